Source: an optimization exercise on an open RTL-to-GDS flow (aim: small area). Production flows keep margins and buffers that such runs may drop.
At most, simulation tests tie the RTL to the original design; equivalence was not proved.
The runs stand in the order in which they began. Some may have run side by side, so a run need not build on the results above it, and the first need not be the original design.
The series may have gaps, and a smaller design here may also do less where the tests do not look.
Function not checked in run 4: the RTL went through the layout flow alone.
Power is estimated from default activity; no workload was simulated.

==> flow/run.sh <==
#!/bin/bash
# synth_recipe.tcl (not shown) runs the flow's synth.tcl, then flattens the netlist and writes it again
# the make line also repeats each setting of config.mk as NAME=value (left out here)
make -C /OpenROAD-flow-scripts/flow DESIGN_CONFIG=/design/flow/config.mk WORK_HOME=/design/flow/orfs CLKGATE_MAP_FILE= SYNTH_SCRIPT=/design/flow/synth_recipe.tcl finish
==> flow/config.mk <==
export PLATFORM = sky130hd
export DESIGN_NAME = regfile_multiport
export DESIGN_NICKNAME = regfile_multiport
export VERILOG_FILES = /design/flow/design.v
export SDC_FILE = /design/flow/constraint.sdc
export NUM_CORES = 4
export LEC_CHECK = 0
export CAP_MARGIN = 20
export CORE_MARGIN = 2
export CORE_UTILIZATION = 40
export SLEW_MARGIN = 20
export SYNTH_HIERARCHICAL = 1
export SYNTH_MINIMUM_KEEP_SIZE = 0
==> flow/constraint.sdc <==
create_clock -name core_clock -period 5.0 [get_ports {clk}]
set_input_delay 1.0000 -clock core_clock [delete_from_list [all_inputs] [get_ports {clk}]]
set_output_delay 1.0000 -clock core_clock [all_outputs]
set_load 0.01 [all_outputs]
==> flow/design.v <==
package regfile_pkg;
  localparam int DATA_W_DEF  = 32;
  localparam int ADDR_W_DEF  = 5;
  localparam int NUM_RD_DEF  = 2;
endpackage
module regfile_rd_bit
#(
  parameter int N = 33
) (
  input  logic [N-1:0] sel,
  input  logic [N-1:0] din,
  output logic         dout
);
  localparam int G = (N + 2) / 3;
  logic [3*G-1:0] s3, d3;
  logic [G-1:0]   grp_n;
  always_comb begin
    s3 = '0;
    d3 = '0;
    s3[N-1:0] = sel;
    d3[N-1:0] = din;
  end
  for (genvar g = 0; g < G; g++) begin : g_grp
    regfile_aoi222 u_aoi (
      .a1(s3[3*g]),   .a2(d3[3*g]),
      .b1(s3[3*g+1]), .b2(d3[3*g+1]),
      .c1(s3[3*g+2]), .c2(d3[3*g+2]),
      .y (grp_n[g])
    );
  end
  assign dout = ~&grp_n;
endmodule
module regfile_aoi222 (
  input  logic a1, a2, b1, b2, c1, c2,
  output logic y
);
  assign y = ~((a1 & a2) | (b1 & b2) | (c1 & c2));
endmodule
module regfile_wr_bit (
  input  logic we,
  input  logic we_n,
  input  logic wd,
  input  logic q,
  output logic d
);
  assign d = (we & wd) | (we_n & q);
endmodule
import regfile_pkg::*;
module regfile_multiport
#(
  parameter int DATA_W  = regfile_pkg::DATA_W_DEF,
  parameter int ADDR_W  = regfile_pkg::ADDR_W_DEF,
  parameter int NUM_RD  = regfile_pkg::NUM_RD_DEF
) (
  input  logic                     clk,
  input  logic                     reset_n,
  input  logic [NUM_RD-1:0]        rd_en,
  input  logic [NUM_RD*ADDR_W-1:0] rd_addr,
  output logic [NUM_RD*DATA_W-1:0] rd_data,
  output logic [NUM_RD-1:0]        rd_valid,
  input  logic                     wr_en,
  input  logic [ADDR_W-1:0]        wr_addr,
  input  logic [DATA_W-1:0]        wr_data,
  input  logic                     clr_req,
  output logic                     busy
);
  localparam int DEPTH = 1 << ADDR_W;
  localparam int NT    = DEPTH + 1;    
  logic [DATA_W-1:0] data_q [DEPTH];
  logic [DATA_W-1:0] data_d [DEPTH];
  logic [DEPTH-1:0]  valid_q, valid_d;
  logic [DEPTH-1:0]  hit, wen, wen_n;
  logic              busy_q;
  logic [ADDR_W-1:0] cnt_q;
  logic              int_we;
  logic [ADDR_W-1:0] int_addr;
  logic [DATA_W-1:0] rd_data_q [NUM_RD];
  logic [DATA_W-1:0] rd_data_d [NUM_RD];
  logic [NUM_RD-1:0] rd_valid_q;
  always_ff @(posedge clk or negedge reset_n) begin
    if (!reset_n) begin
      busy_q <= 1'b0;
      cnt_q  <= '0;
    end else begin
      if (busy_q) begin
        cnt_q <= cnt_q + 1'b1;
        if (&cnt_q) busy_q <= 1'b0;
      end else if (clr_req) begin
        busy_q <= 1'b1;
      end
    end
  end
  assign int_we   = busy_q | (wr_en & (wr_addr != '0));
  assign int_addr = busy_q ? cnt_q : wr_addr;
  always_comb begin
    hit     = '0;
    wen     = '0;
    wen_n   = '1;
    valid_d = '0;
    for (int k = 1; k < DEPTH; k++) begin
      hit[k]     = int_we && (int_addr == k);
      wen[k]     = hit[k] && !busy_q;
      wen_n[k]   = !wen[k];
      valid_d[k] = hit[k] ? !busy_q : valid_q[k];
    end
  end
  always_ff @(posedge clk or negedge reset_n) begin
    if (!reset_n) valid_q <= '0;
    else          valid_q <= valid_d;
  end
  for (genvar k = 1; k < DEPTH; k++) begin : g_row
    for (genvar b = 0; b < DATA_W; b++) begin : g_bit
      regfile_wr_bit u_wr (
        .we  (wen[k]),
        .we_n(wen_n[k]),
        .wd  (wr_data[b]),
        .q   (data_q[k][b]),
        .d   (data_d[k][b])
      );
    end
    always_ff @(posedge clk) data_q[k] <= data_d[k];
  end
  for (genvar i = 0; i < NUM_RD; i++) begin : g_rd
    logic [ADDR_W-1:0] ra;
    logic [NT-1:0]     sel;
    assign ra = rd_addr[i*ADDR_W +: ADDR_W];
    always_comb begin
      sel    = '0;
      sel[0] = !rd_en[i];
      for (int k = 1; k < DEPTH; k++)
        sel[k] = rd_en[i] && (ra == k) && valid_q[k] && !hit[k];
      sel[DEPTH] = rd_en[i] && (ra != '0) && int_we && !busy_q && (int_addr == ra);
    end
    for (genvar b = 0; b < DATA_W; b++) begin : g_bit
      logic [NT-1:0] din;
      always_comb begin
        din        = '0;
        din[0]     = rd_data_q[i][b];
        for (int k = 1; k < DEPTH; k++) din[k] = data_q[k][b];
        din[DEPTH] = wr_data[b];
      end
      regfile_rd_bit #(.N(NT)) u_rd (
        .sel (sel),
        .din (din),
        .dout(rd_data_d[i][b])
      );
    end
  end
  always_ff @(posedge clk or negedge reset_n) begin
    if (!reset_n) begin
      rd_valid_q <= '0;
      for (int i = 0; i < NUM_RD; i++) rd_data_q[i] <= '0;
    end else begin
      rd_valid_q <= rd_en;
      for (int i = 0; i < NUM_RD; i++) rd_data_q[i] <= rd_data_d[i];
    end
  end
  always_comb begin
    for (int i = 0; i < NUM_RD; i++) rd_data[i*DATA_W +: DATA_W] = rd_data_q[i];
  end
  assign rd_valid = rd_valid_q;
  assign busy     = busy_q;
endmodule
==> results of run 1 <==
area by class of cell:
type | count | area, um^2 | area share [%]
Antenna cell | 7 | 17.5 | 0.0343
Clock buffer | 161 | 3280 | 6.42
Clock inverter | 48 | 622 | 1.22
Inverter | 34 | 128 | 0.250
Multi-Input combinational cell | 2216 | 19200 | 37.6
Sequential cell | 1095 | 22400 | 43.9
Tap cell | 1380 | 1730 | 3.38
Timing Repair Buffer | 380 | 3690 | 7.22
worst max-delay path: stages (launching register included):
cell                       delay [ns]
sky130_fd_sc_hd__dfrtp_1         0.80
sky130_fd_sc_hd__buf_4           0.33
sky130_fd_sc_hd__and3b_1         0.26
sky130_fd_sc_hd__o22ai_1         0.86
sky130_fd_sc_hd__o21ai_0         0.41
sky130_fd_sc_hd__nor3_2          0.90
sky130_fd_sc_hd__buf_4           0.39
sky130_fd_sc_hd__a222oi_1        0.13
sky130_fd_sc_hd__nand4_1         0.27
sky130_fd_sc_hd__or3_1           0.18
metrics by stage:
step	worst slack (ns)	power, W
after floorplan	-0.00384	0.0123
after detailed placement	0.230	0.0133
final	0.414	0.0222
after global placement	0.167	0.0133
after global routing	0.356	0.0229
after CTS	0.784	0.0221
registers in the layout, indices dropped and copies added (netlist names):
name / flops
data_q: 992
valid_q: 31
busy_q: 1
rd_valid_q: 2
cnt_q: 5
rd_data_q: 64
power groups by stage:
stage	clock (W)	combinational [W]	sequential (W)
floorplan	0	0.00140	0.0109
finish	0.00891	0.00220	0.0111
CTS	0.00892	0.00213	0.0110
global route	0.00931	0.00234	0.0112
global placement	0	0.00207	0.0112
detailed placement	0	0.00212	0.0112
Yosys stat by module, one instance, submodules excluded, a selection:
module / flip-flops and latches / times used / area, um^2 / cells inside
regfile_wr_bit: 0 / 992 / 8.76 / 1
regfile_multiport: 1095 / 1 / 24300 / 1411
regfile_aoi222: 0 / 704 / 10.0 / 1
cell usage after synthesis, drive strengths merged:
cell type	number	area [um^2]
o221ai	1	26.3
a222oi	704	7050
xor2	5	43.8
nand3	69	345
or2	32	200
o21ai	30	188
nand4b	5	43.8
or4	1	11.3
nor2	9	33.8
a22o	992	8690
inv	34	128
a21oi	2	10.0
nor3	52	260
buf	5	43.8
nor3b	7	52.6
nand4	133	832
o22ai	15	93.8
and3	3	18.8
mux2i	5	50.1
clkbuf	13	48.8
and3b	6	52.6
dfxtp	992	19900
mux2	4	45.0
dfrtp	103	2580
nand2b	8	50.1
nand2	38	143
o31ai	1	7.51
nor4	16	100
xnor2	5	43.8
a21boi	1	11.3
ha	2	25.0
nand3b	1	7.51
or3	69	432
kinds of logic (layout without fill, tap and decap cells):
logic type	Yosys count	count (layout)	synth area share, %
buf+inv	52	623	0.530
fa+ha+maj	2	2	0.0603
simple gates	449	449	6.22
compound gates	1746	1746	38.7
xor+xnor	10	10	0.211
flops	1095	1095	54.0
other cells	0	7	0
mux	9	9	0.229
worst paths after layout:
kind / startpoint / end / slack, ns
min in group core_clock: data_q[4][26]$_DFF_P_ / data_q[4][26]$_DFF_P_ / 0.50
hold reg to reg: data_q[4][26]$_DFF_P_ / data_q[4][26]$_DFF_P_ / 0.50
max in group asynchronous: reset_n / rd_data_q[0][26]$_DFF_PN0_ / 3.63
setup / recovery: busy_q$_DFF_PN0_ / rd_data_q[0][25]$_DFF_PN0_ / 0.41
hold / removal: reset_n / rd_data_q[0][25]$_DFF_PN0_ / 0.19
setup reg to reg: busy_q$_DFF_PN0_ / rd_data_q[0][25]$_DFF_PN0_ / 0.41
layer usage:
| metal | up-vias | GRT usage (%) | share of wire (%) |
|---|---|---|---|
| met5 | - | 0 | 0.0066 |
| met4 | 2 | 14.9 | 4.5 |
| met3 | 675 | 12.1 | 15 |
| met2 | 3738 | 52.7 | 43 |
| met1 | 20300 | 46.0 | 37 |
| li1 | 16600 | - | - |
==> reports/qor.txt, run 1 <==
Biggest fanout along the worst timing path: 22
First-pass iteration count of the detailed router: 15
Final HPWL from detailed placement: 120 mm
Clock sink count: 1095
GRT Util Overall: 35.2%
Final routed DRC violation total: 0
Area growth, synth to finish: 23.2%
H-Tree Depth: 3
Required time reported for the critical path endpoint: 5.66 ns
Average via count per standard cell: 7.77
Count of hold-fix buffers inserted at cts: 0
Synthesized Nets: 3418
Final cell count without fillers: 5321
Filler Cell Count: 9047
Wire per inst: 37.2 um
Core region area: 103000 um^2
Net switching component of the power: 0.00586 W
GR Overflow Total: 0
DP Area: 47200 um^2
Clock latency at the later pin of the worst-skew pair: 0.72 ns
First-pass GRT wire length: 279 mm
Worst Hold Class: input pin to async pin
Status: no timing/DRC/antenna violations
Setup repair after global routing missed its margin: false
Power per cell area: 434 nW/um^2
Antenna violations before repair: 11
Pleak: 19.5 nW
Peak ir drop on the vdd network: 0.331 mV
Starting density of the core: 40.2%
FMAX: 218 MHz
Cts repair resizes: 0
Finished Core Util: 49.5%
Worst Skew: 0.0277 ns
Placed Cells incl. Taps: 5105
Share of the clock period used by the worst path after layout: 91.7%
Count of maximum capacitance violations: 0
Clock power frac: 40.1%
Type of element launching the critical path: flop
CTS root buffer: sky130_fd_sc_hd__clkbuf_16
Die area: 106000 um^2
Total setup violations reported at the end of the flow: 0
Internal power: 0.0163 W
Cell count after synthesis: 3363
Yosys reg bits: 1095
Final count of pins violating max slew: 0
Sequential cell fraction of total power: 50.0%
Max Root-Sink Buffers: 3
Switching power as a share of total power: 26.4%
Final #Nets: 3894
Largest net degree at the start of global routing: 47
Sequential cell area fraction in the yosys report: 54.0%
Worst EP arrival: 5.25 ns
Highest-count cells in the layout ignoring fill and taps: 992 x sky130_fd_sc_hd__a22o_1, 992 x sky130_fd_sc_hd__dfxtp_1, 704 x sky130_fd_sc_hd__a222oi_1
Critical path endpoint category: flop
Cell Rows: 118
Iteration-0 DRC Markers: 9336
Routed vias: 41400
Number of cells on the worst reg-to-reg path: 9
Finished Cell Area: 51100 um^2
Pin slew with the least headroom to its limit: 1.25 ns
Combinational fraction of design power: 9.9%
Die Y: 326 um
GPL Wtd Cong: 0.994
Total clock buffers created by CTS: 112
Count of synthesis-stage warnings from yosys: 14
Ratio of cells with drive above 1 in the final layout: 14.3%
I/O pins: 120
Post-synth cell types: 37
Die extent in x: 326 um
Slew HR: 16.0%
Worst hold margin: 0.193 ns
Mean Syn Cell Area: 12.3 um^2
Register clock-pin slew on the reported worst setup and hold paths: 0.06 ns
Via count of the first global-routing pass: 38200
Buffer count from post-CTS setup fixing: 0
Final wirelength: 198 mm
Classification of the worst setup path: flop to flop
IO buf count: 119
Cell area after synthesis: 41500 um^2
Sum Neg Setup Slack: 0 ns
Clock tree from TritonCTS: built
Time the final worst path needs with I/O delays and setup: 4.59 ns
Final ANT Viol Nets: 0
Number of failing hold endpoints at the final stage: 0
==> run 2, diff against run 1 <==
==> flow/flow/run.sh (new file) <==
#!/bin/bash
# Standard ORFS layout with two changes: port buffers use the smallest
# buffer cell, and clock tree synthesis inserts no dummy loads.
set -euo pipefail
cat >> config.mk <<'EOC'
export BUFFER_PORTS_ARGS = -buffer_cell sky130_fd_sc_hd__buf_1
export CTS_ARGS = -sink_clustering_enable -repair_clock_nets -dont_use_dummy_load -buf_list "sky130_fd_sc_hd__clkbuf_4 sky130_fd_sc_hd__clkbuf_8 sky130_fd_sc_hd__clkbuf_16"
EOC
bash standard.sh > standard.log 2>&1
==> flow/standard.sh (new file) <==
#!/bin/bash
# synth_recipe.tcl (not shown) runs the flow's synth.tcl, then flattens the netlist and writes it again
# the make line also repeats each setting of config.mk as NAME=value (left out here)
make -C /OpenROAD-flow-scripts/flow DESIGN_CONFIG=/design/flow/config.mk WORK_HOME=/design/flow/orfs CLKGATE_MAP_FILE= SYNTH_SCRIPT=/design/flow/synth_recipe.tcl "${@:-finish}"
--- a/flow/config.mk
+++ b/flow/config.mk
@@ -11,3 +11,5 @@
 export SLEW_MARGIN = 20
 export SYNTH_HIERARCHICAL = 1
 export SYNTH_MINIMUM_KEEP_SIZE = 0
+export BUFFER_PORTS_ARGS = -buffer_cell sky130_fd_sc_hd__buf_1
+export CTS_ARGS = -sink_clustering_enable -repair_clock_nets -dont_use_dummy_load -buf_list "sky130_fd_sc_hd__clkbuf_4 sky130_fd_sc_hd__clkbuf_8 sky130_fd_sc_hd__clkbuf_16"
removed: flow/run.sh
==> reports/qor.txt, run 2 <==
Status: no timing/DRC/antenna violations (unchanged)
Worst EP arrival: 5.07 ns (was 5.25 ns)
Simple-gate area share of the yosys netlist: 6.22% (unchanged)
Area growth, synth to finish: 16.8% (was 23.2%)
Count of maximum capacitance violations: 0 (unchanged)
Finished Core Util: 47.0% (was 49.5%)
I/O pins: 120 (unchanged)
Clock power frac: 35.2% (was 40.1%)
CTS root buffer: sky130_fd_sc_hd__clkbuf_16 (unchanged)
Number of failing hold endpoints at the final stage: 0 (unchanged)
Sequential cell area fraction in the yosys report: 54.0% (unchanged)
FMAX: 220 MHz (was 218 MHz)
Switching power as a share of total power: 26.6% (was 26.4%)
Die extent in x: 326 um (unchanged)
Critical path endpoint category: flop (unchanged)
First-pass iteration count of the detailed router: 22 (was 15)
Synthesized Nets: 3418 (unchanged)
Power per cell area: 422 nW/um^2 (was 434 nW/um^2)
Commonest register cell after synthesis: sky130_fd_sc_hd__dfxtp_1 (unchanged)
Adder-Cell Fraction of Synth Area: 0.0603% (unchanged)
Placed Cells incl. Taps: 5044 (was 5105)
Cell count after synthesis: 3363 (unchanged)
Final wirelength: 188 mm (was 198 mm)
Dominant combinational cell family by area after synthesis: compound AO/OA/AOI/OAI gates (unchanged)
Clock latency at the later pin of the worst-skew pair: 0.71 ns (was 0.72 ns)
Minimum setup slack among reg-to-reg paths: 0.45 ns (was 0.41 ns)
Mux share of post-synthesis cell area: 0.229% (unchanged)
Count of hold-fix buffers inserted at cts: 0 (unchanged)
Clock sink count: 1095 (unchanged)
Area share of the leading cell type in the synthesized netlist: 47.8% (unchanged)
Biggest fanout along the worst timing path: 32 (was 22)
Number of cells on the worst reg-to-reg path: 9 (unchanged)
GR Overflow Total: 0 (unchanged)
Share of flip-flops with an asynchronous set or reset: 9.41% (unchanged)
Pin slew with the least headroom to its limit: 1.14 ns (was 1.25 ns)
Classification of the worst setup path: flop to flop (unchanged)
Final #Nets: 3835 (was 3894)
Registers with the most flip-flops: data_q x992, rd_data_q x64, valid_q x31 (unchanged)
Number of synthesized flops with an enable pin: 0 (unchanged)
Largest Register: data_q (unchanged)
Source of the worst register-to-register timing path: busy_q$_DFF_PN0_ (unchanged)
Yosys reg bits: 1095 (unchanged)
Type of element launching the critical path: flop (unchanged)
Required time reported for the critical path endpoint: 5.51 ns (was 5.66 ns)
Worst r2r dst: rd_data_q[1][20]$_DFF_PN0_ (was rd_data_q[0][25]$_DFF_PN0_)
Average via count per standard cell: 7.86 (was 7.77)
Post-synth cell types: 37 (unchanged)
Most common library cells after synthesis: 992 x sky130_fd_sc_hd__a22o_1, 992 x sky130_fd_sc_hd__dfxtp_1, 704 x sky130_fd_sc_hd__a222oi_1, 133 x sky130_fd_sc_hd__nand4_1, 103 x sky130_fd_sc_hd__dfrtp_1 (unchanged)
Compound-cell area share of the yosys netlist: 38.7% (unchanged)
Cts repair resizes: 0 (unchanged)
Routed vias: 40600 (was 41400)
GPL Wtd Cong: 0.983 (was 0.994)
Via count of the first global-routing pass: 37000 (was 38200)
Worst Skew: 0.0826 ns (was 0.0277 ns)
Mean Syn Cell Area: 12.3 um^2 (unchanged)
Final cell count without fillers: 5159 (was 5321)
Cell taking the most area after synthesis: sky130_fd_sc_hd__dfxtp_1 (unchanged)
Largest net degree at the start of global routing: 104 (was 47)
Starting density of the core: 40.2% (unchanged)
Sequential cell fraction of total power: 54.5% (was 50.0%)
Final HPWL from detailed placement: 119 mm (was 120 mm)
Count of synthesis-stage warnings from yosys: 14 (unchanged)
First-pass GRT wire length: 269 mm (was 279 mm)
Time the final worst path needs with I/O delays and setup: 4.55 ns (was 4.59 ns)
Largest register FFs: 992 (unchanged)
Post-Place Setup Slack: 0.377 ns (was 0.230 ns)
Pleak: 18.4 nW (was 19.5 nW)
Register clock-pin slew on the reported worst setup and hold paths: 0.06 ns (about the same)
Ratio of cells with drive above 1 in the final layout: 11.8% (was 14.3%)
Core region area: 103000 um^2 (unchanged)
Setup slack after layout: 0.448 ns (was 0.414 ns)
Worst hold margin: 0.294 ns (was 0.193 ns)
Slew HR: 23.9% (was 16.0%)
Max Root-Sink Buffers: 3 (unchanged)
Buffer count from post-CTS setup fixing: 0 (unchanged)
Die area: 106000 um^2 (unchanged)
Setup repair after global routing missed its margin: false (unchanged)
Area contributors post-synth: sky130_fd_sc_hd__dfxtp_1 48%, sky130_fd_sc_hd__a22o_1 21%, sky130_fd_sc_hd__a222oi_1 17% (unchanged)
Combinational fraction of design power: 10.3% (was 9.9%)
Clock tree from TritonCTS: built (unchanged)
Final ANT Viol Nets: 0 (unchanged)
Total clock buffers created by CTS: 113 (was 112)
Internal power: 0.0150 W (was 0.0163 W)
Filler Cell Count: 9292 (was 9047)
Area of combinational cells with multiple inputs: 19200 um^2 (about the same)
Die Y: 326 um (unchanged)
Net switching component of the power: 0.00545 W (was 0.00586 W)
Highest-count cells in the layout ignoring fill and taps: 992 x sky130_fd_sc_hd__a22o_1, 992 x sky130_fd_sc_hd__dfxtp_1, 704 x sky130_fd_sc_hd__a222oi_1 (unchanged)
Total setup violations reported at the end of the flow: 0 (unchanged)
H-Tree Depth: 3 (unchanged)
Cell Rows: 118 (unchanged)
Final routed DRC violation total: 0 (unchanged)
GRT Util Overall: 33.6% (was 35.2%)
Launch point of the critical path: busy_q$_DFF_PN0_ (unchanged)
Combined flip-flop and latch cell area: 22400 um^2 (unchanged)
Cell area after synthesis: 41500 um^2 (unchanged)
Final count of pins violating max slew: 0 (unchanged)
Share of the clock period used by the worst path after layout: 91.0% (was 91.7%)
Antenna violations before repair: 21 (was 11)
Xor-xnor portion of the synthesized cell area: 0.211% (unchanged)
Worst Hold Class: input pin to async pin (unchanged)
IO buf count: 119 (unchanged)
Iteration-0 DRC Markers: 9457 (was 9336)
Peak ir drop on the vdd network: 0.317 mV (was 0.331 mV)
Wire per inst: 36.5 um (was 37.2 um)
==> run 2: cell count changes in the layout (fill, tap and decap cells not counted), sizes merged <==
cell / before / now
clkdlybuf4s50: 117 / 0
clkinvlp: 6 / 0
bufinv: 12 / 0
inv: 35 / 34
buf: 263 / 304
diode: 7 / 1
clkbuf: 161 / 129
clkinv: 29 / 0
==> run 2: layout make-up <==
cell class / instances / area share [%]
clock buffer: 113 / 5.83
multi-input combinational: 2216 / 39.6
timing repair buffer: 320 / 4.45
antenna: 1 / 0.00516
inverter: 34 / 0.263
sequential: 1095 / 46.3
tap: 1380 / 3.56
==> run 2: worst max path at each step <==
stage	endpoint	slack [ns]	depth (start not counted)
floorplan	rd_data_q[1][0]$_DFF_PN0_	-0.004	8
global placement	rd_data_q[0][18]$_DFF_PN0_	0.38	10
detailed placement	rd_data_q[0][18]$_DFF_PN0_	0.38	10
CTS	rd_data_q[1][3]$_DFF_PN0_	0.80	9
global route	rd_data_q[1][3]$_DFF_PN0_	0.33	9
finish	rd_data_q[1][20]$_DFF_PN0_	0.45	9
==> run 2: metal layers <==
layer	track usage (%)	wire (um)	up-vias
met5	0	92	-
met4	11.0	6600	14
met3	12.1	30700	514
met2	48.8	77900	3809
met1	46.0	73100	19800
li1	-	-	16400
==> run 2: power groups by stage <==
stage | Combinational (W) | Clock, W | Sequential, W
after floorplan | 0.00140 | 0 | 0.0109
final | 0.00210 | 0.00721 | 0.0112
after global placement | 0.00197 | 0 | 0.0112
after detailed placement | 0.00203 | 0 | 0.0112
after global routing | 0.00224 | 0.00755 | 0.0113
after CTS | 0.00203 | 0.00724 | 0.0111
==> run 2: stage by stage <==
| stage | TNS, ns | instance area, um^2 | power [W] |
|---|---|---|---|
| final | 0 | 48500 | 0.0205 |
| after global routing | 0 | 48500 | 0.0211 |
| after CTS | 0 | 48500 | 0.0204 |
| after detailed placement | 0 | 45700 | 0.0133 |
| after global placement | 0 | 45700 | 0.0132 |
| after floorplan | -0.243 | 41500 | 0.0123 |
==> run 2: critical path, stage by stage (launching register included) <==
cell and delay, ns:
sky130_fd_sc_hd__dfrtp_1 0.69, sky130_fd_sc_hd__buf_4 0.29, sky130_fd_sc_hd__nor3b_1 0.45, sky130_fd_sc_hd__o22ai_1 0.45
sky130_fd_sc_hd__o21ai_0 0.60, sky130_fd_sc_hd__nor3_2 0.17, sky130_fd_sc_hd__buf_12 0.21, sky130_fd_sc_hd__a222oi_1 0.63
sky130_fd_sc_hd__nand4_1 0.41, sky130_fd_sc_hd__or3_1 0.49
==> run 2: Yosys stat by module (local to each module, per instance), a selection <==
module / cell area (um^2) / flops+latches / cells / copies in the design
regfile_multiport: 24300 / 1095 / 1411 / 1
regfile_aoi222: 10.0 / 0 / 1 / 704
regfile_wr_bit: 8.76 / 0 / 1 / 992
==> run 2: cell families (layout without fill, tap and decap cells) <==
logic type                 count (synthesis)  count (layout)
AOI/OAI and AO/OA                       1746            1746
adders and majority gates                  2               2
xor gates and xnor gates                  10              10
muxes                                      9               9
other                                      0               1
DFF                                     1095            1095
and+or+nand+nor                          449             449
buffers and inverters                     52             467
==> run 3, diff against run 2 <==
==> flow/flow/run.sh (replaced) <==
#!/bin/bash
# Standard ORFS layout with two changes: port buffers use the smallest
# buffer cell, and clock tree synthesis builds larger sink clusters and
# inserts no dummy loads.
set -euo pipefail
cat >> config.mk <<'EOC'
export BUFFER_PORTS_ARGS = -buffer_cell sky130_fd_sc_hd__buf_1
export CTS_ARGS = -sink_clustering_enable -repair_clock_nets -dont_use_dummy_load -buf_list "sky130_fd_sc_hd__clkbuf_8 sky130_fd_sc_hd__clkbuf_16" -sink_clustering_size 30 -sink_clustering_max_diameter 80
EOC
bash standard.sh > standard.log 2>&1
--- a/flow/config.mk
+++ b/flow/config.mk
@@ -12,4 +12,4 @@
 export SYNTH_HIERARCHICAL = 1
 export SYNTH_MINIMUM_KEEP_SIZE = 0
 export BUFFER_PORTS_ARGS = -buffer_cell sky130_fd_sc_hd__buf_1
-export CTS_ARGS = -sink_clustering_enable -repair_clock_nets -dont_use_dummy_load -buf_list "sky130_fd_sc_hd__clkbuf_4 sky130_fd_sc_hd__clkbuf_8 sky130_fd_sc_hd__clkbuf_16"
+export CTS_ARGS = -sink_clustering_enable -repair_clock_nets -dont_use_dummy_load -buf_list "sky130_fd_sc_hd__clkbuf_8 sky130_fd_sc_hd__clkbuf_16" -sink_clustering_size 30 -sink_clustering_max_diameter 80
==> reports/qor.txt, run 3 <==
Time the final worst path needs with I/O delays and setup: 4.54 ns (was 4.55 ns)
Sequential cell fraction of total power: 62.9% (was 54.5%)
Buffer count from post-CTS setup fixing: 0 (unchanged)
Worst EP arrival: 5.14 ns (was 5.07 ns)
Cell Rows: 118 (unchanged)
Sequential cell area fraction in the yosys report: 54.0% (unchanged)
Count of maximum capacitance violations: 0 (unchanged)
Net switching component of the power: 0.00493 W (was 0.00545 W)
Starting density of the core: 40.2% (unchanged)
Worst hold margin: 0.353 ns (was 0.294 ns)
Final routed DRC violation total: 0 (unchanged)
Iteration-0 DRC Markers: 9889 (was 9457)
Worst Skew: 0.0661 ns (was 0.0826 ns)
Peak ir drop on the vdd network: 0.288 mV (was 0.317 mV)
Xor-xnor portion of the synthesized cell area: 0.211% (unchanged)
Mean Syn Cell Area: 12.3 um^2 (unchanged)
Worst Hold Class: input pin to async pin (unchanged)
Cell taking the most area after synthesis: sky130_fd_sc_hd__dfxtp_1 (unchanged)
Status: no timing/DRC/antenna violations (unchanged)
Ratio of cells with drive above 1 in the final layout: 10.1% (was 11.8%)
Setup repair after global routing missed its margin: false (unchanged)
Number of failing hold endpoints at the final stage: 0 (unchanged)
H-Tree Depth: 2 (was 3)
Source of the worst register-to-register timing path: busy_q$_DFF_PN0_ (unchanged)
CTS root buffer: sky130_fd_sc_hd__clkbuf_16 (unchanged)
Cell count after synthesis: 3363 (unchanged)
Worst r2r dst: rd_data_q[0][18]$_DFF_PN0_ (was rd_data_q[1][20]$_DFF_PN0_)
Minimum setup slack among reg-to-reg paths: 0.46 ns (was 0.45 ns)
Via count of the first global-routing pass: 36500 (was 37000)
Power per cell area: 378 nW/um^2 (was 422 nW/um^2)
Internal power: 0.0128 W (was 0.0150 W)
Final cell count without fillers: 5095 (was 5159)
Simple-gate area share of the yosys netlist: 6.22% (unchanged)
Clock sink count: 1095 (unchanged)
Synthesized Nets: 3418 (unchanged)
Die extent in x: 326 um (unchanged)
Area contributors post-synth: sky130_fd_sc_hd__dfxtp_1 48%, sky130_fd_sc_hd__a22o_1 21%, sky130_fd_sc_hd__a222oi_1 17% (unchanged)
Final HPWL from detailed placement: 119 mm (unchanged)
Pleak: 17.6 nW (was 18.4 nW)
Commonest register cell after synthesis: sky130_fd_sc_hd__dfxtp_1 (unchanged)
Count of hold-fix buffers inserted at cts: 0 (unchanged)
Max Root-Sink Buffers: 3 (unchanged)
Most common library cells after synthesis: 992 x sky130_fd_sc_hd__a22o_1, 992 x sky130_fd_sc_hd__dfxtp_1, 704 x sky130_fd_sc_hd__a222oi_1, 133 x sky130_fd_sc_hd__nand4_1, 103 x sky130_fd_sc_hd__dfrtp_1 (unchanged)
First-pass GRT wire length: 267 mm (was 269 mm)
Slew HR: 20.8% (was 23.9%)
Die area: 106000 um^2 (unchanged)
Number of synthesized flops with an enable pin: 0 (unchanged)
Cell at the slowest stage of the critical path: sky130_fd_sc_hd__o22ai_1 (was sky130_fd_sc_hd__dfrtp_1)
Largest register FFs: 992 (unchanged)
Largest Register: data_q (unchanged)
Number of buffers and inverters on the critical path: 3 (was 2)
Clock tree from TritonCTS: built (unchanged)
Area share of the leading cell type in the synthesized netlist: 47.8% (unchanged)
Final #Nets: 3768 (was 3835)
Core region area: 103000 um^2 (unchanged)
Antenna violations before repair: 20 (was 21)
I/O pins: 120 (unchanged)
Largest net degree at the start of global routing: 104 (unchanged)
Critical path cell sequence: buf_4, and3_1, o22ai_1, o21ai_0, nor3_2, buf_4, buf_4, a222oi_1, nand4_1, or3_1 (was buf_4, nor3b_1, o22ai_1, o21ai_0, nor3_2, buf_12, a222oi_1, nand4_1, or3_1)
First-pass iteration count of the detailed router: 17 (was 22)
FMAX: 220 MHz (about the same)
Placed Cells incl. Taps: 5044 (unchanged)
Final count of pins violating max slew: 0 (unchanged)
Most frequent CP cell: sky130_fd_sc_hd__buf_4
Type of element launching the critical path: flop (unchanged)
Pin slew with the least headroom to its limit: 1.19 ns (was 1.14 ns)
Max incr delay on CP: 0.80 ns (was 0.69 ns)
GPL Wtd Cong: 0.983 (unchanged)
Share of flip-flops with an asynchronous set or reset: 9.41% (unchanged)
Switching power as a share of total power: 27.9% (was 26.6%)
Die Y: 326 um (unchanged)
CP delay by family, top: simple AND/OR/NAND/NOR gates (was compound AO/OA/AOI/OAI gates)
Registers with the most flip-flops: data_q x992, rd_data_q x64, valid_q x31 (unchanged)
Cell area after synthesis: 41500 um^2 (unchanged)
Combinational fraction of design power: 11.8% (was 10.3%)
Average via count per standard cell: 7.90 (was 7.86)
Wire per inst: 36.7 um (was 36.5 um)
Count of synthesis-stage warnings from yosys: 14 (unchanged)
Power Total: 0.0177 W (was 0.0205 W)
Compound-cell area share of the yosys netlist: 38.7% (unchanged)
Critical path endpoint category: flop (unchanged)
Yosys reg bits: 1095 (unchanged)
Total clock buffers created by CTS: 47 (was 113)
Clock latency at the later pin of the worst-skew pair: 0.68 ns (was 0.71 ns)
Final wirelength: 187 mm (was 188 mm)
Cts repair resizes: 0 (unchanged)
Register clock-pin slew on the reported worst setup and hold paths: 0.12 ns (was 0.06 ns)
Dominant combinational cell family by area after synthesis: compound AO/OA/AOI/OAI gates (unchanged)
GR Overflow Total: 0 (unchanged)
Final ANT Viol Nets: 0 (unchanged)
GRT Util Overall: 33.2% (was 33.6%)
Classification of the worst setup path: flop to flop (unchanged)
IO buf count: 119 (unchanged)
Number of cells on the worst reg-to-reg path: 10 (was 9)
Required time reported for the critical path endpoint: 5.60 ns (was 5.51 ns)
Mux share of post-synthesis cell area: 0.229% (unchanged)
Highest-count cells in the layout ignoring fill and taps: 992 x sky130_fd_sc_hd__a22o_1, 992 x sky130_fd_sc_hd__dfxtp_1, 704 x sky130_fd_sc_hd__a222oi_1 (unchanged)
Clock power frac: 25.2% (was 35.2%)
Post-synth cell types: 37 (unchanged)
Area growth, synth to finish: 12.8% (was 16.8%)
Adder-Cell Fraction of Synth Area: 0.0603% (unchanged)
Share of the clock period used by the worst path after layout: 90.8% (was 91.0%)
Routed vias: 40300 (was 40600)
Biggest fanout along the worst timing path: 20 (was 32)
Total setup violations reported at the end of the flow: 0 (unchanged)
run 3: cell type report:
class,instances,area [um^2]
Tap cell,1380,1730
Antenna cell,4,10.0
Sequential cell,1095,22400
Clock buffer,47,1180
Timing Repair Buffer,319,2140
Multi-Input combinational cell,2216,19200
Inverter,34,128
Fill cell,9425,56400
run 3: per-stage QoR:
step	setup TNS, ns	instance area [um^2]	worst slack (ns)	util, %
global route	0	46800	0.339	45.4
floorplan	-0.243	41500	-0.00384	-
global placement	0	45700	0.377	44.2
CTS	0	46800	0.814	45.4
detailed placement	0	45700	0.377	44.2
finish	0	46800	0.462	45.4
run 3: Yosys stat by module (local to each module, per instance), excerpt:
module,times used,area [um^2],flip-flops and latches
regfile_aoi222,704,10.0,0
regfile_multiport,1,24300,1095
regfile_wr_bit,992,8.76,0
run 3: logic make-up after synthesis:
family,Yosys count
AOI/OAI and AO/OA,1746
DFF,1095
and+or+nand+nor,449
buffers and inverters,52
xor gates and xnor gates,10
muxes,9
adders and majority gates,2
run 3: worst max path at each step:
stage | from | endpoint | slack [ns] | depth (start not counted)
finish | busy_q$_DFF_PN0_ | rd_data_q[0][18]$_DFF_PN0_ | 0.46 | 10
floorplan | wr_addr[0] | rd_data_q[1][0]$_DFF_PN0_ | -0.004 | 8
CTS | busy_q$_DFF_PN0_ | rd_data_q[1][3]$_DFF_PN0_ | 0.81 | 9
global placement | wr_addr[0] | rd_data_q[0][18]$_DFF_PN0_ | 0.38 | 10
global route | busy_q$_DFF_PN0_ | rd_data_q[1][3]$_DFF_PN0_ | 0.34 | 9
detailed placement | wr_addr[0] | rd_data_q[0][18]$_DFF_PN0_ | 0.38 | 10
run 3: routing by layer:
| layer | vias up | global-route usage [%] | wire length, um |
|---|---|---|---|
| li1 | 16200 | - | - |
| met1 | 19900 | 46.1 | 73200 |
| met2 | 3605 | 48.6 | 77900 |
| met3 | 508 | 11.4 | 29300 |
| met4 | 10 | 9.88 | 6540 |
| met5 | - | 0 | 78 |
run 3: worst reg2reg max path: stages (launching register included):
cell                       delay [ns]
sky130_fd_sc_hd__dfrtp_1         0.59
sky130_fd_sc_hd__buf_4           0.29
sky130_fd_sc_hd__and3_1          0.24
sky130_fd_sc_hd__o22ai_1         0.80
sky130_fd_sc_hd__o21ai_0         0.40
sky130_fd_sc_hd__nor3_2          0.80
sky130_fd_sc_hd__buf_4           0.51
sky130_fd_sc_hd__buf_4           0.24
sky130_fd_sc_hd__a222oi_1        0.10
sky130_fd_sc_hd__nand4_1         0.36
sky130_fd_sc_hd__or3_1           0.19
run 3: power groups by stage:
stage               clock network, W  logic (W)  registers, W
floorplan                          0    0.00140        0.0109
global placement                   0    0.00197        0.0112
detailed placement                 0    0.00203        0.0112
CTS                          0.00449    0.00203        0.0111
global route                 0.00477    0.00224        0.0113
finish                       0.00446    0.00210        0.0111
==> run 4, diff against run 3 <==
--- a/flow/design.v
+++ b/flow/design.v
@@ -69,11 +69,9 @@
   logic [DATA_W-1:0] data_q [DEPTH];
   logic [DATA_W-1:0] data_d [DEPTH];
   logic [DEPTH-1:0]  valid_q, valid_d;
-  logic [DEPTH-1:0]  hit, wen, wen_n;
+  logic [DEPTH-1:0]  swp, pw, wen, wen_n, vq_ns;
   logic              busy_q;
   logic [ADDR_W-1:0] cnt_q;
-  logic              int_we;
-  logic [ADDR_W-1:0] int_addr;
   logic [DATA_W-1:0] rd_data_q [NUM_RD];
   logic [DATA_W-1:0] rd_data_d [NUM_RD];
   logic [NUM_RD-1:0] rd_valid_q;
@@ -90,18 +88,20 @@
       end
     end
   end
-  assign int_we   = busy_q | (wr_en & (wr_addr != '0));
-  assign int_addr = busy_q ? cnt_q : wr_addr;
   always_comb begin
-    hit     = '0;
+    swp     = '0;
+    pw      = '0;
     wen     = '0;
     wen_n   = '1;
+    vq_ns   = '0;
     valid_d = '0;
     for (int k = 1; k < DEPTH; k++) begin
-      hit[k]     = int_we && (int_addr == k);
-      wen[k]     = hit[k] && !busy_q;
-      wen_n[k]   = !wen[k];
-      valid_d[k] = hit[k] ? !busy_q : valid_q[k];
+      swp[k]     = busy_q && (cnt_q == k);
+      pw[k]      = wr_en && !busy_q && (wr_addr == k);
+      wen[k]     = pw[k];
+      wen_n[k]   = !pw[k];
+      vq_ns[k]   = valid_q[k] && !swp[k];
+      valid_d[k] = pw[k] || vq_ns[k];
     end
   end
   always_ff @(posedge clk or negedge reset_n) begin
@@ -128,8 +128,8 @@
       sel    = '0;
       sel[0] = !rd_en[i];
       for (int k = 1; k < DEPTH; k++)
-        sel[k] = rd_en[i] && (ra == k) && valid_q[k] && !hit[k];
-      sel[DEPTH] = rd_en[i] && (ra != '0) && int_we && !busy_q && (int_addr == ra);
+        sel[k] = rd_en[i] && (ra == k) && vq_ns[k] && !pw[k];
+      sel[DEPTH] = rd_en[i] && (ra != '0) && wr_en && !busy_q && (wr_addr == ra);
     end
     for (genvar b = 0; b < DATA_W; b++) begin : g_bit
       logic [NT-1:0] din;
--- a/flow/config.mk
+++ b/flow/config.mk
@@ -7,7 +7,7 @@
 export LEC_CHECK = 0
 export CAP_MARGIN = 20
 export CORE_MARGIN = 2
-export CORE_UTILIZATION = 40
+export CORE_UTILIZATION = 48
 export SLEW_MARGIN = 20
 export SYNTH_HIERARCHICAL = 1
 export SYNTH_MINIMUM_KEEP_SIZE = 0
==> reports/qor.txt, run 4 <==
Required time reported for the critical path endpoint: 5.54 ns (was 5.60 ns)
Total setup violations reported at the end of the flow: 0 (unchanged)
Starting density of the core: 48.2% (was 40.2%)
Share of flip-flops with an asynchronous set or reset: 9.41% (unchanged)
Final wirelength: 212 mm (was 187 mm)
Cell area after synthesis: 41700 um^2 (was 41500 um^2)
Registers with the most flip-flops: data_q x992, rd_data_q x64, valid_q x31 (unchanged)
CTS root buffer: sky130_fd_sc_hd__clkbuf_16 (unchanged)
Routed wire length on met3: 29.6 mm (was 29.3 mm)
Register clock-pin slew on the reported worst setup and hold paths: 0.11 ns (was 0.12 ns)
Final HPWL from detailed placement: 128 mm (was 119 mm)
Die Y: 299 um (was 326 um)
Total clock buffers created by CTS: 49 (was 47)
Sum Neg Setup Slack: 0 ns (unchanged)
Core region area: 86500 um^2 (was 103000 um^2)
Filler Cell Count: 7448 (was 9425)
Post-route met1 wirelength: 72.8 mm (was 73.2 mm)
Routed vias: 42100 (was 40300)
Final ANT Viol Nets: 0 (unchanged)
Cell taking the most area after synthesis: sky130_fd_sc_hd__dfxtp_1 (unchanged)
Buffer count from post-CTS setup fixing: 0 (unchanged)
Cts repair resizes: 0 (unchanged)
Largest Register: data_q (unchanged)
Number of synthesized flops with an enable pin: 0 (unchanged)
Final count of pins violating max slew: 0 (unchanged)
Area of combinational cells with multiple inputs: 19600 um^2 (was 19200 um^2)
I/O pins: 120 (unchanged)
Via count of the first global-routing pass: 40600 (was 36500)
Pin slew with the least headroom to its limit: 1.16 ns (was 1.19 ns)
Count of maximum capacitance violations: 0 (unchanged)
Worst Skew: 0.0748 ns (was 0.0661 ns)
GPL Wtd Cong: 1.02 (was 0.983)
Final routed DRC violation total: 0 (unchanged)
Post-synth cell types: 50 (was 37)
Largest net degree at the start of global routing: 94 (was 104)
Share of the clock period used by the worst path after layout: 89.7% (was 90.8%)
Post-Place Setup Slack: 0.631 ns (was 0.377 ns)
Final #Nets: 3804 (was 3768)
Die extent in x: 299 um (was 326 um)
Area contributors post-synth: sky130_fd_sc_hd__dfxtp_1 48%, sky130_fd_sc_hd__a22o_1 21%, sky130_fd_sc_hd__a222oi_1 17% (unchanged)
Most common library cells after synthesis: 992 x sky130_fd_sc_hd__a22o_1, 992 x sky130_fd_sc_hd__dfxtp_1, 704 x sky130_fd_sc_hd__a222oi_1, 134 x sky130_fd_sc_hd__nand4_1, 103 x sky130_fd_sc_hd__dfrtp_1 (was 992 x sky130_fd_sc_hd__a22o_1, 992 x sky130_fd_sc_hd__dfxtp_1, 704 x sky130_fd_sc_hd__a222oi_1, 133 x sky130_fd_sc_hd__nand4_1, 103 x sky130_fd_sc_hd__dfrtp_1)
Area share of the leading cell type in the synthesized netlist: 47.6% (was 47.8%)
Antenna violations before repair: 11 (was 20)
Placed Cells incl. Taps: 4847 (was 5044)
Worst EP arrival: 5.02 ns (was 5.14 ns)
FMAX: 223 MHz (was 220 MHz)
Biggest fanout along the worst timing path: 23 (was 20)
First-pass GRT wire length: 297 mm (was 267 mm)
Pleak: 17.5 nW (was 17.6 nW)
IO buf count: 119 (unchanged)
Commonest register cell after synthesis: sky130_fd_sc_hd__dfxtp_1 (unchanged)
Die area: 89300 um^2 (was 106000 um^2)
Final cell count without fillers: 4908 (was 5095)
Type of element launching the critical path: flop (unchanged)
Setup slack after layout: 0.517 ns (was 0.462 ns)
Cell count after synthesis: 3408 (was 3363)
Time the final worst path needs with I/O delays and setup: 4.48 ns (was 4.54 ns)
Classification of the worst setup path: flop to flop (unchanged)
Total length of routed met2 wires: 89.2 mm (was 77.9 mm)
Combined flip-flop and latch cell area: 22400 um^2 (unchanged)
Largest register FFs: 992 (unchanged)
GRT Util Overall: 45.3% (was 33.2%)
Power per cell area: 373 nW/um^2 (was 378 nW/um^2)
GR Overflow Total: 0 (unchanged)
Highest-count cells in the layout ignoring fill and taps: 992 x sky130_fd_sc_hd__a22o_1, 992 x sky130_fd_sc_hd__dfxtp_1, 704 x sky130_fd_sc_hd__a222oi_1 (unchanged)
Average via count per standard cell: 8.57 (was 7.90)
Peak ir drop on the vdd network: 0.376 mV (was 0.288 mV)
Number of failing hold endpoints at the final stage: 0 (unchanged)
Count of synthesis-stage warnings from yosys: 14 (unchanged)
Worst Hold Class: input pin to async pin (unchanged)
Iteration-0 DRC Markers: 10500 (was 9889)
Slew HR: 22.5% (was 20.8%)
Ratio of cells with drive above 1 in the final layout: 10.0% (was 10.1%)
Clock tree from TritonCTS: built (unchanged)
Wire per inst: 43.3 um (was 36.7 um)
Setup repair after global routing missed its margin: false (unchanged)
Area growth, synth to finish: 12.5% (was 12.8%)
Max Root-Sink Buffers: 3 (unchanged)
Count of hold-fix buffers inserted at cts: 0 (unchanged)
Cell Rows: 108 (was 118)
H-Tree Depth: 2 (unchanged)
Clock latency at the later pin of the worst-skew pair: 0.68 ns (about the same)
Top sig layer: met5 (unchanged)
First-pass iteration count of the detailed router: 15 (was 17)
Status: no timing/DRC/antenna violations (unchanged)
Synthesized Nets: 3467 (was 3418)
Yosys reg bits: 1095 (unchanged)
Critical path endpoint category: flop (unchanged)
Sequential cell area fraction in the yosys report: 53.8% (was 54.0%)
Clock sink count: 1095 (unchanged)
Mean Syn Cell Area: 12.2 um^2 (was 12.3 um^2)
==> run 4: cell count changes after synthesis, sizes merged, moves of 6 or more <==
cell,change
nand2,+38
nor3,-9
nor4b,+11
buf,+11
or2,-31
o22ai,-15
nand3,+34
nor2b,+14
clkbuf,-6
nor4,-9
==> run 4: cell families after synthesis <==
group	share of synthesized area [%]
AOI/OAI and AO/OA	38.3
DFF	53.8
and+or+nand+nor	6.94
buffers and inverters	0.600
xor gates and xnor gates	0.231
adders and majority gates	0.180
muxes	0.0240
==> run 4: final cells by class <==
class,instances,area share (%)
well taps,1155,3.08
repair buffers,309,4.39
diodes,10,0.0533
clock buffers,49,2.61
multi-input cells,2253,41.8
flip-flops and latches,1095,47.8
inverters,37,0.296
==> run 4: routing by layer <==
metal  global-route usage [%]  vias up
li1                         -    16400
met1                     56.7    20600
met2                     66.8     4101
met3                     10.8      958
met4                     36.4        6
met5                        0        -
==> run 4: path summary, 6_finish.rpt <==
check | end | from | cells after the start | slack (ns)
max | rd_data_q[0][9]$_DFF_PN0_ | busy_q$_DFF_PN0_ | 7 | 0.52
min | cnt_q[4]$_DFFE_PN0P_ | reset_n | 1 | 0.20
max reg2reg | rd_data_q[0][9]$_DFF_PN0_ | busy_q$_DFF_PN0_ | 7 | 0.52
min reg2reg | data_q[16][21]$_DFF_P_ | data_q[16][21]$_DFF_P_ | 1 | 0.50
max in group asynchronous | valid_q[30]$_DFF_PN0_ | reset_n | 2 | 3.74
min in group core_clock | data_q[16][21]$_DFF_P_ | data_q[16][21]$_DFF_P_ | 1 | 0.50
==> run 4: critical path, stage by stage (launching register included) <==
cell,delay [ns]
sky130_fd_sc_hd__dfrtp_1,0.82
sky130_fd_sc_hd__nand3b_1,0.66
sky130_fd_sc_hd__o21ai_0,0.61
sky130_fd_sc_hd__nor3_2,0.27
sky130_fd_sc_hd__buf_4,0.32
sky130_fd_sc_hd__a222oi_1,0.38
sky130_fd_sc_hd__nand4_1,0.69
sky130_fd_sc_hd__or3_1,0.61
==> run 4: stage by stage <==
stage / total power [W] / hold slack (ns) / util, % / area (um^2)
2_1_floorplan: 0.0119 / 0.460 / - / 41800
3_3_place_gp: 0.0129 / 0.473 / 52.8 / 45700
3_5_place_dp: 0.0130 / 0.478 / 52.8 / 45700
4_1_cts: 0.0174 / 0.178 / 54.2 / 46900
5_1_grt: 0.0180 / 0.192 / 54.2 / 46900
6_report: 0.0175 / 0.198 / 54.3 / 46900
==> run 4: per-module statistics from Yosys (local to each module, per instance), a selection <==
module / flops+latches / cells / times used / cell area [um^2]
regfile_wr_bit: 0 / 1 / 992 / 8.76
regfile_aoi222: 0 / 1 / 704 / 10.0
regfile_multiport: 1095 / 1456 / 1 / 24500
==> run 4: report_power, final <==
group          total [W]  leakage, nW  switching (W)  internal, W
logic            0.00204         7.52        0.00114     0.000902
registers         0.0109         9.41       0.000992      0.00989
clock network    0.00460        0.604        0.00284      0.00176
==> run 5, diff against run 4 <==
--- a/flow/design.v
+++ b/flow/design.v
@@ -69,9 +69,11 @@
   logic [DATA_W-1:0] data_q [DEPTH];
   logic [DATA_W-1:0] data_d [DEPTH];
   logic [DEPTH-1:0]  valid_q, valid_d;
-  logic [DEPTH-1:0]  swp, pw, wen, wen_n, vq_ns;
+  logic [DEPTH-1:0]  hit, wen, wen_n;
   logic              busy_q;
   logic [ADDR_W-1:0] cnt_q;
+  logic              int_we;
+  logic [ADDR_W-1:0] int_addr;
   logic [DATA_W-1:0] rd_data_q [NUM_RD];
   logic [DATA_W-1:0] rd_data_d [NUM_RD];
   logic [NUM_RD-1:0] rd_valid_q;
@@ -88,20 +90,18 @@
       end
     end
   end
+  assign int_we   = busy_q | (wr_en & (wr_addr != '0));
+  assign int_addr = busy_q ? cnt_q : wr_addr;
   always_comb begin
-    swp     = '0;
-    pw      = '0;
+    hit     = '0;
     wen     = '0;
     wen_n   = '1;
-    vq_ns   = '0;
     valid_d = '0;
     for (int k = 1; k < DEPTH; k++) begin
-      swp[k]     = busy_q && (cnt_q == k);
-      pw[k]      = wr_en && !busy_q && (wr_addr == k);
-      wen[k]     = pw[k];
-      wen_n[k]   = !pw[k];
-      vq_ns[k]   = valid_q[k] && !swp[k];
-      valid_d[k] = pw[k] || vq_ns[k];
+      hit[k]     = int_we && (int_addr == k);
+      wen[k]     = hit[k] && !busy_q;
+      wen_n[k]   = !wen[k];
+      valid_d[k] = hit[k] ? !busy_q : valid_q[k];
     end
   end
   always_ff @(posedge clk or negedge reset_n) begin
@@ -128,8 +128,8 @@
       sel    = '0;
       sel[0] = !rd_en[i];
       for (int k = 1; k < DEPTH; k++)
-        sel[k] = rd_en[i] && (ra == k) && vq_ns[k] && !pw[k];
-      sel[DEPTH] = rd_en[i] && (ra != '0) && wr_en && !busy_q && (wr_addr == ra);
+        sel[k] = rd_en[i] && (ra == k) && valid_q[k] && !hit[k];
+      sel[DEPTH] = rd_en[i] && (ra != '0) && int_we && !busy_q && (int_addr == ra);
     end
     for (genvar b = 0; b < DATA_W; b++) begin : g_bit
       logic [NT-1:0] din;
--- a/flow/config.mk
+++ b/flow/config.mk
@@ -7,7 +7,8 @@
 export LEC_CHECK = 0
 export CAP_MARGIN = 20
 export CORE_MARGIN = 2
-export CORE_UTILIZATION = 48
+export CORE_UTILIZATION = 45
+export SETUP_SLACK_MARGIN = 0.15
 export SLEW_MARGIN = 20
 export SYNTH_HIERARCHICAL = 1
 export SYNTH_MINIMUM_KEEP_SIZE = 0
==> reports/qor.txt, run 5 <==
Status: no timing/DRC/antenna violations (unchanged)
First-pass GRT wire length: 302 mm (was 297 mm)
Number of cells on the worst reg-to-reg path: 8 (was 7)
Pin slew with the least headroom to its limit: 1.19 ns (was 1.16 ns)
Routed wire length on met3: 36.3 mm (was 29.6 mm)
Largest net degree at the start of global routing: 54 (was 94)
Core region area: 91500 um^2 (was 86500 um^2)
Die Y: 308 um (was 299 um)
First-pass iteration count of the detailed router: 13 (was 15)
Largest Register: data_q (unchanged)
Max incr delay on CP: 0.87 ns (was 0.82 ns)
Routed vias: 42800 (was 42100)
Final ANT Viol Nets: 0 (unchanged)
Antenna violations before repair: 20 (was 11)
Number of buffers and inverters on the critical path: 1 (unchanged)
Source of the worst register-to-register timing path: busy_q$_DFF_PN0_ (unchanged)
Final #Nets: 3753 (was 3804)
Count of hold-fix buffers inserted at cts: 0 (unchanged)
Cell taking the most area after synthesis: sky130_fd_sc_hd__dfxtp_1 (unchanged)
Peak ir drop on the vdd network: 0.289 mV (was 0.376 mV)
Clock tree from TritonCTS: built (unchanged)
Most common library cells after synthesis: 992 x sky130_fd_sc_hd__a22o_1, 992 x sky130_fd_sc_hd__dfxtp_1, 704 x sky130_fd_sc_hd__a222oi_1, 133 x sky130_fd_sc_hd__nand4_1, 103 x sky130_fd_sc_hd__dfrtp_1 (was 992 x sky130_fd_sc_hd__a22o_1, 992 x sky130_fd_sc_hd__dfxtp_1, 704 x sky130_fd_sc_hd__a222oi_1, 134 x sky130_fd_sc_hd__nand4_1, 103 x sky130_fd_sc_hd__dfrtp_1)
GRT Util Overall: 43.9% (was 45.3%)
CP delay by family, top: compound AO/OA/AOI/OAI gates (was simple AND/OR/NAND/NOR gates)
Iteration-0 DRC Markers: 11300 (was 10500)
Mean Syn Cell Area: 12.3 um^2 (was 12.2 um^2)
Cts repair resizes: 0 (unchanged)
Number of synthesized flops with an enable pin: 0 (unchanged)
Stages on worst setup path: 8 (was 7)
Power per cell area: 384 nW/um^2 (was 373 nW/um^2)
Clock sink count: 1095 (unchanged)
Final routed DRC violation total: 0 (unchanged)
Total setup violations reported at the end of the flow: 0 (unchanged)
Ratio of cells with drive above 1 in the final layout: 10.0% (about the same)
Max Root-Sink Buffers: 3 (unchanged)
Sequential cell area fraction in the yosys report: 54.0% (was 53.8%)
Worst hold margin: 0.411 ns (was 0.198 ns)
H-Tree Depth: 2 (unchanged)
Die area: 94700 um^2 (was 89300 um^2)
Worst Hold Class: input pin to async pin (unchanged)
Classification of the worst setup path: flop to flop (unchanged)
Area share of the leading cell type in the synthesized netlist: 47.8% (was 47.6%)
Worst r2r dst: rd_data_q[0][29]$_DFF_PN0_ (was rd_data_q[0][9]$_DFF_PN0_)
Worst Skew: 0.106 ns (was 0.0748 ns)
Final count of pins violating max slew: 0 (unchanged)
Sum Neg Setup Slack: 0 ns (unchanged)
Count of synthesis-stage warnings from yosys: 14 (unchanged)
Share of the clock period used by the worst path after layout: 90.4% (was 89.7%)
Pleak: 17.5 nW (about the same)
Time the final worst path needs with I/O delays and setup: 4.52 ns (was 4.48 ns)
Filler Cell Count: 7906 (was 7448)
Highest-count cells in the layout ignoring fill and taps: 992 x sky130_fd_sc_hd__a22o_1, 992 x sky130_fd_sc_hd__dfxtp_1, 704 x sky130_fd_sc_hd__a222oi_1 (unchanged)
IO buf count: 119 (unchanged)
GR Overflow Total: 0 (unchanged)
Yosys reg bits: 1095 (unchanged)
Clock latency at the later pin of the worst-skew pair: 0.73 ns (was 0.68 ns)
Launch point of the critical path: busy_q$_DFF_PN0_ (unchanged)
Average via count per standard cell: 8.75 (was 8.57)
Critical path cell sequence: mux2i_1, o221ai_4, o21ai_0, nor4_4, buf_4, a222oi_1, nand4_1, or3_1 (was nand3b_1, o21ai_0, nor3_2, buf_4, a222oi_1, nand4_1, or3_1)
Destination of the critical timing path: rd_data_q[0][29]$_DFF_PN0_ (was rd_data_q[0][9]$_DFF_PN0_)
Required time reported for the critical path endpoint: 5.54 ns (about the same)
Minimum setup slack among reg-to-reg paths: 0.48 ns (was 0.52 ns)
Setup repair after global routing missed its margin: false (unchanged)
Top sig layer: met5 (unchanged)
Cell Rows: 111 (was 108)
Commonest register cell after synthesis: sky130_fd_sc_hd__dfxtp_1 (unchanged)
Via count of the first global-routing pass: 40700 (was 40600)
Registers with the most flip-flops: data_q x992, rd_data_q x64, valid_q x31 (unchanged)
Synthesized Nets: 3418 (was 3467)
Worst EP arrival: 5.06 ns (was 5.02 ns)
Number of failing hold endpoints at the final stage: 0 (unchanged)
Register clock-pin slew on the reported worst setup and hold paths: 0.12 ns (was 0.11 ns)
Count of maximum capacitance violations: 0 (unchanged)
Cell area after synthesis: 41500 um^2 (was 41700 um^2)
I/O pins: 120 (unchanged)
Largest register FFs: 992 (unchanged)
Area contributors post-synth: sky130_fd_sc_hd__dfxtp_1 48%, sky130_fd_sc_hd__a22o_1 21%, sky130_fd_sc_hd__a222oi_1 17% (unchanged)
Final wirelength: 217 mm (was 212 mm)
FMAX: 221 MHz (was 223 MHz)
Area growth, synth to finish: 12.2% (was 12.5%)
Type of element launching the critical path: flop (unchanged)
Cell count after synthesis: 3363 (was 3408)
Buffer count from post-CTS setup fixing: 0 (unchanged)
Setup slack after layout: 0.479 ns (was 0.517 ns)
Total clock buffers created by CTS: 49 (unchanged)
Post-route met1 wirelength: 75.3 mm (was 72.8 mm)
Starting density of the core: 45.4% (was 48.2%)
Post-Place Setup Slack: 0.293 ns (was 0.631 ns)
Wire per inst: 44.4 um (was 43.3 um)
Cell at the slowest stage of the critical path: sky130_fd_sc_hd__dfrtp_1 (unchanged)
Post-synth cell types: 37 (was 50)
CTS root buffer: sky130_fd_sc_hd__clkbuf_16 (unchanged)
Total length of routed met2 wires: 88.2 mm (was 89.2 mm)
Share of flip-flops with an asynchronous set or reset: 9.41% (unchanged)
Critical path endpoint category: flop (unchanged)
Final HPWL from detailed placement: 128 mm (about the same)
Slew HR: 20.5% (was 22.5%)
Biggest fanout along the worst timing path: 32 (was 23)
GPL Wtd Cong: 1.02 (about the same)
Die extent in x: 308 um (was 299 um)
[run 5: cell count changes in the layout (fill, tap and decap cells not counted), sizes merged, moves of 15 or more]
cell	delta
nand2	-38
buf	-21
o22ai	+15
nand3	-34
or2	+31
[run 5: cell families after synthesis]
family          count (synthesis)  share of synthesized area, %
compound gates               1746                          38.7
buf+inv                        52                         0.530
fa+ha+maj                       2                        0.0603
simple gates                  449                          6.22
flops                        1095                          54.0
xor+xnor                       10                         0.211
mux                             9                         0.229
[run 5: worst min path at each step]
stage	slack (ns)	cells past startpoint	to
after floorplan	0.46	1	data_q[12][0]$_DFF_P_
after global placement	0.47	1	data_q[24][0]$_DFF_P_
after detailed placement	0.48	1	data_q[1][13]$_DFF_P_
after CTS	0.42	1	rd_data_q[1][11]$_DFF_PN0_
after global routing	0.46	1	rd_data_q[1][11]$_DFF_PN0_
final	0.41	1	rd_data_q[1][11]$_DFF_PN0_
[run 5: Yosys stat by module, one instance, submodules excluded, a selection]
module | cell area (um^2) | times used | cells inside
regfile_multiport | 24300 | 1 | 1411
regfile_aoi222 | 10.0 | 704 | 1
regfile_wr_bit | 8.76 | 992 | 1
[run 5: worst register-to-register path, delay by kind of cell (launching register included)]
kind,cells,cell delay [ns]
AO/OA/AOI/OAI,3,1.50
buffers and inverters,1,0.36
AND/OR/NAND/NOR,3,1.19
multiplexers,1,0.52
flip-flops,1,0.87
[run 5: per-layer routing]
layer	up-vias	global-route usage, %
met5	-	0
li1	16200	-
met2	4454	62.8
met4	10	28.8
met3	1090	16.9
met1	21000	54.8
[run 5: stage by stage]
stage	instances	area (um^2)	total power [W]	utilization (%)
after floorplan	3363	41500	0.0123	-
final	4889	46600	0.0179	50.9
after CTS	4882	46600	0.0177	50.9
after global routing	4882	46600	0.0184	50.9
after detailed placement	4833	45300	0.0133	49.5
after global placement	4831	45300	0.0131	49.5
[run 5: layout make-up]
class	instances	area [um^2]	area share, %
inverter	34	128	0.274
timing repair buffer	302	2040	4.38
tap	1186	1480	3.19
clock buffer	49	1230	2.63
sequential	1095	22400	48.2
antenna	7	17.5	0.0376
multi-input combinational	2216	19200	41.3
[run 5: power breakdown]
part / leakage, nW / switching (W) / internal [W]
Clock: 0.604 / 0.00287 / 0.00176
Sequential: 9.44 / 0.00110 / 0.0100
Combinational: 7.50 / 0.00108 / 0.00104
==> run 6, diff against run 5 <==
--- a/flow/config.mk
+++ b/flow/config.mk
@@ -7,7 +7,7 @@
 export LEC_CHECK = 0
 export CAP_MARGIN = 20
 export CORE_MARGIN = 2
-export CORE_UTILIZATION = 45
+export CORE_UTILIZATION = 48
 export SETUP_SLACK_MARGIN = 0.15
 export SLEW_MARGIN = 20
 export SYNTH_HIERARCHICAL = 1
==> reports/qor.txt, run 6 <==
Max Root-Sink Buffers: 3 (unchanged)
Die extent in x: 298 um (was 308 um)
Die area: 88900 um^2 (was 94700 um^2)
Area contributors post-synth: sky130_fd_sc_hd__dfxtp_1 48%, sky130_fd_sc_hd__a22o_1 21%, sky130_fd_sc_hd__a222oi_1 17% (unchanged)
First-pass iteration count of the detailed router: 14 (was 13)
Final ANT Viol Nets: 0 (unchanged)
Largest register FFs: 992 (unchanged)
Routed vias: 43000 (was 42800)
Clock power frac: 26.2% (was 25.9%)
H-Tree Depth: 2 (unchanged)
Peak ir drop on the vdd network: 0.354 mV (was 0.289 mV)
Cell area after synthesis: 41500 um^2 (unchanged)
Pin slew with the least headroom to its limit: 1.17 ns (was 1.19 ns)
Share of flip-flops with an asynchronous set or reset: 9.41% (unchanged)
Critical path endpoint category: flop (unchanged)
Classification of the worst setup path: flop to flop (unchanged)
Share of the clock period used by the worst path after layout: 92.7% (was 90.4%)
Mean Syn Cell Area: 12.3 um^2 (unchanged)
Sequential cell fraction of total power: 62.1% (was 62.2%)
Final #Nets: 3780 (was 3753)
Highest-count cells in the layout ignoring fill and taps: 992 x sky130_fd_sc_hd__a22o_1, 992 x sky130_fd_sc_hd__dfxtp_1, 704 x sky130_fd_sc_hd__a222oi_1 (unchanged)
Time the final worst path needs with I/O delays and setup: 4.63 ns (was 4.52 ns)
Count of synthesis-stage warnings from yosys: 14 (unchanged)
Post-synth cell types: 37 (unchanged)
Area share of the leading cell type in the synthesized netlist: 47.8% (unchanged)
Count of maximum capacitance violations: 0 (unchanged)
Number of failing hold endpoints at the final stage: 0 (unchanged)
Net switching component of the power: 0.00507 W (was 0.00506 W)
FMAX: 216 MHz (was 221 MHz)
Busiest layer in global routing: met2 (unchanged)
Final routed DRC violation total: 0 (unchanged)
Final wirelength: 218 mm (was 217 mm)
Sequential cell area fraction in the yosys report: 54.0% (unchanged)
IO buf count: 119 (unchanged)
Die Y: 298 um (was 308 um)
GR Overflow Total: 0 (unchanged)
GPL Wtd Cong: 1.03 (was 1.02)
Via count of the first global-routing pass: 40600 (was 40700)
GRT Util Overall: 46.6% (was 43.9%)
Buffer count from post-CTS setup fixing: 0 (unchanged)
Minimum setup slack among reg-to-reg paths: 0.37 ns (was 0.48 ns)
Setup repair after global routing missed its margin: false (unchanged)
Commonest register cell after synthesis: sky130_fd_sc_hd__dfxtp_1 (unchanged)
Combinational fraction of design power: 11.8% (was 11.9%)
Worst hold margin: 0.471 ns (was 0.411 ns)
Registers with the most flip-flops: data_q x992, rd_data_q x64, valid_q x31 (unchanged)
Yosys reg bits: 1095 (unchanged)
Wire per inst: 44.6 um (was 44.4 um)
Sum Neg Setup Slack: 0 ns (unchanged)
Status: no timing/DRC/antenna violations (unchanged)
Worst EP arrival: 5.17 ns (was 5.06 ns)
Cell Rows: 107 (was 111)
Synthesized Nets: 3418 (unchanged)
Cell count after synthesis: 3363 (unchanged)
Clock tree from TritonCTS: built (unchanged)
Biggest fanout along the worst timing path: 32 (unchanged)
Final count of pins violating max slew: 0 (unchanged)
Type of element launching the critical path: flop (unchanged)
Worst Hold Class: input pin to async pin (unchanged)
Pleak: 17.7 nW (was 17.5 nW)
Iteration-0 DRC Markers: 10900 (was 11300)
Largest Register: data_q (unchanged)
Starting density of the core: 48.6% (was 45.4%)
GR Layer Usage met2: 65.9% (was 62.8%)
GR met3 Demand/Resource: 21.4% (was 16.9%)
Register clock-pin slew on the reported worst setup and hold paths: 0.10 ns (was 0.12 ns)
Final HPWL from detailed placement: 128 mm (about the same)
Area growth, synth to finish: 13.1% (was 12.2%)
Most common library cells after synthesis: 992 x sky130_fd_sc_hd__a22o_1, 992 x sky130_fd_sc_hd__dfxtp_1, 704 x sky130_fd_sc_hd__a222oi_1, 133 x sky130_fd_sc_hd__nand4_1, 103 x sky130_fd_sc_hd__dfrtp_1 (unchanged)
Global Route met1 Usage: 59.2% (was 54.8%)
Slew HR: 22.0% (was 20.5%)
Average via count per standard cell: 8.81 (was 8.75)
Clock sink count: 1095 (unchanged)
Number of synthesized flops with an enable pin: 0 (unchanged)
Ratio of cells with drive above 1 in the final layout: 10.6% (was 10.0%)
Clock latency at the later pin of the worst-skew pair: 0.69 ns (was 0.73 ns)
Antenna violations before repair: 16 (was 20)
Required time reported for the critical path endpoint: 5.54 ns (about the same)
Internal power: 0.0129 W (was 0.0128 W)
CTS root buffer: sky130_fd_sc_hd__clkbuf_16 (unchanged)
Core region area: 85400 um^2 (was 91500 um^2)
I/O pins: 120 (unchanged)
First-pass GRT wire length: 303 mm (was 302 mm)
Total clock buffers created by CTS: 51 (was 49)
Cell taking the most area after synthesis: sky130_fd_sc_hd__dfxtp_1 (unchanged)
Switching power as a share of total power: 28.2% (was 28.3%)
Power per cell area: 383 nW/um^2 (was 384 nW/um^2)
Total setup violations reported at the end of the flow: 0 (unchanged)
Largest net degree at the start of global routing: 104 (was 54)
Worst Skew: 0.0709 ns (was 0.106 ns)
==> run 6: cell counts after synthesis <==
Identical to the previous run, type by type.
==> run 6: per-stage QoR <==
step / total power, W / worst slack (ns) / area (um^2) / cells / utilization, %
floorplan: 0.0123 / 0.0814 / 41500 / 3363 / -
global placement: 0.0131 / 0.305 / 45600 / 4815 / 53.4
detailed placement: 0.0133 / 0.269 / 45600 / 4816 / 53.4
CTS: 0.0178 / 0.525 / 46900 / 4867 / 54.9
global route: 0.0185 / 0.293 / 46900 / 4875 / 54.9
finish: 0.0180 / 0.365 / 46900 / 4882 / 55.0
==> run 6: kinds of logic (layout without fill, tap and decap cells) <==
kind of cell    Yosys count  after routing  share of synthesized area (%)
fa+ha+maj                 2              2                         0.0603
other cells               0             15                              0
xor+xnor                 10             10                          0.211
buf+inv                  52            412                          0.530
compound gates         1746           1746                           38.7
simple gates            449            449                           6.22
mux                       9              9                          0.229
flops                  1095           1095                           54.0
==> run 6: worst paths after layout <==
path,end,from,depth (start not counted)
setup / recovery,rd_data_q[1][24]$_DFF_PN0_,busy_q$_DFF_PN0_,8
hold / removal,rd_data_q[1][0]$_DFF_PN0_,reset_n,2
setup reg to reg,rd_data_q[1][24]$_DFF_PN0_,busy_q$_DFF_PN0_,8
hold reg to reg,data_q[19][15]$_DFF_P_,data_q[19][15]$_DFF_P_,1
max in group asynchronous,rd_data_q[0][4]$_DFF_PN0_,reset_n,2
min in group core_clock,data_q[19][15]$_DFF_P_,data_q[19][15]$_DFF_P_,1
==> run 6: power groups by stage <==
stage	clock, W	combinational (W)	sequential (W)
6_report	0.00470	0.00211	0.0112
4_1_cts	0.00466	0.00206	0.0111
3_5_place_dp	0	0.00206	0.0113
2_1_floorplan	0	0.00140	0.0109
3_3_place_gp	0	0.00197	0.0112
5_1_grt	0.00495	0.00225	0.0113
==> run 6: area by class of cell <==
class	count	area, um^2
fill	7328	38500
sequential	1095	22400
inverter	34	128
antenna	15	37.5
tap	1144	1430
clock buffer	51	1280
multi-input combinational	2216	19200
timing repair buffer	327	2390
==> run 6: what timing repair did <==
item,CTS,global route
endpoints found under the setup margin,0,1
resized for setup,0,1
hold buffers,0,0
==> run 6: per-module statistics from Yosys, one instance, submodules excluded, excerpt <==
| module | area [um^2] | times used | flip-flops and latches |
|---|---|---|---|
| regfile_wr_bit | 8.76 | 992 | 0 |
| regfile_aoi222 | 10.0 | 704 | 0 |
| regfile_multiport | 24300 | 1 | 1095 |
==> run 6: layer usage <==
metal	share of wire (%)	vias up
li1	-	16300
met1	35	21100
met2	40	4586
met3	18	1082
met4	7.1	14
met5	0.13	-
==> run 6: worst max-delay path, stage by stage (launching register included) <==
cell,delay [ns]
sky130_fd_sc_hd__dfrtp_1,0.74
sky130_fd_sc_hd__mux2i_1,0.48
sky130_fd_sc_hd__o221ai_4,0.41
sky130_fd_sc_hd__o21ai_1,0.54
sky130_fd_sc_hd__nor4_4,0.09
sky130_fd_sc_hd__buf_12,0.23
sky130_fd_sc_hd__a222oi_1,0.72
sky130_fd_sc_hd__nand4_1,0.70
sky130_fd_sc_hd__or3_1,0.58
==> run 7, diff against run 6 <==
--- a/flow/config.mk
+++ b/flow/config.mk
@@ -7,8 +7,8 @@
 export LEC_CHECK = 0
 export CAP_MARGIN = 20
 export CORE_MARGIN = 2
-export CORE_UTILIZATION = 48
-export SETUP_SLACK_MARGIN = 0.15
+export CORE_UTILIZATION = 40
+export PLACE_DENSITY = 0.72
 export SLEW_MARGIN = 20
 export SYNTH_HIERARCHICAL = 1
 export SYNTH_MINIMUM_KEEP_SIZE = 0
==> reports/qor.txt, run 7 <==
IO buf count: 119 (unchanged)
Share of flip-flops with an asynchronous set or reset: 9.41% (unchanged)
I/O pins: 120 (unchanged)
Area contributors post-synth: sky130_fd_sc_hd__dfxtp_1 48%, sky130_fd_sc_hd__a22o_1 21%, sky130_fd_sc_hd__a222oi_1 17% (unchanged)
Worst EP arrival: 4.94 ns (was 5.17 ns)
Number of failing hold endpoints at the final stage: 0 (unchanged)
Clock sink count: 1095 (unchanged)
Mean Syn Cell Area: 12.3 um^2 (unchanged)
Final routed DRC violation total: 0 (unchanged)
Cell area after synthesis: 41500 um^2 (unchanged)
Critical path cell sequence: buf_4, nor3b_1, o22ai_1, o21ai_0, nor4_4, buf_4, a222oi_1, nand4_1, or3_1 (was mux2i_1, o221ai_4, o21ai_1, nor4_4, buf_12, a222oi_1, nand4_1, or3_1)
Critical path endpoint category: flop (unchanged)
Total clock buffers created by CTS: 44 (was 51)
Wire per inst: 36.8 um (was 44.6 um)
GR Overflow Total: 0 (unchanged)
Setup repair after global routing missed its margin: false (unchanged)
Finished Cell Area: 46600 um^2 (was 46900 um^2)
Starting density of the core: 40.2% (was 48.6%)
Setup slack after layout: 0.563 ns (was 0.365 ns)
Post-synth cell types: 37 (unchanged)
Number of buffers and inverters on the critical path: 2 (was 1)
Worst Skew: 0.0401 ns (was 0.0709 ns)
Core region area: 103000 um^2 (was 85400 um^2)
Total length of routed met2 wires: 77.2 mm (was 86.1 mm)
Largest register FFs: 992 (unchanged)
Buffer count from post-CTS setup fixing: 0 (unchanged)
Classification of the worst setup path: flop to flop (unchanged)
Power per cell area: 376 nW/um^2 (was 383 nW/um^2)
CP delay by family, top: simple AND/OR/NAND/NOR gates (was compound AO/OA/AOI/OAI gates)
Cts repair resizes: 0 (unchanged)
Finished Core Util: 45.2% (was 55.0%)
Final HPWL from detailed placement: 112 mm (was 128 mm)
Post-Place Setup Slack: 0.378 ns (was 0.269 ns)
Post-route met1 wirelength: 65.1 mm (was 76.1 mm)
First-pass iteration count of the detailed router: 15 (was 14)
DP Area: 45500 um^2 (was 45600 um^2)
Routed wire length on met3: 33.5 mm (was 39.9 mm)
Status: no timing/DRC/antenna violations (unchanged)
Final wirelength: 187 mm (was 218 mm)
Average via count per standard cell: 8.12 (was 8.81)
Area share of the leading cell type in the synthesized netlist: 47.8% (unchanged)
Cell Rows: 118 (was 107)
Ratio of cells with drive above 1 in the final layout: 9.87% (was 10.6%)
First-pass GRT wire length: 267 mm (was 303 mm)
Routed vias: 41300 (was 43000)
Final ANT Viol Nets: 0 (unchanged)
Share of the clock period used by the worst path after layout: 88.7% (was 92.7%)
Slew HR: 29.9% (was 22.0%)
Peak ir drop on the vdd network: 0.276 mV (was 0.354 mV)
Final count of pins violating max slew: 0 (unchanged)
Cell taking the most area after synthesis: sky130_fd_sc_hd__dfxtp_1 (unchanged)
Worst hold margin: 0.502 ns (was 0.471 ns)
Die extent in x: 326 um (was 298 um)
Die Y: 326 um (was 298 um)
Antenna violations before repair: 14 (was 16)
Cell count after synthesis: 3363 (unchanged)
Registers with the most flip-flops: data_q x992, rd_data_q x64, valid_q x31 (unchanged)
Total setup violations reported at the end of the flow: 0 (unchanged)
Max incr delay on CP: 0.65 ns (was 0.74 ns)
Register clock-pin slew on the reported worst setup and hold paths: 0.11 ns (was 0.10 ns)
Max Root-Sink Buffers: 3 (unchanged)
Filler Cell Count: 9435 (was 7328)
Iteration-0 DRC Markers: 11200 (was 10900)
GPL Wtd Cong: 1.02 (was 1.03)
Largest net degree at the start of global routing: 50 (was 104)
Via count of the first global-routing pass: 38500 (was 40600)
Cell at the slowest stage of the critical path: sky130_fd_sc_hd__o21ai_0 (was sky130_fd_sc_hd__dfrtp_1)
GRT Util Overall: 33.1% (was 46.6%)
Largest Register: data_q (unchanged)
Type of element launching the critical path: flop (unchanged)
Synthesized Nets: 3418 (unchanged)
H-Tree Depth: 2 (unchanged)
Clock tree from TritonCTS: built (unchanged)
Final #Nets: 3754 (was 3780)
Biggest fanout along the worst timing path: 23 (was 32)
Area growth, synth to finish: 12.3% (was 13.1%)
Sequential cell area fraction in the yosys report: 54.0% (unchanged)
Pleak: 17.5 nW (was 17.7 nW)
Time the final worst path needs with I/O delays and setup: 4.44 ns (was 4.63 ns)
Required time reported for the critical path endpoint: 5.51 ns (was 5.54 ns)
Commonest register cell after synthesis: sky130_fd_sc_hd__dfxtp_1 (unchanged)
Count of hold-fix buffers inserted at cts: 0 (unchanged)
Die area: 106000 um^2 (was 88900 um^2)
Count of synthesis-stage warnings from yosys: 14 (unchanged)
Pin slew with the least headroom to its limit: 1.05 ns (was 1.17 ns)
Count of maximum capacitance violations: 0 (unchanged)
Top sig layer: met5 (unchanged)
Number of synthesized flops with an enable pin: 0 (unchanged)
Yosys reg bits: 1095 (unchanged)
Highest-count cells in the layout ignoring fill and taps: 992 x sky130_fd_sc_hd__a22o_1, 992 x sky130_fd_sc_hd__dfxtp_1, 704 x sky130_fd_sc_hd__a222oi_1 (unchanged)
Worst Hold Class: input pin to async pin (unchanged)
Most common library cells after synthesis: 992 x sky130_fd_sc_hd__a22o_1, 992 x sky130_fd_sc_hd__dfxtp_1, 704 x sky130_fd_sc_hd__a222oi_1, 133 x sky130_fd_sc_hd__nand4_1, 103 x sky130_fd_sc_hd__dfrtp_1 (unchanged)
Clock latency at the later pin of the worst-skew pair: 0.66 ns (was 0.69 ns)
FMAX: 225 MHz (was 216 MHz)
Most frequent CP cell: sky130_fd_sc_hd__buf_4
CTS root buffer: sky130_fd_sc_hd__clkbuf_16 (unchanged)
## run 7: worst paths after layout
kind                                 startpoint                    endpoint  slack, ns  depth (start not counted)
max reg2reg                    busy_q$_DFF_PN0_  rd_data_q[0][29]$_DFF_PN0_       0.56                          9
max                            busy_q$_DFF_PN0_  rd_data_q[0][29]$_DFF_PN0_       0.56                          9
min in group core_clock    data_q[7][7]$_DFF_P_        data_q[7][7]$_DFF_P_       0.50                          1
min                                     reset_n  rd_data_q[0][25]$_DFF_PN0_       0.50                          1
max in group asynchronous               reset_n   rd_data_q[1][4]$_DFF_PN0_       3.34                          2
min reg2reg                data_q[7][7]$_DFF_P_        data_q[7][7]$_DFF_P_       0.50                          1
## run 7: per-module statistics from Yosys, one instance, submodules excluded, a selection
| module | cell area, um^2 | cells | flip-flops and latches |
|---|---|---|---|
| regfile_aoi222 | 10.0 | 1 | 0 |
| regfile_wr_bit | 8.76 | 1 | 0 |
| regfile_multiport | 24300 | 1411 | 1095 |
## run 7: area by class of cell
cell class,instances,area [um^2],area share (%)
Sequential cell,1095,22400,48.1
Multi-Input combinational cell,2216,19200,41.2
Timing Repair Buffer,308,2000,4.29
Tap cell,1380,1730,3.70
Clock buffer,44,1100,2.36
Inverter,34,128,0.274
Antenna cell,8,20.0,0.0429
## run 7: cells by family (layout without fill, tap and decap cells)
logic type,Yosys count,count (layout),share of synthesized area (%)
buf+inv,52,386,0.530
other cells,0,8,0
compound gates,1746,1746,38.7
xor+xnor,10,10,0.211
flops,1095,1095,54.0
mux,9,9,0.229
simple gates,449,449,6.22
fa+ha+maj,2,2,0.0603
## run 7: power by group
| group | leakage [nW] | internal [W] | total (W) | switching (W) |
|---|---|---|---|---|
| Sequential | 9.44 | 0.0100 | 0.0111 | 0.00106 |
| Combinational | 7.50 | 0.00104 | 0.00210 | 0.00107 |
| Clock | 0.542 | 0.00159 | 0.00436 | 0.00277 |
## run 7: layer usage
| metal | vias to the layer above | global-route usage (%) |
|---|---|---|
| met1 | 20000 | 42.6 |
| met4 | 8 | 15.2 |
| met5 | - | 0.177 |
| met3 | 921 | 13.5 |
| met2 | 4193 | 48.3 |
| li1 | 16200 | - |
## run 7: metrics by stage
step | setup TNS (ns) | total power [W] | cells
after floorplan | -0.243 | 0.0123 | 3363
after global placement | 0 | 0.0131 | 5032
after detailed placement | 0 | 0.0132 | 5033
after CTS | 0 | 0.0174 | 5077
after global routing | 0 | 0.0181 | 5077
final | 0 | 0.0176 | 5085
==> run 8, diff against run 7 <==
--- a/flow/config.mk
+++ b/flow/config.mk
@@ -8,7 +8,7 @@
 export CAP_MARGIN = 20
 export CORE_MARGIN = 2
 export CORE_UTILIZATION = 40
-export PLACE_DENSITY = 0.72
+export GPL_ROUTABILITY_DRIVEN = 0
 export SLEW_MARGIN = 20
 export SYNTH_HIERARCHICAL = 1
 export SYNTH_MINIMUM_KEEP_SIZE = 0
==> reports/qor.txt, run 8 <==
Status: no timing/DRC/antenna violations (unchanged)
Die Y: 326 um (unchanged)
Slew HR: 23.3% (was 29.9%)
GR Overflow Total: 0 (unchanged)
Clock tree from TritonCTS: built (unchanged)
Worst EP arrival: 5.18 ns (was 4.94 ns)
Number of failing hold endpoints at the final stage: 0 (unchanged)
Switching power as a share of total power: 28.0% (was 27.9%)
Cell count after synthesis: 3363 (unchanged)
Wire per inst: 37.1 um (was 36.8 um)
Pin slew with the least headroom to its limit: 1.14 ns (was 1.05 ns)
Worst Hold Class: input pin to async pin (unchanged)
H-Tree Depth: 2 (unchanged)
Mean Syn Cell Area: 12.3 um^2 (unchanged)
Count of synthesis-stage warnings from yosys: 14 (unchanged)
Worst Skew: 0.0609 ns (was 0.0401 ns)
Most common library cells after synthesis: 992 x sky130_fd_sc_hd__a22o_1, 992 x sky130_fd_sc_hd__dfxtp_1, 704 x sky130_fd_sc_hd__a222oi_1, 133 x sky130_fd_sc_hd__nand4_1, 103 x sky130_fd_sc_hd__dfrtp_1 (unchanged)
Synthesized Nets: 3418 (unchanged)
Share of flip-flops with an asynchronous set or reset: 9.41% (unchanged)
Largest net degree at the start of global routing: 104 (was 50)
Die area: 106000 um^2 (unchanged)
Critical path endpoint category: flop (unchanged)
First-pass iteration count of the detailed router: 22 (was 15)
Final routed DRC violation total: 0 (unchanged)
Clock sink count: 1095 (unchanged)
Worst hold margin: 0.292 ns (was 0.502 ns)
IO buf count: 119 (unchanged)
GRT Util Overall: 33.4% (was 33.1%)
Classification of the worst setup path: flop to flop (unchanged)
Final HPWL from detailed placement: 118 mm (was 112 mm)
Final wirelength: 189 mm (was 187 mm)
Commonest register cell after synthesis: sky130_fd_sc_hd__dfxtp_1 (unchanged)
Sequential cell area fraction in the yosys report: 54.0% (unchanged)
First-pass GRT wire length: 268 mm (was 267 mm)
Area contributors post-synth: sky130_fd_sc_hd__dfxtp_1 48%, sky130_fd_sc_hd__a22o_1 21%, sky130_fd_sc_hd__a222oi_1 17% (unchanged)
Combinational fraction of design power: 11.8% (was 12.0%)
Total clock buffers created by CTS: 48 (was 44)
Clock power frac: 25.7% (was 24.8%)
Ratio of cells with drive above 1 in the final layout: 9.84% (was 9.87%)
Net switching component of the power: 0.00498 W (was 0.00489 W)
Total setup violations reported at the end of the flow: 0 (unchanged)
Cts repair resizes: 0 (unchanged)
CTS root buffer: sky130_fd_sc_hd__clkbuf_16 (unchanged)
Internal power: 0.0128 W (was 0.0127 W)
Registers with the most flip-flops: data_q x992, rd_data_q x64, valid_q x31 (unchanged)
Power Total: 0.0178 W (was 0.0176 W)
Cell area after synthesis: 41500 um^2 (unchanged)
Area growth, synth to finish: 12.5% (was 12.3%)
Highest-count cells in the layout ignoring fill and taps: 992 x sky130_fd_sc_hd__a22o_1, 992 x sky130_fd_sc_hd__dfxtp_1, 704 x sky130_fd_sc_hd__a222oi_1 (unchanged)
Max Root-Sink Buffers: 3 (unchanged)
Average via count per standard cell: 7.91 (was 8.12)
Required time reported for the critical path endpoint: 5.58 ns (was 5.51 ns)
Cell Rows: 118 (unchanged)
Number of synthesized flops with an enable pin: 0 (unchanged)
Biggest fanout along the worst timing path: 29 (was 23)
Share of the clock period used by the worst path after layout: 91.8% (was 88.7%)
Die extent in x: 326 um (unchanged)
Largest Register: data_q (unchanged)
Final count of pins violating max slew: 0 (unchanged)
Clock latency at the later pin of the worst-skew pair: 0.69 ns (was 0.66 ns)
Routed vias: 40200 (was 41300)
Post-synth cell types: 37 (unchanged)
Peak ir drop on the vdd network: 0.318 mV (was 0.276 mV)
Starting density of the core: 40.2% (unchanged)
Count of hold-fix buffers inserted at cts: 0 (unchanged)
Core region area: 103000 um^2 (unchanged)
Count of maximum capacitance violations: 0 (unchanged)
Yosys reg bits: 1095 (unchanged)
I/O pins: 120 (unchanged)
Pleak: 17.5 nW (about the same)
Iteration-0 DRC Markers: 10300 (was 11200)
Final ANT Viol Nets: 0 (unchanged)
Type of element launching the critical path: flop (unchanged)
Buffer count from post-CTS setup fixing: 0 (unchanged)
Cell taking the most area after synthesis: sky130_fd_sc_hd__dfxtp_1 (unchanged)
Setup repair after global routing missed its margin: false (unchanged)
Power per cell area: 381 nW/um^2 (was 376 nW/um^2)
Final #Nets: 3756 (was 3754)
Antenna violations before repair: 7 (was 14)
Sequential cell fraction of total power: 62.5% (was 63.2%)
Time the final worst path needs with I/O delays and setup: 4.59 ns (was 4.44 ns)
Area share of the leading cell type in the synthesized netlist: 47.8% (unchanged)
Largest register FFs: 992 (unchanged)
Via count of the first global-routing pass: 36100 (was 38500)
Register clock-pin slew on the reported worst setup and hold paths: 0.12 ns (was 0.11 ns)
FMAX: 218 MHz (was 225 MHz)
[run 8: changes by cell type in the layout (fill, tap and decap cells not counted), moves of 2 or more]
cell                        change
sky130_fd_sc_hd__buf_4          -2
sky130_fd_sc_hd__clkbuf_16      +4
sky130_fd_sc_hd__buf_1          +4
sky130_fd_sc_hd__clkbuf_2       -4
sky130_fd_sc_hd__diode_2        -6
[run 8: power groups by stage]
stage                     clock [W]  combinational [W]  sequential, W
after global routing        0.00482            0.00223         0.0113
after detailed placement          0            0.00203         0.0112
after CTS                   0.00456            0.00203         0.0111
after floorplan                   0            0.00140         0.0109
after global placement            0            0.00196         0.0112
final                       0.00457            0.00210         0.0111
[run 8: logic make-up after synthesis]
kind of cell	synth area share, %
AO/OA/AOI/OAI	38.7
XOR/XNOR	0.211
adder cells (fa/ha/maj)	0.0603
buffers and inverters	0.530
flip-flops	54.0
multiplexers	0.229
AND/OR/NAND/NOR	6.22
[run 8: layer usage]
metal  vias to the layer above  track usage (%)  wire length, um  part of all wire [%]
li1                      16200                -                -                     -
met2                      3647             48.0            78300                    41
met1                     19800             46.8            73300                    39
met5                         -            0.887              108                 0.057
met4                         6             9.60             6390                   3.4
met3                       511             12.1            30500                    16
[run 8: worst max-delay path, stage by stage (launching register included)]
cell and delay [ns]:
sky130_fd_sc_hd__dfrtp_1 0.50, sky130_fd_sc_hd__buf_4 0.36, sky130_fd_sc_hd__nor3b_1 0.56, sky130_fd_sc_hd__o22ai_1 0.40, sky130_fd_sc_hd__o21ai_0 0.53, sky130_fd_sc_hd__nor3_2 0.22, sky130_fd_sc_hd__buf_4 0.31, sky130_fd_sc_hd__a222oi_1 0.66
sky130_fd_sc_hd__nand4_1 0.46, sky130_fd_sc_hd__or3_1 0.46
[run 8: path summary, 6_finish.rpt]
| check | start | endpoint | slack (ns) | cells after the start |
|---|---|---|---|---|
| worst max-delay path | busy_q$_DFF_PN0_ | rd_data_q[0][20]$_DFF_PN0_ | 0.41 | 9 |
| worst min-delay path | reset_n | rd_data_q[1][7]$_DFF_PN0_ | 0.29 | 2 |
| worst max register to register | busy_q$_DFF_PN0_ | rd_data_q[0][20]$_DFF_PN0_ | 0.41 | 9 |
| worst min register to register | data_q[13][14]$_DFF_P_ | data_q[13][14]$_DFF_P_ | 0.51 | 1 |
| max in group asynchronous | reset_n | cnt_q[4]$_DFFE_PN0P_ | 3.80 | 2 |
| min in group core_clock | data_q[13][14]$_DFF_P_ | data_q[13][14]$_DFF_P_ | 0.51 | 1 |
[run 8: area by class of cell]
type	count	area, um^2
timing repair buffer	306	1980
clock buffer	48	1200
fill	9421	56500
antenna	2	5.00
inverter	34	128
tap	1380	1730
sequential	1095	22400
multi-input combinational	2216	19200
[run 8: Yosys stat by module (local to each module, per instance), a selection]
module             cell area, um^2  cells  copies in the design  flops+latches
regfile_multiport            24300   1411                     1           1095
regfile_aoi222                10.0      1                   704              0
regfile_wr_bit                8.76      1                   992              0
[run 8: through the flow]
stage               setup TNS, ns  std cells  setup WS [ns]  instance area [um^2]  util (%)
floorplan                  -0.243       3363       -0.00384                 41500         -
detailed placement              0       5031          0.441                 45500      44.1
global placement                0       5031          0.485                 45500      44.1
CTS                             0       5079          0.782                 46700      45.2
global route                    0       5079          0.398                 46700      45.2
finish                          0       5081          0.410                 46700      45.3
==> run 9, diff against run 8 <==
==> flow/flow/run.sh (replaced) <==
#!/bin/bash
# Standard ORFS layout with two changes: port buffers use the smallest
# buffer cell, and clock tree synthesis uses small leaf buffers over small
# sink clusters and inserts no dummy loads.
set -euo pipefail
cat >> config.mk <<'EOC'
export BUFFER_PORTS_ARGS = -buffer_cell sky130_fd_sc_hd__buf_1
export CTS_ARGS = -sink_clustering_enable -repair_clock_nets -dont_use_dummy_load -buf_list "sky130_fd_sc_hd__clkbuf_4" -root_buf sky130_fd_sc_hd__clkbuf_16 -sink_clustering_size 10 -sink_clustering_max_diameter 40
EOC
bash standard.sh > standard.log 2>&1
==> flow/config.mk (replaced) <==
export PLATFORM = sky130hd
export DESIGN_NAME = regfile_multiport
export DESIGN_NICKNAME = regfile_multiport
export VERILOG_FILES = /design/flow/design.v
export SDC_FILE = /design/flow/constraint.sdc
export NUM_CORES = 4
export LEC_CHECK = 0
export CAP_MARGIN = 20
export CORE_MARGIN = 2
export CORE_UTILIZATION = 40
export GPL_ROUTABILITY_DRIVEN = 0
export PLACE_DENSITY = 0.72
export SLEW_MARGIN = 20
export SYNTH_HIERARCHICAL = 1
export SYNTH_MINIMUM_KEEP_SIZE = 0
export BUFFER_PORTS_ARGS = -buffer_cell sky130_fd_sc_hd__buf_1
export CTS_ARGS = -sink_clustering_enable -repair_clock_nets -dont_use_dummy_load -buf_list "sky130_fd_sc_hd__clkbuf_4" -root_buf sky130_fd_sc_hd__clkbuf_16 -sink_clustering_size 10 -sink_clustering_max_diameter 40
==> reports/qor.txt, run 9 <==
GRT Util Overall: 32.8% (was 33.4%)
H-Tree Depth: 4 (was 2)
Via count of the first global-routing pass: 38700 (was 36100)
Die extent in x: 326 um (unchanged)
Clock latency at the later pin of the worst-skew pair: 0.78 ns (was 0.69 ns)
Count of synthesis-stage warnings from yosys: 14 (unchanged)
IO buf count: 119 (unchanged)
Number of cells on the worst reg-to-reg path: 7 (was 9)
Minimum setup slack among reg-to-reg paths: 0.53 ns (was 0.41 ns)
Share of flip-flops with an asynchronous set or reset: 9.41% (unchanged)
Register clock-pin slew on the reported worst setup and hold paths: 0.10 ns (was 0.12 ns)
Sequential cell area fraction in the yosys report: 54.0% (unchanged)
Cts repair resizes: 0 (unchanged)
Total setup violations reported at the end of the flow: 0 (unchanged)
Cell at the slowest stage of the critical path: sky130_fd_sc_hd__or2_2 (was sky130_fd_sc_hd__a222oi_1)
Die area: 106000 um^2 (unchanged)
Filler Cell Count: 9429 (was 9421)
Cell taking the most area after synthesis: sky130_fd_sc_hd__dfxtp_1 (unchanged)
Synthesized Nets: 3418 (unchanged)
Biggest fanout along the worst timing path: 34 (was 29)
Pin slew with the least headroom to its limit: 1.15 ns (was 1.14 ns)
Status: no timing/DRC/antenna violations (unchanged)
CP delay by family, top: buffers and inverters (was simple AND/OR/NAND/NOR gates)
Source of the worst register-to-register timing path: busy_q$_DFF_PN0_ (unchanged)
Clock sink count: 1095 (unchanged)
Power per cell area: 375 nW/um^2 (was 381 nW/um^2)
Count of hold-fix buffers inserted at cts: 0 (unchanged)
Post-Place Setup Slack: 0.658 ns (was 0.441 ns)
Final #Nets: 3831 (was 3756)
CTS root buffer: sky130_fd_sc_hd__clkbuf_16 (unchanged)
Final routed DRC violation total: 0 (unchanged)
Most common library cells after synthesis: 992 x sky130_fd_sc_hd__a22o_1, 992 x sky130_fd_sc_hd__dfxtp_1, 704 x sky130_fd_sc_hd__a222oi_1, 133 x sky130_fd_sc_hd__nand4_1, 103 x sky130_fd_sc_hd__dfrtp_1 (unchanged)
Max incr delay on CP: 0.97 ns (was 0.66 ns)
Antenna violations before repair: 18 (was 7)
Starting density of the core: 40.2% (unchanged)
Max Root-Sink Buffers: 3 (unchanged)
Mean Syn Cell Area: 12.3 um^2 (unchanged)
Power Total: 0.0174 W (was 0.0178 W)
Share of the clock period used by the worst path after layout: 89.3% (was 91.8%)
Total clock buffers created by CTS: 139 (was 48)
Yosys reg bits: 1095 (unchanged)
Area contributors post-synth: sky130_fd_sc_hd__dfxtp_1 48%, sky130_fd_sc_hd__a22o_1 21%, sky130_fd_sc_hd__a222oi_1 17% (unchanged)
Buffer count from post-CTS setup fixing: 0 (unchanged)
Cell Rows: 118 (unchanged)
Cell count after synthesis: 3363 (unchanged)
Cell area after synthesis: 41500 um^2 (unchanged)
Slew HR: 23.1% (was 23.3%)
Number of failing hold endpoints at the final stage: 0 (unchanged)
Routed vias: 41600 (was 40200)
Ratio of cells with drive above 1 in the final layout: 11.7% (was 9.84%)
Final ANT Viol Nets: 0 (unchanged)
Stages on worst setup path: 7 (was 9)
First-pass iteration count of the detailed router: 15 (was 22)
Area growth, synth to finish: 11.8% (was 12.5%)
Peak ir drop on the vdd network: 0.289 mV (was 0.318 mV)
First-pass GRT wire length: 265 mm (was 268 mm)
Worst EP arrival: 5.10 ns (was 5.18 ns)
Worst Hold Class: input pin to async pin (unchanged)
Average via count per standard cell: 8.07 (was 7.91)
Post-synth cell types: 37 (unchanged)
Critical path cell sequence: buf_4, and3b_1, o22ai_1, or2_2, inv_1, buf_4, a22o_1 (was buf_4, nor3b_1, o22ai_1, o21ai_0, nor3_2, buf_4, a222oi_1, nand4_1, or3_1)
Number of synthesized flops with an enable pin: 0 (unchanged)
FMAX: 224 MHz (was 218 MHz)
GR Overflow Total: 0 (unchanged)
Worst Skew: 0.0827 ns (was 0.0609 ns)
Launch point of the critical path: busy_q$_DFF_PN0_ (unchanged)
Most frequent CP cell: sky130_fd_sc_hd__buf_4 (unchanged)
Number of buffers and inverters on the critical path: 3 (was 2)
Time the final worst path needs with I/O delays and setup: 4.47 ns (was 4.59 ns)
Pleak: 17.5 nW (about the same)
Wire per inst: 35.7 um (was 37.1 um)
Required time reported for the critical path endpoint: 5.63 ns (was 5.58 ns)
Setup slack after layout: 0.534 ns (was 0.410 ns)
Worst r2r dst: data_q[29][1]$_DFF_P_ (was rd_data_q[0][20]$_DFF_PN0_)
Setup repair after global routing missed its margin: false (unchanged)
Commonest register cell after synthesis: sky130_fd_sc_hd__dfxtp_1 (unchanged)
Largest net degree at the start of global routing: 41 (was 104)
Iteration-0 DRC Markers: 12200 (was 10300)
Highest-count cells in the layout ignoring fill and taps: 992 x sky130_fd_sc_hd__a22o_1, 992 x sky130_fd_sc_hd__dfxtp_1, 704 x sky130_fd_sc_hd__a222oi_1 (unchanged)
Die Y: 326 um (unchanged)
Final HPWL from detailed placement: 110 mm (was 118 mm)
Largest register FFs: 992 (unchanged)
Combined flip-flop and latch cell area: 22400 um^2 (unchanged)
Critical path endpoint category: flop (unchanged)
Type of element launching the critical path: flop (unchanged)
Count of maximum capacitance violations: 0 (unchanged)
Final wirelength: 184 mm (was 189 mm)
Classification of the worst setup path: flop to flop (unchanged)
Final count of pins violating max slew: 0 (unchanged)
Core region area: 103000 um^2 (unchanged)
Clock tree from TritonCTS: built (unchanged)
Registers with the most flip-flops: data_q x992, rd_data_q x64, valid_q x31 (unchanged)
I/O pins: 120 (unchanged)
Area of combinational cells with multiple inputs: 19200 um^2 (about the same)
Area share of the leading cell type in the synthesized netlist: 47.8% (unchanged)
Largest Register: data_q (unchanged)
[run 9: cell counts after synthesis]
Identical to the previous run, type by type.
[run 9: where the power goes]
| group | total, W | switching, W | internal (W) |
|---|---|---|---|
| registers | 0.0111 | 0.00107 | 0.0100 |
| clock network | 0.00423 | 0.00292 | 0.00131 |
| logic | 0.00205 | 0.00103 | 0.00102 |
| total | 0.0174 | 0.00503 | 0.0124 |
[run 9: worst max-delay path by stage]
stage | endpoint | slack [ns]
after floorplan | rd_data_q[1][0]$_DFF_PN0_ | -0.004
after global placement | rd_data_q[1][26]$_DFF_PN0_ | 0.67
after detailed placement | rd_data_q[1][26]$_DFF_PN0_ | 0.66
after CTS | data_q[29][29]$_DFF_P_ | 0.90
after global routing | rd_data_q[1][14]$_DFF_PN0_ | 0.57
final | data_q[29][1]$_DFF_P_ | 0.53
[run 9: Yosys stat by module (local to each module, per instance), a selection]
module	cell area, um^2	times used	cells
regfile_aoi222	10.0	704	1
regfile_multiport	24300	1	1411
regfile_wr_bit	8.76	992	1
[run 9: final cells by class]
| cell class | instances | area share, % |
|---|---|---|
| Inverter | 34 | 0.275 |
| Timing Repair Buffer | 290 | 3.92 |
| Sequential cell | 1095 | 48.3 |
| Tap cell | 1380 | 3.72 |
| Clock buffer | 139 | 2.29 |
| Antenna cell | 4 | 0.0216 |
| Multi-Input combinational cell | 2216 | 41.5 |
[run 9: metal layers]
| layer | routed length [um] | GRT usage, % |
|---|---|---|
| met1 | 63300 | 41.5 |
| met2 | 74700 | 47.6 |
| met3 | 34200 | 14.6 |
| met4 | 11800 | 15.9 |
| met5 | 74 | 0 |
[run 9: cells by family (layout without fill, tap and decap cells)]
group / after synthesis / after routing / synth area share, %
compound gates: 1746 / 1746 / 38.7
xor+xnor: 10 / 10 / 0.211
fa+ha+maj: 2 / 2 / 0.0603
buf+inv: 52 / 463 / 0.530
flops: 1095 / 1095 / 54.0
mux: 9 / 9 / 0.229
other cells: 0 / 4 / 0
simple gates: 449 / 449 / 6.22
[run 9: stage by stage]
stage	instance area [um^2]	cells	setup TNS, ns	util (%)	hold WS (ns)
2_1_floorplan	41500	3363	-0.243	-	0.460
3_3_place_gp	45300	5015	0	43.9	0.472
3_5_place_dp	45400	5015	0	43.9	0.478
4_1_cts	46400	5154	0	45.0	0.208
5_1_grt	46400	5155	0	45.0	0.246
6_report	46400	5158	0	45.0	0.258
==> run 10, diff against run 9 <==
--- a/flow/config.mk
+++ b/flow/config.mk
@@ -8,7 +8,6 @@
 export CAP_MARGIN = 20
 export CORE_MARGIN = 2
 export CORE_UTILIZATION = 40
-export GPL_ROUTABILITY_DRIVEN = 0
 export PLACE_DENSITY = 0.72
 export SLEW_MARGIN = 20
 export SYNTH_HIERARCHICAL = 1
==> reports/qor.txt, run 10 <==
Combinational fraction of design power: 12.0% (was 11.8%)
Setup slack after layout: 0.641 ns (was 0.534 ns)
Final HPWL from detailed placement: 112 mm (was 110 mm)
Xor-xnor portion of the synthesized cell area: 0.211% (unchanged)
Switching power as a share of total power: 29.1% (was 28.9%)
Iteration-0 DRC Markers: 11200 (was 12200)
Clock sink count: 1095 (unchanged)
CP delay by family, top: simple AND/OR/NAND/NOR gates (was buffers and inverters)
Cell taking the most area after synthesis: sky130_fd_sc_hd__dfxtp_1 (unchanged)
Total clock buffers created by CTS: 139 (unchanged)
Cell at the slowest stage of the critical path: sky130_fd_sc_hd__o21ai_0 (was sky130_fd_sc_hd__or2_2)
Worst Hold Class: input pin to async pin (unchanged)
H-Tree Depth: 4 (unchanged)
I/O pins: 120 (unchanged)
Status: no timing/DRC/antenna violations (unchanged)
Internal power: 0.0124 W (about the same)
Final #Nets: 3849 (was 3831)
Biggest fanout along the worst timing path: 23 (was 34)
Yosys reg bits: 1095 (unchanged)
Clock tree from TritonCTS: built (unchanged)
Register clock-pin slew on the reported worst setup and hold paths: 0.11 ns (was 0.10 ns)
Area share of the leading cell type in the synthesized netlist: 47.8% (unchanged)
Post-Place Setup Slack: 0.378 ns (was 0.658 ns)
Filler Cell Count: 9514 (was 9429)
GRT Util Overall: 33.7% (was 32.8%)
Classification of the worst setup path: flop to flop (unchanged)
Highest-count cells in the layout ignoring fill and taps: 992 x sky130_fd_sc_hd__a22o_1, 992 x sky130_fd_sc_hd__dfxtp_1, 704 x sky130_fd_sc_hd__a222oi_1 (unchanged)
Finished Core Util: 45.1% (was 45.0%)
Adder-Cell Fraction of Synth Area: 0.0603% (unchanged)
Count of hold-fix buffers inserted at cts: 0 (unchanged)
Sequential cell fraction of total power: 63.5% (was 63.9%)
Cell count after synthesis: 3363 (unchanged)
Post-synth cell types: 37 (unchanged)
Synthesized Nets: 3418 (unchanged)
IO buf count: 119 (unchanged)
Antenna violations before repair: 14 (was 18)
Peak ir drop on the vdd network: 0.226 mV (was 0.289 mV)
Share of the clock period used by the worst path after layout: 87.2% (was 89.3%)
Cell area after synthesis: 41500 um^2 (unchanged)
Largest Register: data_q (unchanged)
Total setup violations reported at the end of the flow: 0 (unchanged)
Setup repair after global routing missed its margin: false (unchanged)
CTS root buffer: sky130_fd_sc_hd__clkbuf_16 (unchanged)
Die extent in x: 326 um (unchanged)
Final ANT Viol Nets: 0 (unchanged)
Area growth, synth to finish: 12.2% (was 11.8%)
Area contributors post-synth: sky130_fd_sc_hd__dfxtp_1 48%, sky130_fd_sc_hd__a22o_1 21%, sky130_fd_sc_hd__a222oi_1 17% (unchanged)
FMAX: 229 MHz (was 224 MHz)
Pin slew with the least headroom to its limit: 1.06 ns (was 1.15 ns)
Mean Syn Cell Area: 12.3 um^2 (unchanged)
Required time reported for the critical path endpoint: 5.62 ns (was 5.63 ns)
Count of synthesis-stage warnings from yosys: 14 (unchanged)
Worst hold margin: 0.431 ns (was 0.258 ns)
GR Overflow Total: 0 (unchanged)
Die area: 106000 um^2 (unchanged)
Mux share of post-synthesis cell area: 0.229% (unchanged)
Most common library cells after synthesis: 992 x sky130_fd_sc_hd__a22o_1, 992 x sky130_fd_sc_hd__dfxtp_1, 704 x sky130_fd_sc_hd__a222oi_1, 133 x sky130_fd_sc_hd__nand4_1, 103 x sky130_fd_sc_hd__dfrtp_1 (unchanged)
Registers with the most flip-flops: data_q x992, rd_data_q x64, valid_q x31 (unchanged)
GPL Wtd Cong: 1.02
Final routed DRC violation total: 0 (unchanged)
Number of failing hold endpoints at the final stage: 0 (unchanged)
Cts repair resizes: 0 (unchanged)
Net switching component of the power: 0.00508 W (was 0.00503 W)
Number of buffers and inverters on the critical path: 2 (was 3)
Dominant combinational cell family by area after synthesis: compound AO/OA/AOI/OAI gates (unchanged)
Sequential cell area fraction in the yosys report: 54.0% (unchanged)
Slew HR: 29.3% (was 23.1%)
Via count of the first global-routing pass: 39200 (was 38700)
Critical path cell sequence: buf_4, nor3b_1, o22ai_1, o21ai_0, nor4_4, buf_4, a222oi_1, nand4_1, or3_1 (was buf_4, and3b_1, o22ai_1, or2_2, inv_1, buf_4, a22o_1)
Number of synthesized flops with an enable pin: 0 (unchanged)
Share of flip-flops with an asynchronous set or reset: 9.41% (unchanged)
Most frequent CP cell: sky130_fd_sc_hd__buf_4 (unchanged)
Max Root-Sink Buffers: 3 (unchanged)
Compound-cell area share of the yosys netlist: 38.7% (unchanged)
First-pass GRT wire length: 270 mm (was 265 mm)
Final count of pins violating max slew: 0 (unchanged)
Core region area: 103000 um^2 (unchanged)
Clock power frac: 24.4% (was 24.3%)
Pleak: 17.6 nW (was 17.5 nW)
Type of element launching the critical path: flop (unchanged)
Largest net degree at the start of global routing: 50 (was 41)
Worst EP arrival: 4.98 ns (was 5.10 ns)
Ratio of cells with drive above 1 in the final layout: 12.1% (was 11.7%)
Buffer count from post-CTS setup fixing: 0 (unchanged)
Commonest register cell after synthesis: sky130_fd_sc_hd__dfxtp_1 (unchanged)
Starting density of the core: 40.2% (unchanged)
Cell Rows: 118 (unchanged)
Sum Neg Setup Slack: 0 ns (unchanged)
Count of maximum capacitance violations: 0 (unchanged)
Die Y: 326 um (unchanged)
Final wirelength: 189 mm (was 184 mm)
Time the final worst path needs with I/O delays and setup: 4.36 ns (was 4.47 ns)
Routed vias: 41800 (was 41600)
Critical path endpoint category: flop (unchanged)
Average via count per standard cell: 8.07 (about the same)
Clock latency at the later pin of the worst-skew pair: 0.77 ns (was 0.78 ns)
Max incr delay on CP: 0.65 ns (was 0.97 ns)
First-pass iteration count of the detailed router: 14 (was 15)
Largest register FFs: 992 (unchanged)
Worst Skew: 0.0972 ns (was 0.0827 ns)
Wire per inst: 36.5 um (was 35.7 um)
Power per cell area: 375 nW/um^2 (about the same)
Simple-gate area share of the yosys netlist: 6.22% (unchanged)
==> run 10: cell counts after synthesis <==
Identical to the previous run, type by type.
==> run 10: kinds of logic (layout without fill, tap and decap cells) <==
| family | count (synthesis) | after routing |
|---|---|---|
| DFF | 1095 | 1095 |
| muxes | 9 | 9 |
| buffers and inverters | 52 | 481 |
| xor gates and xnor gates | 10 | 10 |
| and+or+nand+nor | 449 | 449 |
| AOI/OAI and AO/OA | 1746 | 1746 |
| other | 0 | 6 |
| adders and majority gates | 2 | 2 |
==> run 10: worst reg2reg max path, delay by kind of cell, from the launching register on <==
| kind | cells | cell delay, ns |
|---|---|---|
| AO/OA/AOI/OAI | 3 | 1.52 |
| buffers and inverters | 2 | 0.58 |
| flip-flops | 1 | 0.40 |
| AND/OR/NAND/NOR | 4 | 1.77 |
==> run 10: through the flow <==
stage | total power, W | cells | instance area, um^2
after floorplan | 0.0123 | 3363 | 41500
after detailed placement | 0.0132 | 5033 | 45500
after CTS | 0.0173 | 5172 | 46600
after global routing | 0.0181 | 5172 | 46600
after global placement | 0.0131 | 5032 | 45500
final | 0.0175 | 5178 | 46600
==> run 10: final timing paths <==
path / depth (start not counted) / end / slack, ns / startpoint
hold reg to reg: 1 / data_q[13][25]$_DFF_P_ / 0.50 / data_q[13][25]$_DFF_P_
setup / recovery: 9 / rd_data_q[0][29]$_DFF_PN0_ / 0.64 / busy_q$_DFF_PN0_
min in group core_clock: 1 / data_q[13][25]$_DFF_P_ / 0.50 / data_q[13][25]$_DFF_P_
max in group asynchronous: 2 / valid_q[9]$_DFFE_PN0N_ / 3.38 / reset_n
hold / removal: 1 / rd_data_q[1][1]$_DFF_PN0_ / 0.43 / reset_n
setup reg to reg: 9 / rd_data_q[0][29]$_DFF_PN0_ / 0.64 / busy_q$_DFF_PN0_
==> run 10: cell type report <==
class / instances / area (um^2) / share of cell area (%)
multi-input cells: 2216 / 19200 / 41.3
diodes: 6 / 15.0 / 0.0322
inverters: 34 / 128 / 0.274
clock buffers: 139 / 1060 / 2.28
repair buffers: 308 / 2000 / 4.29
flip-flops and latches: 1095 / 22400 / 48.2
well taps: 1380 / 1730 / 3.71
==> run 10: power by group through the flow <==
stage	Clock, W	Sequential (W)	Combinational (W)
2_1_floorplan	0	0.0109	0.00140
3_3_place_gp	0	0.0112	0.00196
3_5_place_dp	0	0.0112	0.00203
4_1_cts	0.00424	0.0110	0.00203
5_1_grt	0.00458	0.0112	0.00224
6_report	0.00426	0.0111	0.00210
==> run 10: per-layer routing <==
metal  vias up  track usage, %  routed length (um)
li1      16400               -                   -
met1     20100            42.8               65500
met2      4293            48.4               76800
met3       977            15.2               34900
met4        12            16.3               11800
met5         -           0.444                 128
==> run 10: modules after synthesis (local to each module, per instance), a selection <==
| module | area (um^2) | flops+latches | cells |
|---|---|---|---|
| regfile_wr_bit | 8.76 | 0 | 1 |
| regfile_aoi222 | 10.0 | 0 | 1 |
| regfile_multiport | 24300 | 1095 | 1411 |
==> run 11, diff against run 10 <==
--- a/flow/config.mk
+++ b/flow/config.mk
@@ -8,7 +8,8 @@
 export CAP_MARGIN = 20
 export CORE_MARGIN = 2
 export CORE_UTILIZATION = 40
-export PLACE_DENSITY = 0.72
+export GPL_ROUTABILITY_DRIVEN = 0
+export PLACE_DENSITY = 0.82
 export SLEW_MARGIN = 20
 export SYNTH_HIERARCHICAL = 1
 export SYNTH_MINIMUM_KEEP_SIZE = 0
==> reports/qor.txt, run 11 <==
Final routed DRC violation total: 0 (unchanged)
Final wirelength: 181 mm (was 189 mm)
Final count of pins violating max slew: 0 (unchanged)
H-Tree Depth: 4 (unchanged)
Clock power frac: 23.9% (was 24.4%)
Max incr delay on CP: 0.80 ns (was 0.65 ns)
Area share of the leading cell type in the synthesized netlist: 47.8% (unchanged)
Cell area after synthesis: 41500 um^2 (unchanged)
Buffer count from post-CTS setup fixing: 0 (unchanged)
Total clock buffers created by CTS: 136 (was 139)
Iteration-0 DRC Markers: 12300 (was 11200)
Most common library cells after synthesis: 992 x sky130_fd_sc_hd__a22o_1, 992 x sky130_fd_sc_hd__dfxtp_1, 704 x sky130_fd_sc_hd__a222oi_1, 133 x sky130_fd_sc_hd__nand4_1, 103 x sky130_fd_sc_hd__dfrtp_1 (unchanged)
Combined flip-flop and latch cell area: 22400 um^2 (unchanged)
Cell count after synthesis: 3363 (unchanged)
Worst hold margin: 0.366 ns (was 0.431 ns)
Largest net degree at the start of global routing: 47 (was 50)
Switching power as a share of total power: 28.8% (was 29.1%)
Wire per inst: 35.0 um (was 36.5 um)
Mean Syn Cell Area: 12.3 um^2 (unchanged)
Number of buffers and inverters on the critical path: 2 (unchanged)
Final ANT Viol Nets: 0 (unchanged)
Die area: 106000 um^2 (unchanged)
Cell at the slowest stage of the critical path: sky130_fd_sc_hd__dfrtp_1 (was sky130_fd_sc_hd__o21ai_0)
GRT Util Overall: 32.0% (was 33.7%)
Area of combinational cells with multiple inputs: 19200 um^2 (about the same)
Combinational fraction of design power: 11.9% (was 12.0%)
Final HPWL from detailed placement: 109 mm (was 112 mm)
Status: no timing/DRC/antenna violations (unchanged)
Register clock-pin slew on the reported worst setup and hold paths: 0.11 ns (about the same)
Share of flip-flops with an asynchronous set or reset: 9.41% (unchanged)
Biggest fanout along the worst timing path: 24 (was 23)
Antenna violations before repair: 21 (was 14)
Ratio of cells with drive above 1 in the final layout: 11.7% (was 12.1%)
Internal power: 0.0123 W (was 0.0124 W)
Count of hold-fix buffers inserted at cts: 0 (unchanged)
Die extent in x: 326 um (unchanged)
First-pass GRT wire length: 261 mm (was 270 mm)
Cell Rows: 118 (unchanged)
Largest register FFs: 992 (unchanged)
Cell taking the most area after synthesis: sky130_fd_sc_hd__dfxtp_1 (unchanged)
Pin slew with the least headroom to its limit: 1.25 ns (was 1.06 ns)
Final #Nets: 3830 (was 3849)
Core region area: 103000 um^2 (unchanged)
Worst EP arrival: 5.08 ns (was 4.98 ns)
Cts repair resizes: 0 (unchanged)
Pleak: 17.5 nW (was 17.6 nW)
Yosys reg bits: 1095 (unchanged)
Clock tree from TritonCTS: built (unchanged)
CTS root buffer: sky130_fd_sc_hd__clkbuf_16 (unchanged)
Net switching component of the power: 0.00500 W (was 0.00508 W)
Sequential cell fraction of total power: 64.2% (was 63.5%)
Setup repair after global routing missed its margin: false (unchanged)
Starting density of the core: 40.2% (unchanged)
Synthesized Nets: 3418 (unchanged)
Registers with the most flip-flops: data_q x992, rd_data_q x64, valid_q x31 (unchanged)
CP delay by family, top: simple AND/OR/NAND/NOR gates (unchanged)
Time the final worst path needs with I/O delays and setup: 4.45 ns (was 4.36 ns)
I/O pins: 120 (unchanged)
Required time reported for the critical path endpoint: 5.64 ns (was 5.62 ns)
Clock sink count: 1095 (unchanged)
Number of failing hold endpoints at the final stage: 0 (unchanged)
Area growth, synth to finish: 11.7% (was 12.2%)
IO buf count: 119 (unchanged)
Highest-count cells in the layout ignoring fill and taps: 992 x sky130_fd_sc_hd__a22o_1, 992 x sky130_fd_sc_hd__dfxtp_1, 704 x sky130_fd_sc_hd__a222oi_1 (unchanged)
Worst Skew: 0.132 ns (was 0.0972 ns)
Filler Cell Count: 9316 (was 9514)
Worst Hold Class: input pin to async pin (unchanged)
Commonest register cell after synthesis: sky130_fd_sc_hd__dfxtp_1 (unchanged)
Max Root-Sink Buffers: 3 (unchanged)
Count of synthesis-stage warnings from yosys: 14 (unchanged)
First-pass iteration count of the detailed router: 20 (was 14)
Peak ir drop on the vdd network: 0.279 mV (was 0.226 mV)
Routed vias: 42500 (was 41800)
Number of synthesized flops with an enable pin: 0 (unchanged)
Sequential cell area fraction in the yosys report: 54.0% (unchanged)
Type of element launching the critical path: flop (unchanged)
Critical path cell sequence: buf_4, nor3b_1, o22ai_1, o21ai_0, nor4_4, buf_4, a222oi_1, nand4_1, or3_1 (unchanged)
Count of maximum capacitance violations: 0 (unchanged)
Area contributors post-synth: sky130_fd_sc_hd__dfxtp_1 48%, sky130_fd_sc_hd__a22o_1 21%, sky130_fd_sc_hd__a222oi_1 17% (unchanged)
Power per cell area: 374 nW/um^2 (was 375 nW/um^2)
Die Y: 326 um (unchanged)
Via count of the first global-routing pass: 40000 (was 39200)
Average via count per standard cell: 8.23 (was 8.07)
Most frequent CP cell: sky130_fd_sc_hd__buf_4 (unchanged)
GR Overflow Total: 0 (unchanged)
Classification of the worst setup path: flop to flop (unchanged)
Critical path endpoint category: flop (unchanged)
Post-synth cell types: 37 (unchanged)
Clock latency at the later pin of the worst-skew pair: 0.75 ns (was 0.77 ns)
FMAX: 225 MHz (was 229 MHz)
Slew HR: 16.9% (was 29.3%)
Share of the clock period used by the worst path after layout: 88.9% (was 87.2%)
Total setup violations reported at the end of the flow: 0 (unchanged)
Finished Core Util: 44.9% (was 45.1%)
Largest Register: data_q (unchanged)
[run 11: cell counts after synthesis]
No cell type changed its count.
[run 11: per-layer routing]
metal / wire (um) / track usage, % / up-vias
met5: 423 / 1.51 / -
met4: 14500 / 18.0 / 34
met3: 36500 / 17.6 / 1280
met2: 71200 / 45.4 / 4782
met1: 58300 / 38.1 / 20000
li1: - / - / 16400
[run 11: power by group through the flow]
stage | Clock, W | Sequential [W] | Combinational [W]
global route | 0.00446 | 0.0113 | 0.00218
detailed placement | 0 | 0.0112 | 0.00197
CTS | 0.00410 | 0.0111 | 0.00197
finish | 0.00415 | 0.0111 | 0.00206
global placement | 0 | 0.0112 | 0.00187
floorplan | 0 | 0.0109 | 0.00140
[run 11: through the flow]
stage / TNS (ns) / power [W] / std cells / setup WS [ns] / instance area [um^2]
6_report: 0 / 0.0173 / 5162 / 0.555 / 46400
5_1_grt: 0 / 0.0179 / 5156 / 0.395 / 46400
4_1_cts: 0 / 0.0171 / 5153 / 0.858 / 46300
3_5_place_dp: 0 / 0.0132 / 5017 / 0.621 / 45300
3_3_place_gp: 0 / 0.0130 / 5017 / 0.725 / 45300
2_1_floorplan: -0.243 / 0.0123 / 3363 / -0.00384 / 41500
[run 11: final cells by class]
type	instances	share of cell area [%]
clock buffer	136	2.24
antenna	9	0.0486
tap	1380	3.72
inverter	34	0.275
multi-input combinational	2216	41.4
timing repair buffer	292	3.87
sequential	1095	48.4
[run 11: cell families after synthesis]
kind of cell             after synthesis  synth area share (%)
AND/OR/NAND/NOR                      449                  6.22
AO/OA/AOI/OAI                       1746                  38.7
buffers and inverters                 52                 0.530
XOR/XNOR                              10                 0.211
flip-flops                          1095                  54.0
multiplexers                           9                 0.229
adder cells (fa/ha/maj)                2                0.0603
[run 11: per-module statistics from Yosys, one instance, submodules excluded, excerpt]
| module | flip-flops and latches | times used | area (um^2) | cells inside |
|---|---|---|---|---|
| regfile_multiport | 1095 | 1 | 24300 | 1411 |
| regfile_aoi222 | 0 | 704 | 10.0 | 1 |
| regfile_wr_bit | 0 | 992 | 8.76 | 1 |
[run 11: worst paths after layout]
kind                                   startpoint                         end  slack (ns)  depth (start not counted)
min in group core_clock    data_q[16][16]$_DFF_P_      data_q[16][16]$_DFF_P_        0.50                          1
max                              busy_q$_DFF_PN0_   rd_data_q[0][7]$_DFF_PN0_        0.55                          9
min reg2reg                data_q[16][16]$_DFF_P_      data_q[16][16]$_DFF_P_        0.50                          1
max reg2reg                      busy_q$_DFF_PN0_   rd_data_q[0][7]$_DFF_PN0_        0.55                          9
min                                       reset_n  rd_data_q[1][16]$_DFF_PN0_        0.37                          1
max in group asynchronous                 reset_n  rd_data_q[0][31]$_DFF_PN0_        3.43                          2
==> run 12, diff against run 11 <==
==> flow/flow/run.sh (replaced) <==
#!/bin/bash
# Standard ORFS layout with two changes: port buffers use the smallest
# buffer cell, and clock tree synthesis builds larger sink clusters and
# inserts no dummy loads.
set -euo pipefail
cat >> config.mk <<'EOC'
export BUFFER_PORTS_ARGS = -buffer_cell sky130_fd_sc_hd__buf_1
export CTS_ARGS = -sink_clustering_enable -repair_clock_nets -dont_use_dummy_load -buf_list "sky130_fd_sc_hd__clkbuf_8 sky130_fd_sc_hd__clkbuf_16" -sink_clustering_size 30 -sink_clustering_max_diameter 80
EOC
bash standard.sh > standard.log 2>&1
==> flow/config.mk (replaced) <==
export PLATFORM = sky130hd
export DESIGN_NAME = regfile_multiport
export DESIGN_NICKNAME = regfile_multiport
export VERILOG_FILES = /design/flow/design.v
export SDC_FILE = /design/flow/constraint.sdc
export NUM_CORES = 4
export LEC_CHECK = 0
export CAP_MARGIN = 20
export CORE_MARGIN = 2
export CORE_UTILIZATION = 44
export GPL_ROUTABILITY_DRIVEN = 0
export PLACE_DENSITY = 0.72
export SETUP_SLACK_MARGIN = 0.1
export SLEW_MARGIN = 20
export SYNTH_HIERARCHICAL = 1
export SYNTH_MINIMUM_KEEP_SIZE = 0
export BUFFER_PORTS_ARGS = -buffer_cell sky130_fd_sc_hd__buf_1
export CTS_ARGS = -sink_clustering_enable -repair_clock_nets -dont_use_dummy_load -buf_list "sky130_fd_sc_hd__clkbuf_8 sky130_fd_sc_hd__clkbuf_16" -sink_clustering_size 30 -sink_clustering_max_diameter 80
==> reports/qor.txt, run 12 <==
Status: no timing/DRC/antenna violations (unchanged)
Number of buffers and inverters on the critical path: 2 (unchanged)
Share of the clock period used by the worst path after layout: 96.6% (was 88.9%)
Area share of the leading cell type in the synthesized netlist: 47.8% (unchanged)
Average via count per standard cell: 8.30 (was 8.23)
Biggest fanout along the worst timing path: 32 (was 24)
Filler Cell Count: 8132 (was 9316)
FMAX: 207 MHz (was 225 MHz)
H-Tree Depth: 2 (was 4)
Post-Place Setup Slack: 0.548 ns (was 0.621 ns)
Area growth, synth to finish: 11.9% (was 11.7%)
Clock sink count: 1095 (unchanged)
Type of element launching the critical path: flop (unchanged)
CTS root buffer: sky130_fd_sc_hd__clkbuf_16 (unchanged)
Cell taking the most area after synthesis: sky130_fd_sc_hd__dfxtp_1 (unchanged)
Final wirelength: 183 mm (was 181 mm)
Area contributors post-synth: sky130_fd_sc_hd__dfxtp_1 48%, sky130_fd_sc_hd__a22o_1 21%, sky130_fd_sc_hd__a222oi_1 17% (unchanged)
Clock tree from TritonCTS: built (unchanged)
Final HPWL from detailed placement: 111 mm (was 109 mm)
Highest-count cells in the layout ignoring fill and taps: 992 x sky130_fd_sc_hd__a22o_1, 992 x sky130_fd_sc_hd__dfxtp_1, 704 x sky130_fd_sc_hd__a222oi_1 (unchanged)
Required time reported for the critical path endpoint: 5.49 ns (was 5.64 ns)
Worst EP arrival: 5.32 ns (was 5.08 ns)
Final routed DRC violation total: 0 (unchanged)
Cell Rows: 112 (was 118)
I/O pins: 120 (unchanged)
Critical path endpoint category: flop (unchanged)
Registers with the most flip-flops: data_q x992, rd_data_q x64, valid_q x31 (unchanged)
Yosys reg bits: 1095 (unchanged)
Switching power as a share of total power: 27.7% (was 28.8%)
Commonest register cell after synthesis: sky130_fd_sc_hd__dfxtp_1 (unchanged)
CP delay by family, top: compound AO/OA/AOI/OAI gates (was simple AND/OR/NAND/NOR gates)
Worst Hold Class: input pin to async pin (unchanged)
Largest register FFs: 992 (unchanged)
Setup repair after global routing missed its margin: false (unchanged)
Sequential cell area fraction in the yosys report: 54.0% (unchanged)
Net switching component of the power: 0.00486 W (was 0.00500 W)
Sequential cell fraction of total power: 63.3% (was 64.2%)
GRT Util Overall: 35.6% (was 32.0%)
Cell area after synthesis: 41500 um^2 (unchanged)
Largest net degree at the start of global routing: 44 (was 47)
Total setup violations reported at the end of the flow: 0 (unchanged)
Pleak: 17.5 nW (about the same)
First-pass GRT wire length: 262 mm (was 261 mm)
Slew HR: 18.9% (was 16.9%)
Register clock-pin slew on the reported worst setup and hold paths: 0.11 ns (about the same)
Starting density of the core: 44.4% (was 40.2%)
Largest Register: data_q (unchanged)
Pin slew with the least headroom to its limit: 1.22 ns (was 1.25 ns)
Die area: 96800 um^2 (was 106000 um^2)
Post-synth cell types: 37 (unchanged)
Synthesized Nets: 3418 (unchanged)
Final count of pins violating max slew: 0 (unchanged)
Worst Skew: 0.0616 ns (was 0.132 ns)
Sum Neg Setup Slack: 0 ns (unchanged)
Internal power: 0.0127 W (was 0.0123 W)
Cts repair resizes: 0 (unchanged)
Final ANT Viol Nets: 0 (unchanged)
First-pass iteration count of the detailed router: 17 (was 20)
Count of hold-fix buffers inserted at cts: 0 (unchanged)
Cell at the slowest stage of the critical path: sky130_fd_sc_hd__dfrtp_1 (unchanged)
GR Overflow Total: 0 (unchanged)
Time the final worst path needs with I/O delays and setup: 4.83 ns (was 4.45 ns)
Classification of the worst setup path: flop to flop (unchanged)
Mean Syn Cell Area: 12.3 um^2 (unchanged)
Number of synthesized flops with an enable pin: 0 (unchanged)
Share of flip-flops with an asynchronous set or reset: 9.41% (unchanged)
Clock latency at the later pin of the worst-skew pair: 0.66 ns (was 0.75 ns)
Number of failing hold endpoints at the final stage: 0 (unchanged)
Most common library cells after synthesis: 992 x sky130_fd_sc_hd__a22o_1, 992 x sky130_fd_sc_hd__dfxtp_1, 704 x sky130_fd_sc_hd__a222oi_1, 133 x sky130_fd_sc_hd__nand4_1, 103 x sky130_fd_sc_hd__dfrtp_1 (unchanged)
Ratio of cells with drive above 1 in the final layout: 9.72% (was 11.7%)
Finished Cell Area: 46500 um^2 (was 46400 um^2)
Clock power frac: 24.8% (was 23.9%)
Routed vias: 41200 (was 42500)
DP Area: 45300 um^2 (about the same)
Max Root-Sink Buffers: 3 (unchanged)
Count of maximum capacitance violations: 0 (unchanged)
Worst hold margin: 0.451 ns (was 0.366 ns)
Final #Nets: 3752 (was 3830)
Max incr delay on CP: 0.83 ns (was 0.80 ns)
Setup slack after layout: 0.168 ns (was 0.555 ns)
Critical path cell sequence: buf_4, nor3b_1, o22ai_1, o21ai_0, nor4_4, buf_4, a222oi_1, nand4_1, or3_1 (unchanged)
Combinational fraction of design power: 11.9% (about the same)
Most frequent CP cell: sky130_fd_sc_hd__buf_4 (unchanged)
Via count of the first global-routing pass: 37500 (was 40000)
Antenna violations before repair: 16 (was 21)
Power per cell area: 378 nW/um^2 (was 374 nW/um^2)
Cell count after synthesis: 3363 (unchanged)
Wire per inst: 36.9 um (was 35.0 um)
Peak ir drop on the vdd network: 0.241 mV (was 0.279 mV)
Total clock buffers created by CTS: 45 (was 136)
IO buf count: 119 (unchanged)
Die Y: 311 um (was 326 um)
Core region area: 93500 um^2 (was 103000 um^2)
Die extent in x: 311 um (was 326 um)
Iteration-0 DRC Markers: 11000 (was 12300)
Buffer count from post-CTS setup fixing: 0 (unchanged)
Count of synthesis-stage warnings from yosys: 14 (unchanged)
run 12: cell counts after synthesis:
Identical to the previous run, type by type.
run 12: power by group through the flow:
stage	clock network (W)	registers, W	logic, W
after floorplan	0	0.0109	0.00140
after global placement	0	0.0112	0.00193
after global routing	0.00466	0.0112	0.00221
after CTS	0.00434	0.0110	0.00200
final	0.00435	0.0111	0.00209
after detailed placement	0	0.0112	0.00200
run 12: routing by layer:
metal / global-route usage [%] / vias up / wire length [um]
li1: - / 16200 / -
met1: 45.4 / 19700 / 64300
met2: 51.5 / 4245 / 74400
met3: 15.7 / 954 / 32900
met4: 16.4 / 12 / 11500
met5: 0 / - / 148
run 12: worst paths after layout:
| path | startpoint | end | slack, ns | cells past startpoint |
|---|---|---|---|---|
| setup / recovery | busy_q$_DFF_PN0_ | rd_data_q[0][14]$_DFF_PN0_ | 0.17 | 9 |
| hold / removal | reset_n | rd_data_q[0][26]$_DFF_PN0_ | 0.45 | 1 |
| max in group asynchronous | reset_n | rd_valid_q[1]$_DFF_PN0_ | 3.44 | 2 |
| min in group core_clock | data_q[7][14]$_DFF_P_ | data_q[7][14]$_DFF_P_ | 0.50 | 1 |
| hold reg to reg | data_q[7][14]$_DFF_P_ | data_q[7][14]$_DFF_P_ | 0.50 | 1 |
| setup reg to reg | busy_q$_DFF_PN0_ | rd_data_q[0][14]$_DFF_PN0_ | 0.17 | 9 |
run 12: Yosys stat by module, one instance, submodules excluded, a selection:
module             cells inside  flip-flops and latches
regfile_aoi222                1                       0
regfile_multiport          1411                    1095
regfile_wr_bit                1                       0
run 12: final cells by class:
class | count | area [um^2] | share of cell area, %
Clock buffer | 45 | 1130 | 2.42
Inverter | 34 | 128 | 0.275
Antenna cell | 11 | 27.5 | 0.0592
Sequential cell | 1095 | 22400 | 48.3
Timing Repair Buffer | 305 | 1950 | 4.20
Tap cell | 1254 | 1570 | 3.38
Multi-Input combinational cell | 2216 | 19200 | 41.4
run 12: cells by family (layout without fill, tap and decap cells):
kind of cell	count (synthesis)	after routing	share of synthesized area (%)
compound gates	1746	1746	38.7
flops	1095	1095	54.0
simple gates	449	449	6.22
buf+inv	52	384	0.530
xor+xnor	10	10	0.211
mux	9	9	0.229
fa+ha+maj	2	2	0.0603
other cells	0	11	0
run 12: per-stage QoR:
step,power [W],instances,util [%]
CTS,0.0174,4949,49.7
global placement,0.0131,4904,48.5
global route,0.0181,4953,49.7
detailed placement,0.0132,4904,48.5
finish,0.0175,4960,49.7
floorplan,0.0123,3363,-
run 12: worst register-to-register path: stages (launching register included):
cell and delay, ns:
sky130_fd_sc_hd__dfrtp_1 0.83, sky130_fd_sc_hd__buf_4 0.32, sky130_fd_sc_hd__nor3b_1 0.43, sky130_fd_sc_hd__o22ai_1 0.42, sky130_fd_sc_hd__o21ai_0 0.75, sky130_fd_sc_hd__nor4_4 0.07, sky130_fd_sc_hd__buf_4 0.34, sky130_fd_sc_hd__a222oi_1 0.51
sky130_fd_sc_hd__nand4_1 0.52, sky130_fd_sc_hd__or3_1 0.52

-- static timing again, ports no longer ideal --
How much do the figures lean on ideal ports? The routed layouts below were timed once more, with nothing changed but the port constraints. Step 1, drivers: a clkbuf_16 drives clk and a buf_2 each remaining input, both assumed. Step 2 times the ports against the registers' clock, not the clock port: input delays grow and output delays shrink by t, the midpoint of the rising clock arrivals with the driver on. a / b / c = ideal ports / drivers / drivers and shift; a / b = the first two.
run | t (ns) | setup slack, ns | hold slack, ns | worst slew at a driven data input, ns
run 1 | 0.784 | 0.414 / 0.414 / -0.152 | 0.193 / 0.142 / 0.496 | 0.08
run 2 | 0.744 | 0.448 / 0.448 / 0.127 | 0.294 / 0.246 / 0.492 | 0.10
run 3 | 0.717 | 0.462 / 0.462 / 0.074 | 0.353 / 0.307 / 0.501 | 0.11
run 4 | 0.719 | 0.517 / 0.517 / 0.194 | 0.198 / 0.147 / 0.503 | 0.08
run 5 | 0.742 | 0.479 / 0.479 / -0.069 | 0.411 / 0.371 / 0.507 | 0.06
run 6 | 0.718 | 0.365 / 0.365 / -0.088 | 0.471 / 0.420 / 0.499 | 0.14
run 7 | 0.710 | 0.563 / 0.563 / -0.093 | 0.502 / 0.456 / 0.502 | 0.15
run 8 | 0.736 | 0.410 / 0.410 / 0.101 | 0.292 / 0.245 / 0.506 | 0.11
run 9 | 0.803 | 0.534 / 0.534 / 0.340 | 0.258 / 0.210 / 0.503 | 0.16
run 10 | 0.801 | 0.641 / 0.641 / -0.026 | 0.431 / 0.384 / 0.500 | 0.15
run 11 | 0.764 | 0.555 / 0.555 / 0.194 | 0.366 / 0.317 / 0.501 | 0.12
run 12 | 0.701 | 0.168 / 0.167 / 0.129 | 0.451 / 0.401 / 0.499 | 0.13
Met with ideal ports but missed after step 2: setup timing in 5 of these runs. The setup slack of run 10, which loses most, moves by 0.000 ns with the drivers and by -0.667 ns with both steps.
